Source: an optimization exercise on an open RTL-to-GDS flow (aim: a short achievable clock period and few clock cycles per item). Production flows keep margins and buffers that such runs may drop.
RTL that was checked went through simulation tests only; none was proved equivalent to the original.
Order is by start time. A run may have started before the one above it ended, and the first run may already hold edits.
Some runs may be left out. An edit can pass the tests and still lose a function that they never use.
Function not checked in run 2: the RTL went through the layout flow alone.
Power figures rest on the tool's default switching activity, not on a simulated workload.

**design/flow/config.mk**
```make
export PLATFORM = sky130hd
export DESIGN_NAME = wtm32
export DESIGN_NICKNAME = wtm32
export VERILOG_FILES = /design/flow/design.v
export SDC_FILE = /design/flow/constraint.sdc
export NUM_CORES = 4
export LEC_CHECK = 0
export CAP_MARGIN = 20
export CORE_MARGIN = 2
export CORE_UTILIZATION = 40
export SLEW_MARGIN = 20
```
**design/flow/constraint.sdc**
```tcl
create_clock -name core_clock -period 8.0 [get_ports {clk}]
set_input_delay 1.6000 -clock core_clock [delete_from_list [all_inputs] [get_ports {clk}]]
set_output_delay 1.6000 -clock core_clock [all_outputs]
set_load 0.01 [all_outputs]
```
**design/flow/design.v**
```verilog
`default_nettype none
package wtm32_pkg;
  typedef logic [64-1:0] row_t;
  typedef union packed {
    logic [64-1:0] word;
    struct packed {
      logic [32-1:0] hi;
      logic [32-1:0] lo;
    } halves;
  } product_t;
endpackage
`default_nettype wire
`timescale 1ns/10ps
`default_nettype none
module pp_gen (
  input  wire logic                                clk,
  input  wire logic                                arst_n,
  input  wire logic                                valid,
  input  wire logic [32-1:0]                a,
  input  wire logic [32-1:0]                b,
  output logic                                     pp_valid,
  output wtm32_pkg::row_t [32-1:0]          rows
);
  wtm32_pkg::row_t [32-1:0] pp;
  always_comb begin
    for (int i = 0; i < 32; i++) begin
      pp[i] = {{(64-32){1'b0}}, b & {32{a[i]}}} << i;
    end
  end
  always_ff @(posedge clk or negedge arst_n) begin
    if (!arst_n) begin
      pp_valid <= 1'b0;
    end else begin
      pp_valid <= valid;
    end
  end
  always_ff @(posedge clk) begin
    rows <= pp;
  end
endmodule
`default_nettype wire
`timescale 1ns/10ps
`default_nettype none
module csa_level #(
  parameter  int rows_in  = 3,
  localparam int rows_out = 2 * (rows_in / 3) + (rows_in % 3)
) (
  input  wire logic                              clk,
  input  wire logic                              arst_n,
  input  wire logic                              in_valid,
  input  wire wtm32_pkg::row_t [rows_in-1:0]     in_rows,
  output logic                                   out_valid,
  output wtm32_pkg::row_t [rows_out-1:0]         out_rows
);
  localparam int groups = rows_in / 3;
  localparam int rem    = rows_in % 3;
  wtm32_pkg::row_t [rows_out-1:0] nxt_rows;
  for (genvar g = 0; g < groups; g++) begin : g_group
    wtm32_pkg::row_t x;
    wtm32_pkg::row_t y;
    wtm32_pkg::row_t z;
    assign x = in_rows[3*g];
    assign y = in_rows[3*g+1];
    assign z = in_rows[3*g+2];
    assign nxt_rows[2*g]   = x ^ y ^ z;
    assign nxt_rows[2*g+1] = ((x & y) | (x & z) | (y & z)) << 1;
  end
  for (genvar r = 0; r < rem; r++) begin : g_pass
    assign nxt_rows[2*groups+r] = in_rows[3*groups+r];
  end
  always_ff @(posedge clk or negedge arst_n) begin
    if (!arst_n) begin
      out_valid <= 1'b0;
    end else begin
      out_valid <= in_valid;
    end
  end
  always_ff @(posedge clk) begin
    out_rows <= nxt_rows;
  end
endmodule
`default_nettype wire
`timescale 1ns/10ps
`default_nettype none
module wallace_tree (
  input  wire logic                               clk,
  input  wire logic                               arst_n,
  input  wire logic                               in_valid,
  input  wire wtm32_pkg::row_t [32-1:0]    rows,
  output logic                                    sum_valid,
  output wtm32_pkg::row_t                         sum_row,
  output wtm32_pkg::row_t                         carry_row
);
  logic [8:0] lvl_valid;
  wtm32_pkg::row_t [21:0] l1_rows;
  wtm32_pkg::row_t [14:0] l2_rows;
  wtm32_pkg::row_t [9:0]  l3_rows;
  wtm32_pkg::row_t [6:0]  l4_rows;
  wtm32_pkg::row_t [4:0]  l5_rows;
  wtm32_pkg::row_t [3:0]  l6_rows;
  wtm32_pkg::row_t [2:0]  l7_rows;
  wtm32_pkg::row_t [1:0]  l8_rows;
  assign lvl_valid[0] = in_valid;
  csa_level #(.rows_in(32)) u_lvl1 (
    .clk(clk), .arst_n(arst_n), .in_valid(lvl_valid[0]), .in_rows(rows),
    .out_valid(lvl_valid[1]), .out_rows(l1_rows));
  csa_level #(.rows_in(22)) u_lvl2 (
    .clk(clk), .arst_n(arst_n), .in_valid(lvl_valid[1]), .in_rows(l1_rows),
    .out_valid(lvl_valid[2]), .out_rows(l2_rows));
  csa_level #(.rows_in(15)) u_lvl3 (
    .clk(clk), .arst_n(arst_n), .in_valid(lvl_valid[2]), .in_rows(l2_rows),
    .out_valid(lvl_valid[3]), .out_rows(l3_rows));
  csa_level #(.rows_in(10)) u_lvl4 (
    .clk(clk), .arst_n(arst_n), .in_valid(lvl_valid[3]), .in_rows(l3_rows),
    .out_valid(lvl_valid[4]), .out_rows(l4_rows));
  csa_level #(.rows_in(7)) u_lvl5 (
    .clk(clk), .arst_n(arst_n), .in_valid(lvl_valid[4]), .in_rows(l4_rows),
    .out_valid(lvl_valid[5]), .out_rows(l5_rows));
  csa_level #(.rows_in(5)) u_lvl6 (
    .clk(clk), .arst_n(arst_n), .in_valid(lvl_valid[5]), .in_rows(l5_rows),
    .out_valid(lvl_valid[6]), .out_rows(l6_rows));
  csa_level #(.rows_in(4)) u_lvl7 (
    .clk(clk), .arst_n(arst_n), .in_valid(lvl_valid[6]), .in_rows(l6_rows),
    .out_valid(lvl_valid[7]), .out_rows(l7_rows));
  csa_level #(.rows_in(3)) u_lvl8 (
    .clk(clk), .arst_n(arst_n), .in_valid(lvl_valid[7]), .in_rows(l7_rows),
    .out_valid(lvl_valid[8]), .out_rows(l8_rows));
  assign sum_valid = lvl_valid[8];
  assign sum_row   = l8_rows[0];
  assign carry_row = l8_rows[1];
endmodule
`default_nettype wire
`timescale 1ns/10ps
`default_nettype none
module final_adder (
  input  wire logic                 clk,
  input  wire logic                 arst_n,
  input  wire logic                 in_valid,
  input  wire wtm32_pkg::row_t      sum_row,
  input  wire wtm32_pkg::row_t      carry_row,
  output logic                      out_valid,
  output wtm32_pkg::product_t       product
);
  wtm32_pkg::product_t sum_w;
  wtm32_pkg::product_t carry_w;
  logic [32:0]   lo_full;
  logic                 mid_valid;
  logic [32-1:0] lo_sum_q;
  logic                 lo_carry_q;
  logic [32-1:0] sum_hi_q;
  logic [32-1:0] carry_hi_q;
  assign sum_w.word   = sum_row;
  assign carry_w.word = carry_row;
  assign lo_full = {1'b0, sum_w.halves.lo} + {1'b0, carry_w.halves.lo};
  always_ff @(posedge clk or negedge arst_n) begin
    if (!arst_n) begin
      mid_valid <= 1'b0;
      out_valid <= 1'b0;
    end else begin
      mid_valid <= in_valid;
      out_valid <= mid_valid;
    end
  end
  always_ff @(posedge clk) begin
    lo_sum_q   <= lo_full[32-1:0];
    lo_carry_q <= lo_full[32];
    sum_hi_q   <= sum_w.halves.hi;
    carry_hi_q <= carry_w.halves.hi;
  end
  always_ff @(posedge clk) begin
    product.halves.hi <= sum_hi_q + carry_hi_q + {{(32-1){1'b0}}, lo_carry_q};
    product.halves.lo <= lo_sum_q;
  end
endmodule
`default_nettype wire
`timescale 1ns/10ps
`default_nettype none
module credit_ctrl (
  input  wire logic clk,
  input  wire logic arst_n,
  input  wire logic in_valid,
  input  wire logic credit_ret,
  output logic      in_ready,
  output logic      accept
);
  localparam int cnt_w = $clog2(4 + 1);
  logic [cnt_w-1:0] credits;
  assign in_ready = (credits != '0);
  assign accept   = in_valid & in_ready;
  always_ff @(posedge clk or negedge arst_n) begin
    if (!arst_n) begin
      credits <= cnt_w'(4);
    end else begin
      case ({accept, credit_ret})
        2'b10:   credits <= credits - 1'b1;
        2'b01:   credits <= credits + 1'b1;
        default: credits <= credits;
      endcase
    end
  end
endmodule
`default_nettype wire
`timescale 1ns/10ps
`default_nettype none
module wtm32 (
  input  wire logic                   clk,
  input  wire logic                   arst_n,
  input  wire logic                   in_valid,
  input  wire logic [32-1:0]   in_a,
  input  wire logic [32-1:0]   in_b,
  output logic                        in_ready,
  output logic                        out_valid,
  output logic [64-1:0]      out_product,
  input  wire logic                   credit_ret
);
  logic                            accept;
  logic                            pp_valid;
  wtm32_pkg::row_t [32-1:0] pp_rows;
  logic                            sum_valid;
  wtm32_pkg::row_t                 sum_row;
  wtm32_pkg::row_t                 carry_row;
  wtm32_pkg::product_t             product;
  credit_ctrl u_credit_ctrl (
    .clk        (clk),
    .arst_n     (arst_n),
    .in_valid   (in_valid),
    .credit_ret (credit_ret),
    .in_ready   (in_ready),
    .accept     (accept)
  );
  pp_gen u_pp_gen (
    .clk      (clk),
    .arst_n   (arst_n),
    .valid    (accept),
    .a        (in_a),
    .b        (in_b),
    .pp_valid (pp_valid),
    .rows     (pp_rows)
  );
  wallace_tree u_wallace_tree (
    .clk       (clk),
    .arst_n    (arst_n),
    .in_valid  (pp_valid),
    .rows      (pp_rows),
    .sum_valid (sum_valid),
    .sum_row   (sum_row),
    .carry_row (carry_row)
  );
  final_adder u_final_adder (
    .clk       (clk),
    .arst_n    (arst_n),
    .in_valid  (sum_valid),
    .sum_row   (sum_row),
    .carry_row (carry_row),
    .out_valid (out_valid),
    .product   (product)
  );
  assign out_product = product.word;
endmodule
`default_nettype wire
```
**design/flow/run.sh**
```bash
#!/bin/bash
# synth_recipe.tcl (not shown) runs the flow's synth.tcl, then flattens the netlist and writes it again
# the make line also repeats each setting of config.mk as NAME=value (left out here)
make -C /OpenROAD-flow-scripts/flow DESIGN_CONFIG=/design/flow/config.mk WORK_HOME=/design/flow/orfs CLKGATE_MAP_FILE= SYNTH_SCRIPT=/design/flow/synth_recipe.tcl finish
```
==> results of run 1 <==
==> cell families after synthesis <==
family | count (synthesis) | synth area share (%)
AOI/OAI and AO/OA | 168 | 1.09
and+or+nand+nor | 1136 | 6.60
xor gates and xnor gates | 51 | 0.425
DFF | 3737 | 71.2
muxes | 2 | 0.0214
adders and majority gates | 1124 | 19.9
buffers and inverters | 219 | 0.785
==> per-stage QoR <==
step / instances / hold slack, ps / setup slack [ps]
finish: 10600 / 295 / 4140
detailed placement: 9915 / 312 / 4480
floorplan: 6437 / 310 / 5300
global placement: 9913 / 310 / 4440
global route: 10567 / 298 / 4040
CTS: 10564 / 292 / 4040
==> synth_stat cells (all sizes together), types with 4 or more instances <==
cell,n
dfxtp,3723
and2,1025
fa,910
ha,214
clkbuf,203
a21oi,47
o21ai,34
xnor2,33
nand2,32
nor2,32
a21o,22
xor2,18
inv,14
dfrtp,13
nand3,12
a211oi,11
o211ai,9
and3,8
nor3,8
o21a,7
o21bai,7
a31oi,6
nand4,6
a221oi,4
==> cell type report <==
| class | instances | area (um^2) |
|---|---|---|
| diodes | 36 | 90.1 |
| clock buffers | 543 | 11000 |
| clock inverters | 106 | 1130 |
| fillers | 22200 | 139000 |
| inverters | 14 | 52.6 |
| multi-input cells | 2481 | 29400 |
| flip-flops and latches | 3737 | 74900 |
| well taps | 3515 | 4400 |
| repair buffers | 168 | 1400 |
==> final timing paths <==
kind                                                      from                                  end  slack [ps]
setup / recovery                      u_credit_ctrl.credits[0]                             in_ready        4140
hold / removal             u_wallace_tree.u_lvl5.out_rows[310]  u_wallace_tree.u_lvl6.out_rows[246]         300
setup reg to reg                   u_final_adder.carry_hi_q[0]            u_final_adder.product[58]        4550
hold reg to reg            u_wallace_tree.u_lvl5.out_rows[310]  u_wallace_tree.u_lvl6.out_rows[246]         300
max in group asynchronous                               arst_n              u_final_adder.out_valid        6540
min in group asynchronous                               arst_n             u_credit_ctrl.credits[0]        1040
==> metal layers <==
layer	up-vias	global-route usage (%)	part of all wire (%)	routed length, um
met5	-	0	0.018	35
met4	6	4.19	2.4	4610
met3	361	2.73	4.7	9290
met2	832	24.2	46	91100
met1	22401	20.9	46	91000
li1	20752	-	-	-
==> power groups by stage <==
stage	clock, uW	sequential [uW]	combinational [uW]
global placement	0	25400	5570
finish	16900	25000	5540
detailed placement	0	25500	5620
CTS	17300	25100	5720
global route	18200	25500	6490
floorplan	0	24900	2930
==> state kept, by name, indices dropped and copies added, names as in the netlist, 118 cells and up <==
signal	cells
u_wallace_tree.u_lvl3.out_rows	364
u_wallace_tree.u_lvl4.out_rows	273
u_wallace_tree.u_lvl2.out_rows	513
u_wallace_tree.u_lvl5.out_rows	215
u_pp_gen.rows	1024
u_wallace_tree.u_lvl7.out_rows	149
u_wallace_tree.u_lvl1.out_rows	724
u_wallace_tree.u_lvl6.out_rows	183
u_wallace_tree.u_lvl8.out_rows	118
==> impl_metrics.yaml, run 1 <==
run_status:
  outcome: "finished clean"
power_and_ir_drop:
  clock_power_share_pct: 35.7
  p_switching_uw: 11800
  comb_power_share_pct: 11.7
  power.leakage_uw: 0.0516
  power_density_nw_per_um2: 388
  netSwitchingFraction_pct: 24.8
  vdd_drop_max_mv: 0.255
  seq_power_share_pct: 52.6
  power_uw: 47500
  p_int_uw: 35700
grt:
  grt_pass1_wl_mm: 299
  antenna_found_initial: 41
  grt_max_degree: 33
  track_usage_pct: 15.0
  grt_overflow_total: 0
  grt_pass1_vias: 48930
timing:
  setup_viol: 0
  fin_crit_ps: 3860
  fin_crit_sh_pct: 48.2
  skew_ps: 61.2
  rsz0062_at_grt: "false"
  worst_pin_slew_ps: 1180
  drv_slew: 0
  max_freq_mhz: 259
  slew_headroom_pct: 21.5
  setup_tns_ps: 0
  hold_viol: 0
logic_synthesis:
  syn_area_per_cell_um2: 16.3
  ys_seq_area_share_pct: 71.2
  postSynthCellCount: 6437
  yosys_register_bits: 3737
  synth_edf_count: 0
  synth_top_area_cell: "dfxtp_1"
  ys_types: 58
  async_flop_share_pct: 0.375
  synth_warnings: 11
  synthTopCellsByArea: "dfxtp_1, fa_1, and2_1"
  synth.cell_area_um2: 105000
  ys.flop_type: "dfxtp_1"
  synth_top_area_share_pct: 70.9
critical_path:
  path_delay_family: "buffers and inverters"
  slowest_delay_ps: 490
  cp_max_fo: 3
  critPathKind: "reg2out"
  required_ps: 6400
  r2r_cells: 9
  startpoint_type: "flop"
  worstPathCellList: "or3_1 -> clkdlybuf4s50_1"
  crit_path_end_kind: "primary output"
  cp.depth: 2
  path_buf_inv: 1
  crit_arrival_ps: 2260
  slowest_stage: "clkdlybuf4s50_1"
placement:
  placed_cell_area_um2: 110000
  port-buffer-count: 133
  dp_hpwl_mm: 120
  globalplace.congestion: 0.761
floorplan:
  num_rows: 188
  core-area_um2: 262000
  ioPinCount: 134
  fp.dieArea_um2: 267000
  die_w_um: 517
  die_y_um: 517
  start_util_pct: 40.2
route:
  drtIter0Drc: 2262
  routedWlPerCell_um: 18.5
  vias: 44352
  routed_wl_mm: 196
  route.detailed.drc: 0
  drtAntennaViolNets: 0
  viasPerCell: 4.18
  first_pass_iters: 5
worst_hold_path:
  min_path_cells: 0
  worstHoldPathType: "reg2reg"
cells_and_area:
  finalNetCount: 7967
  final_cell_mix: "dfxtp_1, and2_1, fa_1, clkbuf_16, ha_1"
  layout-drive-gt1-share_pct: 9.56
  fin_util_pct: 46.8
  fin_area_um2: 122000
  syn2layout_area_growth_pct: 16.4
  final_common_cell: "dfxtp_1"
cts:
  cts_buffer_depth: 4
  ctsHtreeMaxLevel: 5
  cts_setup_buffers: 0
  cts_hold_buf: 0
  cts_root_buffer: "clkbuf_16"
  cts_tree: "built"
  cts-resized-gates: 0
  clk-insertion-delay-late_ps: 950
  cts.sinks: 3737
  cts.clk_slew.worst_paths_ps: 60
  cts_buffers: 373
job:
  drv_cap: 0
Testbench counts, summed over its fixed seeds: cycles 26,408, items 2,400.
## Run 2: large edit since run 1, in outline
design/flow/design.v: 260 -> 3248 lines; modules unchanged: 1
  pp_gen: edited, 26 -> 13 lines
  csa_level: edited, 38 -> 416 lines, not shown
  wallace_tree: edited, 47 -> 2701 lines, shown in part
  final_adder: edited, 40 -> 7 lines
  wtm32: edited, 55 -> 57 lines
==> module pp_gen as of run 2 <==
module pp_gen (
  input  wire logic [32-1:0]            a,
  input  wire logic [32-1:0]            b,
  output logic [32*32-1:0]       pp
);
  always_comb begin
    for (int i = 0; i < 32; i++) begin
      for (int j = 0; j < 32; j++) begin
        pp[i*32+j] = a[i] & b[j];
      end
    end
  end
endmodule
==> module wallace_tree as of run 2, first 79 of 2701 lines <==
module wallace_tree (
  input  wire logic [1023:0] pp,
  output logic [187:0] s1
);
  logic t_s1, t_c2;
  logic t_s3, t_c4;
  logic t_s5, t_c6;
  logic t_s7, t_c8;
  logic t_s9, t_c10;
  logic t_s11, t_c12;
  logic t_s13, t_c14;
  logic t_s15, t_c16;
  logic t_s17, t_c18;
  logic t_s19, t_c20;
  logic t_s21, t_c22;
  logic t_s23, t_c24;
  logic t_s25, t_c26;
  logic t_s27, t_c28;
  logic t_s29, t_c30;
  logic t_s31, t_c32;
  logic t_s33, t_c34;
  logic t_s35, t_c36;
  logic t_s37, t_c38;
  logic t_s39, t_c40;
  logic t_s41, t_c42;
  logic t_s43, t_c44;
  logic t_s45, t_c46;
  logic t_s47, t_c48;
  logic t_s49, t_c50;
  logic t_s51, t_c52;
  logic t_s53, t_c54;
  logic t_s55, t_c56;
  logic t_s57, t_c58;
  logic t_s59, t_c60;
  logic t_s61, t_c62;
  logic t_s63, t_c64;
  logic t_s65, t_c66;
  logic t_s67, t_c68;
  logic t_s69, t_c70;
  logic t_s71, t_c72;
  logic t_s73, t_c74;
  logic t_s75, t_c76;
  logic t_s77, t_c78;
  logic t_s79, t_c80;
  logic t_s81, t_c82;
  logic t_s83, t_c84;
  logic t_s85, t_c86;
  logic t_s87, t_c88;
  logic t_s89, t_c90;
  logic t_s91, t_c92;
  logic t_s93, t_c94;
  logic t_s95, t_c96;
  logic t_s97, t_c98;
  logic t_s99, t_c100;
  logic t_s101, t_c102;
  logic t_s103, t_c104;
  logic t_s105, t_c106;
  logic t_s107, t_c108;
  logic t_s109, t_c110;
  logic t_s111, t_c112;
  logic t_s113, t_c114;
  logic t_s115, t_c116;
  logic t_s117, t_c118;
  logic t_s119, t_c120;
  logic t_s121, t_c122;
  logic t_s123, t_c124;
  logic t_s125, t_c126;
  logic t_s127, t_c128;
  logic t_s129, t_c130;
  logic t_s131, t_c132;
  logic t_s133, t_c134;
  logic t_s135, t_c136;
  logic t_s137, t_c138;
  logic t_s139, t_c140;
  logic t_s141, t_c142;
  logic t_s143, t_c144;
  logic t_s145, t_c146;
  logic t_s147, t_c148;
  logic t_s149, t_c150;
==> module final_adder as of run 2 <==
module final_adder (
  input  wire wtm32_pkg::row_t      sum_row,
  input  wire wtm32_pkg::row_t      carry_row,
  output wtm32_pkg::product_t       product
);
  assign product.word = sum_row + carry_row;
endmodule
==> module wtm32 as of run 2 <==
module wtm32 (
  input  wire logic                   clk,
  input  wire logic                   arst_n,
  input  wire logic                   in_valid,
  input  wire logic [32-1:0]   in_a,
  input  wire logic [32-1:0]   in_b,
  output logic                        in_ready,
  output logic                        out_valid,
  output logic [64-1:0]      out_product,
  input  wire logic                   credit_ret
);
  logic                                  accept;
  logic [32*32-1:0]        pp;
  logic [188-1:0]                 mid_d;
  logic [188-1:0]                 mid_q;
  wtm32_pkg::row_t                       sum_row;
  wtm32_pkg::row_t                       carry_row;
  wtm32_pkg::product_t                   product;
  credit_ctrl u_credit_ctrl (
    .clk        (clk),
    .arst_n     (arst_n),
    .in_valid   (in_valid),
    .credit_ret (credit_ret),
    .in_ready   (in_ready),
    .accept     (accept)
  );
  pp_gen u_pp_gen (
    .a  (in_a),
    .b  (in_b),
    .pp (pp)
  );
  wallace_tree u_wallace_tree (
    .pp (pp),
    .s1 (mid_d)
  );
  always_ff @(posedge clk or negedge arst_n) begin
    if (!arst_n) begin
      out_valid <= 1'b0;
    end else begin
      out_valid <= accept;
    end
  end
  always_ff @(posedge clk) begin
    mid_q <= mid_d;
  end
  csa_level u_csa_level (
    .q (mid_q),
    .x (sum_row),
    .y (carry_row)
  );
  final_adder u_final_adder (
    .sum_row   (sum_row),
    .carry_row (carry_row),
    .product   (product)
  );
  assign out_product = product.word;
endmodule
--- a/design/flow/config.mk
+++ b/design/flow/config.mk
@@ -7,2 +7,3 @@
 export LEC_CHECK = 0
+export ABC_CLOCK_PERIOD_IN_PS = 3000
 export CAP_MARGIN = 20
@@ -10,2 +11,4 @@
 export CORE_UTILIZATION = 40
+export SETUP_SLACK_MARGIN = 5
 export SLEW_MARGIN = 20
+export TNS_END_PERCENT = 100
==> run 2 against run 1 <==
Effect of this change: still clean on timing, DRC and antenna; first-iteration DRC count up 51%; wire length fell by 14%; core utilization is 11 points higher; non-clock buffer count grew 566; maximum frequency down 37%; via count down 30%; critical path type unchanged; critical endpoint is now out_product[59]; largest cell class is now multi-input gates.
==> impl_metrics.yaml, run 2 <==
cts:
  cts_root_buffer: "clkbuf_16"
  cts_tree: "built"
  ctsHtreeMaxLevel: 4
  cts.sinks: 192
  cts_hold_buf: 0
  clk-insertion-delay-late_ps: 500
  cts_buffers: 17
  cts_buffer_depth: 2
  cts.clk_slew.worst_paths_ps: 80
worst_hold_path:
  worstHoldPathType: "reg2reg"
  hp-start: "u_credit_ctrl.credits[0]"
  min_to: "u_credit_ctrl.credits[0]"
  min_path_cells: 2
route:
  first_pass_iters: 9
  routedWlPerCell_um: 30.0
  vias: 31020
  drtAntennaViolNets: 0
  route.detailed.drc: 0
  viasPerCell: 5.53
  drtIter0Drc: 3412
  routed_wl_mm: 168
logic_synthesis:
  ys.flop_type: "dfxtp_1"
  ys_top_cells_by_count: "inv_1, fa_1, and2_1"
  yosys_register_bits: 192
  synth_edf_count: 0
  synth_compound_area_share_pct: 3.76
  synthMuxAreaShare_pct: 0.0310
  synth_most_common_cell: "inv_1"
  synth_warnings: 3
  synthTopCellsByArea: "fa_1, and2_1, inv_1"
  synth_comb_area_leader: "adder cells"
  ys_types: 66
  async_flop_share_pct: 2.08
  syn_area_per_cell_um2: 9.40
  synthAdderAreaFrac_pct: 52.8
  ys_seq_area_share_pct: 10.6
  yosys.area_share.xor_xnor_pct: 1.52
  synth-simple-area-share_pct: 18.4
  synth.cell_area_um2: 36300
  synth_top_area_share_pct: 49.9
  postSynthCellCount: 3866
  synth_top_area_cell: "fa_1"
timing:
  drv_slew: 0
  fin_crit_sh_pct: 76.5
  hold_viol: 0
  skew_ps: 0.410
  setup_tns_ps: 0
  fin_crit_ps: 6120
  rsz0062_at_grt: "true"
  setup_viol: 0
  max_freq_mhz: 163
  worst_pin_slew_ps: 452
  slew_headroom_pct: 69.9
critical_path:
  path_delay_family: "adder cells"
  path_buf_inv: 5
  worstPathCellList: "inv_2 -> fa_1 -> inv_1 -> fa_1 -> ha_4 -> ha_4 -> buf_6 -> nand4_1 -> o221ai_2 -> nand3_2 -> nand4_1 -> a21oi_4 -> o21ai_4 -> a31oi_4 -> buf_6 -> o31a_1 -> xnor2_2 -> buf_2"
  reg2reg_slack_ps: 5970
  cp_max_fo: 5
  crit_path_end_kind: "primary output"
  slowest_delay_ps: 520
  r2r-start: "u_credit_ctrl.credits[2]"
  slowest_stage: "fa_1"
  startpoint_type: "flop"
  crit_arrival_ps: 4520
  r2r_cells: 8
  timing.rr.end: "u_credit_ctrl.credits[2]"
  critPathKind: "reg2out"
  required_ps: 6400
floorplan:
  start_util_pct: 40.4
  ioPinCount: 134
  die_y_um: 305
  fp.dieArea_um2: 93200
  die_w_um: 305
  core-area_um2: 90000
  num_rows: 110
grt:
  met3_usage_pct: 15.5
  grt_overflow_total: 0
  antenna_found_initial: 30
  grt_pass1_vias: 33164
  track_usage_pct: 36.3
  grt_max_degree: 33
  grt_busiest_layer: "met2"
  met1_usage_pct: 43.6
  grt_pass1_wl_mm: 237
  use_met2_pct: 52.8
cells_and_area:
  regMostFlops: "mid_q"
  layout-drive-gt1-share_pct: 47.9
  final_cell_mix: "inv_1, fa_1, and2_1, fa_2, and2_4"
  final_common_cell: "inv_1"
  finalNetCount: 5456
  ff_latch_area_um2: 3880
  top_regs: "mid_q (188), u_credit_ctrl.credits (3), out_valid (1)"
  fillers: 7249
  multiInputGateArea_um2: 31700
  largest_register_ffs: 188
  syn2layout_area_growth_pct: 43.5
run_status:
  outcome: "finished clean"
placement:
  port-buffer-count: 133
  globalplace.congestion: 0.864
  dp_hpwl_mm: 84.0
job:
  drv_cap: 0
-- run 2: changes by cell type in the layout (fill, tap and decap cells not counted), sizes merged, moves of 198 or more --
cell	previous run	this run
dfxtp	3723	188
inv	23	1024
buf	79	717
clkbuf	543	22
nand2	32	247
and2	1025	827
-- run 2: routing by layer --
metal | share of wire [%] | wire (um)
met1 | 35 | 58700
met2 | 42 | 70600
met3 | 14 | 24200
met4 | 8.7 | 14600
met5 | 0.098 | 165
-- run 2: area by class of cell --
type	instances	share of cell area, %
Multi-Input combinational cell	2434	60.8
Timing Repair Buffer	734	20.3
Sequential cell	192	7.45
Inverter	1019	7.35
Tap cell	1176	2.82
Clock buffer	20	0.878
Clock inverter	12	0.319
Antenna cell	25	0.120
-- run 2: worst register-to-register path, cell delays in order (launching register included) --
cell	delay [ps]
dfstp_2	380
or3_4	390
nand2_1	100
ha_1	180
inv_1	70
fa_1	430
xor2_1	150
nor2_1	110
xor2_1	150
-- run 2: kinds of logic after synthesis --
group | Yosys count
xor gates and xnor gates | 63
AOI/OAI and AO/OA | 202
buffers and inverters | 1240
and+or+nand+nor | 1178
muxes | 1
adders and majority gates | 990
DFF | 192
-- run 2: worst max path at each step --
stage,start,to,slack [ps],cells after the start
floorplan,mid_q[94],out_product[63],2720,18
global placement,mid_q[74],out_product[59],1660,15
detailed placement,mid_q[74],out_product[59],1630,15
CTS,mid_q[88],out_product[62],1880,16
global route,mid_q[62],out_product[53],1740,18
finish,mid_q[62],out_product[59],1880,18
-- run 2: timing repair --
item | 4_1_cts | 5_1_grt
pin swaps | 463 | 263
setup buffers | 351 | 70
gates cloned | 100 | 2
setup endpoints to repair | 250 | 242
gates resized for setup | 1689 | 273
-- run 2: metrics by stage --
step	hold slack (ps)	instance area [um^2]	utilization, %	std cells	setup slack, ps
2_1_floorplan	491	39900	-	3866	2720
3_3_place_gp	511	40900	45.5	5032	1660
3_5_place_dp	520	40900	45.5	5032	1630
4_1_cts	530	50700	56.3	5515	1880
5_1_grt	616	52100	57.9	5591	1740
6_report	576	52100	57.9	5612	1880
Power of run 2 is left out: the tool's default activity adds up to more than one toggle a clock period on the data nets, which glitch-free logic cannot reach.
## Run 3: large edit since run 2, in outline
design/flow/design.v: 3248 -> 3259 lines; modules unchanged: 1
  pp_gen: edited, 13 -> 13 lines
  csa_level: edited, 416 -> 134 lines
  wallace_tree: edited, 2701 -> 2920 lines, shown in part
  ks_pre: new, 29 lines
  ks_post: new, 27 lines
  wtm32: edited, 57 -> 82 lines
  removed: final_adder
==> module pp_gen, changes in run 3 <==
@@ -3,3 +3,3 @@
   input  wire logic [32-1:0]            b,
-  output logic [32*32-1:0]       pp
+  output logic [1024-1:0]       pp
 );
==> module csa_level as of run 3 <==
module csa_level (
  input  wire logic [124:0] q,
  output logic [63:0] x,
  output logic [63:0] y
);
  assign x[0] = q[0];
  assign y[0] = 1'b0;
  assign x[1] = q[1];
  assign y[1] = q[2];
  assign x[2] = q[3];
  assign y[2] = q[4];
  assign x[3] = q[5];
  assign y[3] = q[6];
  assign x[4] = q[7];
  assign y[4] = q[8];
  assign x[5] = q[9];
  assign y[5] = q[10];
  assign x[6] = q[11];
  assign y[6] = q[12];
  assign x[7] = q[13];
  assign y[7] = q[14];
  assign x[8] = q[15];
  assign y[8] = q[16];
  assign x[9] = q[17];
  assign y[9] = q[18];
  assign x[10] = q[19];
  assign y[10] = q[20];
  assign x[11] = q[21];
  assign y[11] = q[22];
  assign x[12] = q[23];
  assign y[12] = q[24];
  assign x[13] = q[25];
  assign y[13] = q[26];
  assign x[14] = q[27];
  assign y[14] = q[28];
  assign x[15] = q[29];
  assign y[15] = q[30];
  assign x[16] = q[31];
  assign y[16] = q[32];
  assign x[17] = q[33];
  assign y[17] = q[34];
  assign x[18] = q[35];
  assign y[18] = q[36];
  assign x[19] = q[37];
  assign y[19] = q[38];
  assign x[20] = q[39];
  assign y[20] = q[40];
  assign x[21] = q[41];
  assign y[21] = q[42];
  assign x[22] = q[43];
  assign y[22] = q[44];
  assign x[23] = q[45];
  assign y[23] = q[46];
  assign x[24] = q[47];
  assign y[24] = q[48];
  assign x[25] = q[49];
  assign y[25] = q[50];
  assign x[26] = q[51];
  assign y[26] = q[52];
  assign x[27] = q[53];
  assign y[27] = q[54];
  assign x[28] = q[55];
  assign y[28] = q[56];
  assign x[29] = q[57];
  assign y[29] = q[58];
  assign x[30] = q[59];
  assign y[30] = q[60];
  assign x[31] = q[61];
  assign y[31] = q[62];
  assign x[32] = q[63];
  assign y[32] = q[64];
  assign x[33] = q[65];
  assign y[33] = q[66];
  assign x[34] = q[67];
  assign y[34] = q[68];
  assign x[35] = q[69];
  assign y[35] = q[70];
  assign x[36] = q[71];
  assign y[36] = q[72];
  assign x[37] = q[73];
  assign y[37] = q[74];
  assign x[38] = q[75];
  assign y[38] = q[76];
  assign x[39] = q[77];
  assign y[39] = q[78];
  assign x[40] = q[79];
  assign y[40] = q[80];
  assign x[41] = q[81];
  assign y[41] = q[82];
  assign x[42] = q[83];
  assign y[42] = q[84];
  assign x[43] = q[85];
  assign y[43] = q[86];
  assign x[44] = q[87];
  assign y[44] = q[88];
  assign x[45] = q[89];
  assign y[45] = q[90];
  assign x[46] = q[91];
  assign y[46] = q[92];
  assign x[47] = q[93];
  assign y[47] = q[94];
  assign x[48] = q[95];
  assign y[48] = q[96];
  assign x[49] = q[97];
  assign y[49] = q[98];
  assign x[50] = q[99];
  assign y[50] = q[100];
  assign x[51] = q[101];
  assign y[51] = q[102];
  assign x[52] = q[103];
  assign y[52] = q[104];
  assign x[53] = q[105];
  assign y[53] = q[106];
  assign x[54] = q[107];
  assign y[54] = q[108];
  assign x[55] = q[109];
  assign y[55] = q[110];
  assign x[56] = q[111];
  assign y[56] = q[112];
  assign x[57] = q[113];
  assign y[57] = q[114];
  assign x[58] = q[115];
  assign y[58] = q[116];
  assign x[59] = q[117];
  assign y[59] = q[118];
  assign x[60] = q[119];
  assign y[60] = q[120];
  assign x[61] = q[121];
  assign y[61] = q[122];
  assign x[62] = q[123];
  assign y[62] = q[124];
  assign x[63] = 1'b0;
  assign y[63] = 1'b0;
endmodule
==> module wallace_tree, changes in run 3, first 65 of 3894 lines <==
@@ -2,3 +2,3 @@
   input  wire logic [1023:0] pp,
-  output logic [187:0] s1
+  output logic [124:0] s1
 );
@@ -840,8 +840,102 @@
   logic t_s1671, t_c1672;
-  assign t_s1 = pp[2] ^ pp[33] ^ pp[64];
-  assign t_c2 = (pp[2] & pp[33]) | (pp[2] & pp[64]) | (pp[33] & pp[64]);
+  logic t_s1673, t_c1674;
+  logic t_s1675, t_c1676;
+  logic t_s1677, t_c1678;
+  logic t_s1679, t_c1680;
+  logic t_s1681, t_c1682;
+  logic t_s1683, t_c1684;
+  logic t_s1685, t_c1686;
+  logic t_s1687, t_c1688;
+  logic t_s1689, t_c1690;
+  logic t_s1691, t_c1692;
+  logic t_s1693, t_c1694;
+  logic t_s1695, t_c1696;
+  logic t_s1697, t_c1698;
+  logic t_s1699, t_c1700;
+  logic t_s1701, t_c1702;
+  logic t_s1703, t_c1704;
+  logic t_s1705, t_c1706;
+  logic t_s1707, t_c1708;
+  logic t_s1709, t_c1710;
+  logic t_s1711, t_c1712;
+  logic t_s1713, t_c1714;
+  logic t_s1715, t_c1716;
+  logic t_s1717, t_c1718;
+  logic t_s1719, t_c1720;
+  logic t_s1721, t_c1722;
+  logic t_s1723, t_c1724;
+  logic t_s1725, t_c1726;
+  logic t_s1727, t_c1728;
+  logic t_s1729, t_c1730;
+  logic t_s1731, t_c1732;
+  logic t_s1733, t_c1734;
+  logic t_s1735, t_c1736;
+  logic t_s1737, t_c1738;
+  logic t_s1739, t_c1740;
+  logic t_s1741, t_c1742;
+  logic t_s1743, t_c1744;
+  logic t_s1745, t_c1746;
+  logic t_s1747, t_c1748;
+  logic t_s1749, t_c1750;
+  logic t_s1751, t_c1752;
+  logic t_s1753, t_c1754;
+  logic t_s1755, t_c1756;
+  logic t_s1757, t_c1758;
+  logic t_s1759, t_c1760;
+  logic t_s1761, t_c1762;
+  logic t_s1763, t_c1764;
+  logic t_s1765, t_c1766;
+  logic t_s1767, t_c1768;
+  logic t_s1769, t_c1770;
+  logic t_s1771, t_c1772;
+  logic t_s1773, t_c1774;
+  logic t_s1775, t_c1776;
+  logic t_s1777, t_c1778;
+  logic t_s1779, t_c1780;
+  logic t_s1781, t_c1782;
+  logic t_s1783, t_c1784;
==> module ks_pre as of run 3 <==
module ks_pre #(
  parameter int lv_pre = 0
) (
  input  wire wtm32_pkg::row_t      sum_row,
  input  wire wtm32_pkg::row_t      carry_row,
  output wtm32_pkg::row_t           g_out,
  output wtm32_pkg::row_t           p_out,
  output wtm32_pkg::row_t           x_out
);
  localparam int n = 64;
  logic [n-1:0] g [lv_pre+1];
  logic [n-1:0] p [lv_pre+1];
  assign g[0] = sum_row & carry_row;
  assign p[0] = sum_row ^ carry_row;
  for (genvar l = 0; l < lv_pre; l++) begin : g_lvl
    for (genvar i = 0; i < n; i++) begin : g_bit
      if (i >= (1 << l)) begin : g_op
        assign g[l+1][i] = g[l][i] | (p[l][i] & g[l][i-(1<<l)]);
        assign p[l+1][i] = p[l][i] & p[l][i-(1<<l)];
      end else begin : g_pass
        assign g[l+1][i] = g[l][i];
        assign p[l+1][i] = p[l][i];
      end
    end
  end
  assign g_out = g[lv_pre];
  assign p_out = p[lv_pre];
  assign x_out = p[0];
endmodule
==> module ks_post as of run 3 <==
module ks_post #(
  parameter int lv_pre = 0
) (
  input  wire wtm32_pkg::row_t      g_in,
  input  wire wtm32_pkg::row_t      p_in,
  input  wire wtm32_pkg::row_t      x_in,
  output wtm32_pkg::product_t       product
);
  localparam int n = 64;
  localparam int lv = $clog2(n);
  logic [n-1:0] g [lv+1];
  logic [n-1:0] p [lv+1];
  assign g[lv_pre] = g_in;
  assign p[lv_pre] = p_in;
  for (genvar l = lv_pre; l < lv; l++) begin : g_lvl
    for (genvar i = 0; i < n; i++) begin : g_bit
      if (i >= (1 << l)) begin : g_op
        assign g[l+1][i] = g[l][i] | (p[l][i] & g[l][i-(1<<l)]);
        assign p[l+1][i] = p[l][i] & p[l][i-(1<<l)];
      end else begin : g_pass
        assign g[l+1][i] = g[l][i];
        assign p[l+1][i] = p[l][i];
      end
    end
  end
  assign product.word = x_in ^ {g[lv][n-2:0], 1'b0};
endmodule
==> module wtm32, changes in run 3 <==
@@ -12,5 +12,7 @@
   logic                                  accept;
-  logic [32*32-1:0]        pp;
-  logic [188-1:0]                 mid_d;
-  logic [188-1:0]                 mid_q;
+  logic [1024-1:0]                  pp;
+  logic [125-1:0]                 tree_d;
+  logic [125-1:0]                 tree_q;
+  wtm32_pkg::row_t                       g_d, p_d, x_d;
+  wtm32_pkg::row_t                       g_q, p_q, x_q;
   wtm32_pkg::row_t                       sum_row;
@@ -33,3 +35,3 @@
     .pp (pp),
-    .s1 (mid_d)
+    .s1 (tree_d)
   );
@@ -42,7 +44,11 @@
   end
-  always_ff @(posedge clk) begin
-    mid_q <= mid_d;
+  if (0 == 0) begin : g_cut_tree
+    always_ff @(posedge clk) begin
+      tree_q <= tree_d;
+    end
+  end else begin : g_cut_adder
+    assign tree_q = tree_d;
   end
   csa_level u_csa_level (
-    .q (mid_q),
+    .q (tree_q),
     .x (sum_row),
@@ -50,6 +56,25 @@
   );
-  final_adder u_final_adder (
+  ks_pre #(.lv_pre(0)) u_ks_pre (
     .sum_row   (sum_row),
     .carry_row (carry_row),
-    .product   (product)
+    .g_out     (g_d),
+    .p_out     (p_d),
+    .x_out     (x_d)
+  );
+  if (0 != 0) begin : g_reg_adder
+    always_ff @(posedge clk) begin
+      g_q <= g_d;
+      p_q <= p_d;
+      x_q <= x_d;
+    end
+  end else begin : g_pass_adder
+    assign g_q = g_d;
+    assign p_q = p_d;
+    assign x_q = x_d;
+  end
+  ks_post #(.lv_pre(0)) u_ks_post (
+    .g_in    (g_q),
+    .p_in    (p_q),
+    .x_in    (x_q),
+    .product (product)
   );
removed: design/flow/run.sh
==> design/flow/flow/run.sh (new file) <==
#!/bin/bash
# Own flow: the standard layout, except that synthesis maps no full or
# half adder cells (ADDER_MAP_FILE empty). The multiplier's compression tree
# is then mapped by ABC onto plain XOR/majority gates, which are faster than
# sky130's fa/ha cells. Registers are untouched, so they are the standard
# synthesis's, with the same names and cell types.
set -euo pipefail
cd "$(dirname "$0")/.."
bash standard.sh ADDER_MAP_FILE= finish > standard_flow.log 2>&1
==> design/flow/standard.sh (new file) <==
#!/bin/bash
# synth_recipe.tcl (not shown) runs the flow's synth.tcl, then flattens the netlist and writes it again
# the make line also repeats each setting of config.mk as NAME=value (left out here)
make -C /OpenROAD-flow-scripts/flow DESIGN_CONFIG=/design/flow/config.mk WORK_HOME=/design/flow/orfs CLKGATE_MAP_FILE= SYNTH_SCRIPT=/design/flow/synth_recipe.tcl "${@:-finish}"
--- a/design/flow/config.mk
+++ b/design/flow/config.mk
@@ -7,3 +7,2 @@
 export LEC_CHECK = 0
-export ABC_CLOCK_PERIOD_IN_PS = 3000
 export CAP_MARGIN = 20
@@ -13,2 +12,3 @@
 export SLEW_MARGIN = 20
+export SYNTH_HIERARCHICAL = 1
 export TNS_END_PERCENT = 100
==> run 3 against run 2 <==
Effect of this change: core utilization fell by 3.6 points; synthesized cell count is 30% higher; still clean on timing, DRC and antenna; maximum frequency is 26% higher; highest routed layer unchanged; worst hold slack got worse by 6.8 ps; largest cell class unchanged.
==> impl_metrics.yaml, run 3 <==
floorplan:
  num_rows: 122
  start_util_pct: 40.3
  fp.dieArea_um2: 114000
  ioPinCount: 134
  die_w_um: 338
  die_y_um: 338
  core-area_um2: 111000
cts:
  clk-insertion-delay-late_ps: 500
  cts_buffers: 17
  cts_tree: "built"
  cts.clk_slew.worst_paths_ps: 60
  cts_hold_buf: 0
  cts.sinks: 129
  cts_root_buffer: "clkbuf_16"
  ctsHtreeMaxLevel: 4
  cts_buffer_depth: 2
critical_path:
  critPathKind: "reg2out"
  slowest_stage: "o311a_4"
  path_delay_family: "compound AO/OA/AOI/OAI gates"
  path_buf_inv: 5
  worstPathCellList: "xor2_2 -> o21a_1 -> o2111a_2 -> a211oi_4 -> buf_6 -> o41ai_4 -> buf_4 -> a21oi_4 -> o31ai_4 -> buf_6 -> buf_6 -> o311a_4 -> buf_6"
  slowest_delay_ps: 370
  cp_max_fo: 5
  crit_arrival_ps: 3270
  reg2reg_slack_ps: 6740
  crit_path_end_kind: "primary output"
  cp_common_cell: "buf_6"
  required_ps: 6400
  startpoint_type: "flop"
cells_and_area:
  final_cell_mix: "and2_1, maj3_2, xnor2_1, buf_4, and2_4"
  top_regs: "tree_q (125), u_credit_ctrl.credits (3), out_valid (1)"
  ff_latch_area_um2: 2740
  finalNetCount: 5412
  syn2layout_area_growth_pct: 34.7
  regMostFlops: "tree_q"
  fillers: 9595
  multiInputGateArea_um2: 45300
  largest_register_ffs: 125
  final_common_cell: "and2_1"
  layout-drive-gt1-share_pct: 50.0
route:
  routed_wl_mm: 170
  drtAntennaViolNets: 0
  viasPerCell: 5.52
  drtIter0Drc: 3532
  route.detailed.drc: 0
  vias: 37810
  first_pass_iters: 7
  routedWlPerCell_um: 24.8
timing:
  max_freq_mhz: 205
  timing.hold.ws_ps: 569
  fin_crit_sh_pct: 60.8
  fin_crit_ps: 4870
  worst_pin_slew_ps: 686
  skew_ps: 0.219
  drv_slew: 0
  rsz0062_at_grt: "true"
  slew_headroom_pct: 54.1
  setup_tns_ps: 0
  setup_slack_ps: 3130
  setup_viol: 0
  hold_viol: 0
placement:
  port-buffer-count: 133
  globalplace.congestion: 0.917
  dp_hpwl_mm: 110
  dp_worst_setup_slack_ps: 1520
grt:
  grt_overflow_total: 0
  track_usage_pct: 28.9
  grt_max_degree: 33
  grt_pass1_wl_mm: 240
  antenna_found_initial: 31
  grt_pass1_vias: 36283
job:
  drv_cap: 0
worst_hold_path:
  worstHoldPathType: "reg2reg"
run_status:
  outcome: "finished clean"
logic_synthesis:
  syn_area_per_cell_um2: 8.88
  synth.cell_area_um2: 44500
  postSynthCellCount: 5019
  synth_warnings: 15
## run 3: changes by cell type in the layout (fill, tap and decap cells not counted), sizes merged, moves of 53 or more
cell	previous run	this run
inv	1024	71
fa	905	0
maj3	0	776
xnor2	41	811
xor2	22	419
and2	827	1099
xor3	0	193
xnor3	0	164
nor2	36	175
buf	717	803
ha	85	0
a21oi	66	129
dfxtp	188	125
nand2	247	194
## run 3: final timing paths
check	start	end	depth (start not counted)
setup / recovery	tree_q[8]	out_product[40]	13
hold / removal	u_credit_ctrl.credits[2]	u_credit_ctrl.credits[2]	2
setup reg to reg	u_credit_ctrl.credits[0]	u_credit_ctrl.credits[1]	3
hold reg to reg	u_credit_ctrl.credits[2]	u_credit_ctrl.credits[2]	2
max in group asynchronous	arst_n	u_credit_ctrl.credits[2]	1
min in group asynchronous	arst_n	u_credit_ctrl.credits[0]	1
## run 3: worst register-to-register path, cell delays in order, from the launching register on
cell	delay, ps
dfrtp_1	380
buf_4	150
or3b_1	400
a31o_1	220
## run 3: final cells by class
cell class | instances | share of cell area [%]
diodes | 10 | 0.0417
clock buffers | 19 | 0.773
clock inverters | 13 | 0.229
inverters | 64 | 0.400
multi-input cells | 4308 | 75.5
flip-flops and latches | 129 | 4.57
well taps | 1488 | 3.10
repair buffers | 824 | 15.4
## run 3: metrics by stage
step                      util [%]  cells  instance area [um^2]
after floorplan                  -   5021                 48000
after global placement        42.9   6218                 47400
after detailed placement      42.9   6218                 47400
after CTS                     51.1   6686                 56500
after global routing          54.3   6847                 60000
final                         54.3   6855                 60000
## run 3: routing by layer
layer,up-vias,track usage (%),share of wire [%],routed length [um]
met4,4,9.66,4.0,6760
met1,18843,39.0,41,70000
met5,-,0,0.013,22
li1,16963,-,-,-
met3,321,4.66,9.6,16300
met2,1679,46.7,45,76600
## run 3: repair_timing
item | 4_1_cts | 5_1_grt
pin swaps | 655 | 405
cloned | 36 | 2
hold endpoints to repair | 0 | 0
endpoints found under the setup margin | 186 | 170
setup buffers | 400 | 157
gates resized for setup | 1678 | 468
Testbench counts for the RTL of run 3, summed over its fixed seeds: cycles 2,408, items 2,400.
Power of run 3 is not shown: the default activity estimate is doubtful for this run.
--- run 4: outline of the changes from run 3 ---
design/flow/design.v: 3259 -> 3309 lines; modules unchanged: 3
  wt_xor2: new, 7 lines
  wt_and2: new, 7 lines
  wt_or2: new, 7 lines
  wt_a21o: new, 8 lines
  wt_maj3: new, 8 lines
  wt_mux2: new, 8 lines
  wallace_tree: edited, 2920 -> 2920 lines, shown in part
  ks_pre: edited, 29 -> 31 lines
  ks_post: edited, 27 -> 30 lines
  wtm32: edited, 82 -> 82 lines
==> module wt_xor2 as of run 4 <==
module wt_xor2 (
  input  wire logic a,
  input  wire logic b,
  output logic      y
);
  assign y = a ^ b;
endmodule
==> module wt_and2 as of run 4 <==
module wt_and2 (
  input  wire logic a,
  input  wire logic b,
  output logic      y
);
  assign y = a & b;
endmodule
==> module wt_or2 as of run 4 <==
module wt_or2 (
  input  wire logic a,
  input  wire logic b,
  output logic      y
);
  assign y = a | b;
endmodule
==> module wt_a21o as of run 4 <==
module wt_a21o (
  input  wire logic a1,
  input  wire logic a2,
  input  wire logic b1,
  output logic      y
);
  assign y = (a1 & a2) | b1;
endmodule
==> module wt_maj3 as of run 4 <==
module wt_maj3 (
  input  wire logic a,
  input  wire logic b,
  input  wire logic c,
  output logic      y
);
  assign y = (a & b) | (c & (a | b));
endmodule
==> module wt_mux2 as of run 4 <==
module wt_mux2 (
  input  wire logic a,
  input  wire logic b,
  input  wire logic s,
  output logic      y
);
  assign y = s ? b : a;
endmodule
==> module wallace_tree, changes in run 4, first 36 of 3754 lines <==
@@ -936,1860 +936,1860 @@
   assign t_c2 = pp[2] & pp[33];
-  assign t_s3 = pp[3] ^ pp[34] ^ pp[65];
-  assign t_c4 = (pp[3] & pp[34]) | (pp[3] & pp[65]) | (pp[34] & pp[65]);
+  assign t_s3 = (pp[3] ^ pp[34]) ^ pp[65];
+  assign t_c4 = (pp[3] & pp[34]) | (pp[65] & (pp[3] | pp[34]));
   assign t_s5 = pp[96] ^ t_c2;
   assign t_c6 = pp[96] & t_c2;
-  assign t_s7 = pp[4] ^ pp[35] ^ pp[66];
-  assign t_c8 = (pp[4] & pp[35]) | (pp[4] & pp[66]) | (pp[35] & pp[66]);
-  assign t_s9 = pp[97] ^ pp[128] ^ t_c4;
-  assign t_c10 = (pp[97] & pp[128]) | (pp[97] & t_c4) | (pp[128] & t_c4);
-  assign t_s11 = t_s7 ^ t_c6;
-  assign t_c12 = t_s7 & t_c6;
-  assign t_s13 = pp[5] ^ pp[36] ^ pp[67];
-  assign t_c14 = (pp[5] & pp[36]) | (pp[5] & pp[67]) | (pp[36] & pp[67]);
-  assign t_s15 = pp[98] ^ pp[129] ^ pp[160];
-  assign t_c16 = (pp[98] & pp[129]) | (pp[98] & pp[160]) | (pp[129] & pp[160]);
-  assign t_s17 = t_c8 ^ t_s13 ^ t_s15;
-  assign t_c18 = (t_c8 & t_s13) | (t_c8 & t_s15) | (t_s13 & t_s15);
+  assign t_s7 = (pp[4] ^ pp[35]) ^ pp[66];
+  assign t_c8 = (pp[4] & pp[35]) | (pp[66] & (pp[4] | pp[35]));
+  assign t_s9 = (pp[97] ^ pp[128]) ^ t_c6;
+  assign t_c10 = (pp[97] & pp[128]) | (t_c6 & (pp[97] | pp[128]));
+  assign t_s11 = t_s7 ^ t_c4;
+  assign t_c12 = t_s7 & t_c4;
+  assign t_s13 = (pp[5] ^ pp[36]) ^ pp[67];
+  assign t_c14 = (pp[5] & pp[36]) | (pp[67] & (pp[5] | pp[36]));
+  assign t_s15 = (pp[98] ^ pp[129]) ^ pp[160];
+  assign t_c16 = (pp[98] & pp[129]) | (pp[160] & (pp[98] | pp[129]));
+  assign t_s17 = (t_s13 ^ t_s15) ^ t_c8;
+  assign t_c18 = (t_s13 & t_s15) | (t_c8 & (t_s13 | t_s15));
   assign t_s19 = t_c12 ^ t_c10;
   assign t_c20 = t_c12 & t_c10;
-  assign t_s21 = pp[6] ^ pp[37] ^ pp[68];
-  assign t_c22 = (pp[6] & pp[37]) | (pp[6] & pp[68]) | (pp[37] & pp[68]);
==> module ks_pre, changes in run 4 <==
@@ -12,4 +12,6 @@
   logic [n-1:0] p [lv_pre+1];
-  assign g[0] = sum_row & carry_row;
-  assign p[0] = sum_row ^ carry_row;
+  for (genvar i = 0; i < n; i++) begin : g_pg
+    wt_and2 u_g (.a(sum_row[i]), .b(carry_row[i]), .y(g[0][i]));
+    wt_xor2 u_p (.a(sum_row[i]), .b(carry_row[i]), .y(p[0][i]));
+  end
   for (genvar l = 0; l < lv_pre; l++) begin : g_lvl
@@ -17,4 +19,4 @@
       if (i >= (1 << l)) begin : g_op
-        assign g[l+1][i] = g[l][i] | (p[l][i] & g[l][i-(1<<l)]);
-        assign p[l+1][i] = p[l][i] & p[l][i-(1<<l)];
+        wt_a21o u_g (.a1(p[l][i]), .a2(g[l][i-(1<<l)]), .b1(g[l][i]), .y(g[l+1][i]));
+        wt_and2 u_p (.a(p[l][i]), .b(p[l][i-(1<<l)]), .y(p[l+1][i]));
       end else begin : g_pass
==> module ks_post, changes in run 4 <==
@@ -17,4 +17,4 @@
       if (i >= (1 << l)) begin : g_op
-        assign g[l+1][i] = g[l][i] | (p[l][i] & g[l][i-(1<<l)]);
-        assign p[l+1][i] = p[l][i] & p[l][i-(1<<l)];
+        wt_a21o u_g (.a1(p[l][i]), .a2(g[l][i-(1<<l)]), .b1(g[l][i]), .y(g[l+1][i]));
+        wt_and2 u_p (.a(p[l][i]), .b(p[l][i-(1<<l)]), .y(p[l+1][i]));
       end else begin : g_pass
@@ -25,3 +25,6 @@
   end
-  assign product.word = x_in ^ {g[lv][n-2:0], 1'b0};
+  assign product.word[0] = x_in[0];
+  for (genvar i = 1; i < n; i++) begin : g_sum
+    wt_xor2 u_s (.a(x_in[i]), .b(g[lv][i-1]), .y(product.word[i]));
+  end
 endmodule
==> module wtm32, changes in run 4 <==
@@ -56,3 +56,3 @@
   );
-  ks_pre #(.lv_pre(0)) u_ks_pre (
+  ks_pre #(.lv_pre(0 == 0 ? 0 : 0 - 1)) u_ks_pre (
     .sum_row   (sum_row),
@@ -74,3 +74,3 @@
   end
-  ks_post #(.lv_pre(0)) u_ks_post (
+  ks_post #(.lv_pre(0 == 0 ? 0 : 0 - 1)) u_ks_post (
     .g_in    (g_q),
==> run 4 against run 3 <==
Effect of this change: largest cell class unchanged; critical path type is now in2reg; die area up 5.5%; still clean on timing, DRC and antenna; worst hold slack better by 2.2 ps; critical path depth up 2; flip-flop and latch count unchanged.
==> impl_metrics.yaml, run 4 <==
run_status:
  outcome: "finished clean"
grt:
  grt_max_degree: 24
  grt_pass1_wl_mm: 252
  grt_pass1_vias: 38276
  antenna_found_initial: 9
  track_usage_pct: 28.4
  grt_overflow_total: 0
timing:
  setup_viol: 0
  fin_crit_sh_pct: 60.0
  setup_tns_ps: 0
  max_freq_mhz: 208
  fin_crit_ps: 4800
  skew_ps: 0.311
  slew_headroom_pct: 54.2
  hold_viol: 0
  rsz0062_at_grt: "true"
  drv_slew: 0
  worst_pin_slew_ps: 679
critical_path:
  timing.rr.end: "u_credit_ctrl.credits[1]"
  startpoint: "in_b[8]"
  cp_max_fo: 5
  required_ps: 8430
  crit_arrival_ps: 5230
  crit_path_end_kind: "flop"
  setup.worst_path.end: "tree_q[67]"
  startpoint_type: "input pin"
  r2r_cells: 3
  critPathKind: "in2reg"
  reg2reg_slack_ps: 6760
  r2r-start: "u_credit_ctrl.credits[0]"
cts:
  clk-insertion-delay-late_ps: 500
  cts_tree: "built"
  cts_hold_buf: 0
  cts_root_buffer: "clkbuf_16"
  cts.clk_slew.worst_paths_ps: 100
  cts_buffers: 17
  cts_buffer_depth: 2
  ctsHtreeMaxLevel: 4
  cts.sinks: 129
placement:
  globalplace.congestion: 0.924
  dp_hpwl_mm: 121
  port-buffer-count: 133
  placed_cell_area_um2: 49500
  dp.cells: 6415
route:
  drtAntennaViolNets: 0
  routedWlPerCell_um: 25.5
  route.detailed.drc: 0
  routed_wl_mm: 179
  first_pass_iters: 5
  vias: 38789
  drtIter0Drc: 3036
  viasPerCell: 5.52
floorplan:
  die_y_um: 347
  ioPinCount: 134
  num_rows: 125
  fp.dieArea_um2: 120000
  core-area_um2: 116000
  start_util_pct: 40.4
  die_w_um: 347
cells_and_area:
  finalNetCount: 5549
  final_cell_mix: "and2_1, buf_4, maj3_2, and2_4, xnor2_1"
  finalNonFillerCells: 7023
  syn2layout_area_growth_pct: 33.2
  layout-drive-gt1-share_pct: 45.1
  multiInputGateArea_um2: 47800
  top_regs: "tree_q (125), u_credit_ctrl.credits (3), out_valid (1)"
  ff_latch_area_um2: 2790
  largest_register_ffs: 125
  regMostFlops: "tree_q"
  fin_area_um2: 62700
  fillers: 10094
  final_common_cell: "and2_1"
job:
  drv_cap: 0
worst_hold_path:
  min_path_cells: 2
  worstHoldPathType: "reg2reg"
logic_synthesis:
  postSynthCellCount: 5167
  syn_area_per_cell_um2: 9.11
  synth_warnings: 17
  synth.cell_area_um2: 47000
-- run 4: worst max-delay path, cell delays in order --
cell	delay (ps)
buf_12	100
buf_12	140
buf_6	120
and2_4	140
xor3_2	400
maj3_2	360
buf_6	130
maj3_2	330
buf_6	130
maj3_2	330
xor3_2	440
xnor2_2	180
xnor2_2	150
maj3_2	340
maj3_2	310
-- run 4: worst min path at each step --
stage                                        start                  endpoint  slack, ps
after floorplan           u_credit_ctrl.credits[2]  u_credit_ctrl.credits[2]        530
after global placement    u_credit_ctrl.credits[2]  u_credit_ctrl.credits[2]        560
after detailed placement  u_credit_ctrl.credits[2]  u_credit_ctrl.credits[2]        570
after CTS                 u_credit_ctrl.credits[2]  u_credit_ctrl.credits[2]        580
after global routing      u_credit_ctrl.credits[2]  u_credit_ctrl.credits[2]        610
final                     u_credit_ctrl.credits[2]  u_credit_ctrl.credits[2]        570
-- run 4: repair_timing --
item                       in CTS  in global routing
gates resized for setup      1730                560
setup endpoints to repair     185                173
gates cloned                   30                  6
setup buffers                 372                163
pin swaps                     645                557
-- run 4: layer usage --
| metal | wire length (um) | track usage (%) | vias to the layer above |
|---|---|---|---|
| met1 | 74500 | 36.8 | 19446 |
| met4 | 9180 | 12.5 | 0 |
| met3 | 13100 | 4.13 | 377 |
| li1 | - | - | 17461 |
| met2 | 82200 | 47.0 | 1505 |
| met5 | 0 | 0 | - |
-- run 4: final cells by class --
type	instances	share of cell area, %
Timing Repair Buffer	806	14.9
Sequential cell	129	4.46
Clock inverter	14	0.228
Clock buffer	18	0.701
Inverter	74	0.443
Multi-Input combinational cell	4453	76.2
Antenna cell	5	0.0200
Tap cell	1524	3.04
-- run 4: stage by stage --
step / util, % / hold slack (ps) / setup slack, ps
4_1_cts: 50.5 / 577 / 3200
3_5_place_dp: 42.5 / 565 / 1510
6_report: 53.8 / 571 / 3200
3_3_place_gp: 42.5 / 558 / 1560
2_1_floorplan: - / 534 / 3000
5_1_grt: 53.8 / 607 / 3130
Testbench counts for the RTL of run 4, summed over its fixed seeds: cycles 2,408, items 2,400.
Power of run 4 is not shown: the default activity estimate is doubtful for this run.
## Run 5: large edit since run 4, in outline
design/flow/design.v: 3309 -> 3402 lines; modules unchanged: 10
  csa_level: edited, 134 -> 245 lines
  wallace_tree: edited, 2920 -> 2902 lines, shown in part
  wtm32: edited, 82 -> 82 lines
==> module csa_level as of run 5 <==
module csa_level (
  input  wire logic [127:0] q,
  output logic [63:0] x,
  output logic [63:0] y
);
  logic t_s1847, t_c1848;
  logic t_s1849, t_c1850;
  logic t_s1851, t_c1852;
  logic t_s1853, t_c1854;
  logic t_s1855, t_c1856;
  logic t_s1857, t_c1858;
  logic t_s1859, t_c1860;
  logic t_s1861, t_c1862;
  logic t_s1863, t_c1864;
  logic t_s1865, t_c1866;
  logic t_s1867, t_c1868;
  logic t_s1869, t_c1870;
  logic t_s1871, t_c1872;
  logic t_s1873, t_c1874;
  logic t_s1875, t_c1876;
  logic t_s1877, t_c1878;
  logic t_s1879, t_c1880;
  logic t_s1881, t_c1882;
  logic t_s1883, t_c1884;
  logic t_s1885, t_c1886;
  logic t_s1887, t_c1888;
  logic t_s1889, t_c1890;
  logic t_s1891, t_c1892;
  logic t_s1893, t_c1894;
  logic t_s1895, t_c1896;
  logic t_s1897, t_c1898;
  logic t_s1899, t_c1900;
  logic t_s1901, t_c1902;
  logic t_s1903, t_c1904;
  logic t_s1905, t_c1906;
  logic t_s1907, t_c1908;
  logic t_s1909, t_c1910;
  logic t_s1911, t_c1912;
  logic t_s1913, t_c1914;
  logic t_s1915, t_c1916;
  logic t_s1917, t_c1918;
  logic t_s1919, t_c1920;
  assign t_s1847 = q[53] ^ q[54];
  assign t_c1848 = q[53] & q[54];
  assign t_s1849 = q[56] ^ q[57];
  assign t_c1850 = q[56] & q[57];
  assign t_s1851 = q[58] ^ q[59];
  assign t_c1852 = q[58] & q[59];
  assign t_s1853 = q[60] ^ q[61];
  assign t_c1854 = q[60] & q[61];
  assign t_s1855 = q[62] ^ q[63];
  assign t_c1856 = q[62] & q[63];
  assign t_s1857 = q[64] ^ q[65];
  assign t_c1858 = q[64] & q[65];
  assign t_s1859 = q[66] ^ q[67];
  assign t_c1860 = q[66] & q[67];
  assign t_s1861 = q[68] ^ q[69];
  assign t_c1862 = q[68] & q[69];
  assign t_s1863 = (q[70] ^ q[71]) ^ q[72];
  assign t_c1864 = (q[70] & q[71]) | (q[72] & (q[70] | q[71]));
  assign t_s1865 = q[73] ^ t_c1862;
  assign t_c1866 = q[73] & t_c1862;
  assign t_s1867 = (q[74] ^ q[75]) ^ t_c1866;
  assign t_c1868 = (q[74] & q[75]) | (t_c1866 & (q[74] | q[75]));
  assign t_s1869 = q[76] ^ q[77];
  assign t_c1870 = q[76] & q[77];
  assign t_s1871 = q[78] ^ q[79];
  assign t_c1872 = q[78] & q[79];
  assign t_s1873 = q[80] ^ q[81];
  assign t_c1874 = q[80] & q[81];
  assign t_s1875 = q[82] ^ q[83];
  assign t_c1876 = q[82] & q[83];
  assign t_s1877 = q[84] ^ q[85];
  assign t_c1878 = q[84] & q[85];
  assign t_s1879 = q[86] ^ q[87];
  assign t_c1880 = q[86] & q[87];
  assign t_s1881 = q[88] ^ q[89];
  assign t_c1882 = q[88] & q[89];
  assign t_s1883 = q[90] ^ q[91];
  assign t_c1884 = q[90] & q[91];
  assign t_s1885 = q[92] ^ q[93];
  assign t_c1886 = q[92] & q[93];
  assign t_s1887 = q[94] ^ q[95];
  assign t_c1888 = q[94] & q[95];
  assign t_s1889 = q[96] ^ q[97];
  assign t_c1890 = q[96] & q[97];
  assign t_s1891 = q[98] ^ q[99];
  assign t_c1892 = q[98] & q[99];
  assign t_s1893 = q[100] ^ q[101];
  assign t_c1894 = q[100] & q[101];
  assign t_s1895 = q[102] ^ q[103];
  assign t_c1896 = q[102] & q[103];
  assign t_s1897 = q[104] ^ q[105];
  assign t_c1898 = q[104] & q[105];
  assign t_s1899 = q[106] ^ q[107];
  assign t_c1900 = q[106] & q[107];
  assign t_s1901 = q[108] ^ q[109];
  assign t_c1902 = q[108] & q[109];
  assign t_s1903 = q[110] ^ q[111];
  assign t_c1904 = q[110] & q[111];
  assign t_s1905 = q[112] ^ q[113];
  assign t_c1906 = q[112] & q[113];
  assign t_s1907 = q[114] ^ q[115];
  assign t_c1908 = q[114] & q[115];
  assign t_s1909 = q[116] ^ q[117];
  assign t_c1910 = q[116] & q[117];
  assign t_s1911 = q[118] ^ q[119];
  assign t_c1912 = q[118] & q[119];
  assign t_s1913 = q[120] ^ q[121];
  assign t_c1914 = q[120] & q[121];
  assign t_s1915 = q[122] ^ q[123];
  assign t_c1916 = q[122] & q[123];
  assign t_s1917 = q[124] ^ q[125];
  assign t_c1918 = q[124] & q[125];
  assign t_s1919 = q[126] ^ q[127];
  assign t_c1920 = q[126] & q[127];
  assign x[0] = q[0];
  assign y[0] = 1'b0;
  assign x[1] = q[1];
  assign y[1] = q[2];
  assign x[2] = q[3];
  assign y[2] = q[4];
  assign x[3] = q[5];
  assign y[3] = q[6];
  assign x[4] = q[7];
  assign y[4] = q[8];
  assign x[5] = q[9];
  assign y[5] = q[10];
  assign x[6] = q[11];
  assign y[6] = q[12];
  assign x[7] = q[13];
  assign y[7] = q[14];
  assign x[8] = q[15];
  assign y[8] = q[16];
  assign x[9] = q[17];
  assign y[9] = q[18];
  assign x[10] = q[19];
  assign y[10] = q[20];
  assign x[11] = q[21];
  assign y[11] = q[22];
  assign x[12] = q[23];
  assign y[12] = q[24];
  assign x[13] = q[25];
  assign y[13] = q[26];
  assign x[14] = q[27];
  assign y[14] = q[28];
  assign x[15] = q[29];
  assign y[15] = q[30];
  assign x[16] = q[31];
  assign y[16] = q[32];
  assign x[17] = q[33];
  assign y[17] = q[34];
  assign x[18] = q[35];
  assign y[18] = q[36];
  assign x[19] = q[37];
  assign y[19] = q[38];
  assign x[20] = q[39];
  assign y[20] = q[40];
  assign x[21] = q[41];
  assign y[21] = q[42];
  assign x[22] = q[43];
  assign y[22] = q[44];
  assign x[23] = q[45];
  assign y[23] = q[46];
  assign x[24] = q[47];
  assign y[24] = q[48];
  assign x[25] = q[49];
  assign y[25] = q[50];
  assign x[26] = q[51];
  assign y[26] = q[52];
  assign x[27] = q[55];
  assign y[27] = t_s1847;
  assign x[28] = t_c1848;
  assign y[28] = t_s1849;
  assign x[29] = t_c1850;
  assign y[29] = t_s1851;
  assign x[30] = t_c1852;
  assign y[30] = t_s1853;
  assign x[31] = t_c1854;
  assign y[31] = t_s1855;
  assign x[32] = t_c1856;
  assign y[32] = t_s1857;
  assign x[33] = t_c1858;
  assign y[33] = t_s1859;
  assign x[34] = t_c1860;
  assign y[34] = t_s1861;
  assign x[35] = t_s1863;
  assign y[35] = t_s1865;
  assign x[36] = t_c1864;
  assign y[36] = t_s1867;
  assign x[37] = t_c1868;
  assign y[37] = t_s1869;
  assign x[38] = t_c1870;
  assign y[38] = t_s1871;
  assign x[39] = t_c1872;
  assign y[39] = t_s1873;
  assign x[40] = t_c1874;
  assign y[40] = t_s1875;
  assign x[41] = t_c1876;
  assign y[41] = t_s1877;
  assign x[42] = t_c1878;
  assign y[42] = t_s1879;
  assign x[43] = t_c1880;
  assign y[43] = t_s1881;
  assign x[44] = t_c1882;
  assign y[44] = t_s1883;
  assign x[45] = t_c1884;
  assign y[45] = t_s1885;
  assign x[46] = t_c1886;
  assign y[46] = t_s1887;
  assign x[47] = t_c1888;
  assign y[47] = t_s1889;
  assign x[48] = t_c1890;
  assign y[48] = t_s1891;
  assign x[49] = t_c1892;
  assign y[49] = t_s1893;
  assign x[50] = t_c1894;
  assign y[50] = t_s1895;
  assign x[51] = t_c1896;
  assign y[51] = t_s1897;
  assign x[52] = t_c1898;
  assign y[52] = t_s1899;
  assign x[53] = t_c1900;
  assign y[53] = t_s1901;
  assign x[54] = t_c1902;
  assign y[54] = t_s1903;
  assign x[55] = t_c1904;
  assign y[55] = t_s1905;
  assign x[56] = t_c1906;
  assign y[56] = t_s1907;
  assign x[57] = t_c1908;
  assign y[57] = t_s1909;
  assign x[58] = t_c1910;
  assign y[58] = t_s1911;
  assign x[59] = t_c1912;
  assign y[59] = t_s1913;
  assign x[60] = t_c1914;
  assign y[60] = t_s1915;
  assign x[61] = t_c1916;
  assign y[61] = t_s1917;
  assign x[62] = t_c1918;
  assign y[62] = t_s1919;
  assign x[63] = t_c1920;
  assign y[63] = 1'b0;
endmodule
==> module wallace_tree as of run 5, first 79 of 2902 lines <==
module wallace_tree (
  input  wire logic [1023:0] pp,
  output logic [127:0] s1
);
  logic t_s1, t_c2;
  logic t_s3, t_c4;
  logic t_s5, t_c6;
  logic t_s7, t_c8;
  logic t_s9, t_c10;
  logic t_s11, t_c12;
  logic t_s13, t_c14;
  logic t_s15, t_c16;
  logic t_s17, t_c18;
  logic t_s19, t_c20;
  logic t_s21, t_c22;
  logic t_s23, t_c24;
  logic t_s25, t_c26;
  logic t_s27, t_c28;
  logic t_s29, t_c30;
  logic t_s31, t_c32;
  logic t_s33, t_c34;
  logic t_s35, t_c36;
  logic t_s37, t_c38;
  logic t_s39, t_c40;
  logic t_s41, t_c42;
  logic t_s43, t_c44;
  logic t_s45, t_c46;
  logic t_s47, t_c48;
  logic t_s49, t_c50;
  logic t_s51, t_c52;
  logic t_s53, t_c54;
  logic t_s55, t_c56;
  logic t_s57, t_c58;
  logic t_s59, t_c60;
  logic t_s61, t_c62;
  logic t_s63, t_c64;
  logic t_s65, t_c66;
  logic t_s67, t_c68;
  logic t_s69, t_c70;
  logic t_s71, t_c72;
  logic t_s73, t_c74;
  logic t_s75, t_c76;
  logic t_s77, t_c78;
  logic t_s79, t_c80;
  logic t_s81, t_c82;
  logic t_s83, t_c84;
  logic t_s85, t_c86;
  logic t_s87, t_c88;
  logic t_s89, t_c90;
  logic t_s91, t_c92;
  logic t_s93, t_c94;
  logic t_s95, t_c96;
  logic t_s97, t_c98;
  logic t_s99, t_c100;
  logic t_s101, t_c102;
  logic t_s103, t_c104;
  logic t_s105, t_c106;
  logic t_s107, t_c108;
  logic t_s109, t_c110;
  logic t_s111, t_c112;
  logic t_s113, t_c114;
  logic t_s115, t_c116;
  logic t_s117, t_c118;
  logic t_s119, t_c120;
  logic t_s121, t_c122;
  logic t_s123, t_c124;
  logic t_s125, t_c126;
  logic t_s127, t_c128;
  logic t_s129, t_c130;
  logic t_s131, t_c132;
  logic t_s133, t_c134;
  logic t_s135, t_c136;
  logic t_s137, t_c138;
  logic t_s139, t_c140;
  logic t_s141, t_c142;
  logic t_s143, t_c144;
  logic t_s145, t_c146;
  logic t_s147, t_c148;
  logic t_s149, t_c150;
==> module wtm32, changes in run 5 <==
@@ -13,4 +13,4 @@
   logic [1024-1:0]                  pp;
-  logic [125-1:0]                 tree_d;
-  logic [125-1:0]                 tree_q;
+  logic [128-1:0]                 tree_d;
+  logic [128-1:0]                 tree_q;
   wtm32_pkg::row_t                       g_d, p_d, x_d;
==> run 5 against run 4 <==
Effect of this change: critical endpoint is now tree_q[73]; register-to-register slack is essentially flat; wire length is 3.1% lower; area after synthesis increased by 1.1%; critical path depth down 2; flip-flop and latch count is 3 higher; global-route usage shrank 1.0 points; sequential share of layout area is 0.088 points lower; non-clock buffer count grew 75; clock skew about the same.
==> impl_metrics.yaml, run 5 <==
run_status:
  outcome: "finished clean"
floorplan:
  fp.dieArea_um2: 122000
  start_util_pct: 40.3
  ioPinCount: 134
  core-area_um2: 118000
  die_w_um: 349
  num_rows: 126
  die_y_um: 349
timing:
  fin_crit_ps: 4770
  setup_viol: 0
  worst_pin_slew_ps: 599
  fin_crit_sh_pct: 59.6
  rsz0062_at_grt: "true"
  skew_ps: 0.400
  max_freq_mhz: 210
  hold_viol: 0
  setup_tns_ps: 0
  drv_slew: 0
  timing.hold.ws_ps: 572
  slew_headroom_pct: 59.7
critical_path:
  r2r-start: "u_credit_ctrl.credits[0]"
  reg2reg_slack_ps: 6750
  startpoint: "in_a[8]"
  cp_max_fo: 5
  required_ps: 8380
  setup.worst_path.end: "tree_q[73]"
  r2r_cells: 3
  crit_path_end_kind: "flop"
  startpoint_type: "input pin"
  timing.rr.end: "u_credit_ctrl.credits[1]"
  critPathKind: "in2reg"
  crit_arrival_ps: 5150
cells_and_area:
  largest_register_ffs: 128
  syn2layout_area_growth_pct: 33.8
  top_regs: "tree_q (128), u_credit_ctrl.credits (3), out_valid (1)"
  final_common_cell: "and2_1"
  finalNonFillerCells: 7170
  fillers: 10195
  final_cell_mix: "and2_1, buf_4, maj3_2, and2_4, a21o_1"
  regMostFlops: "tree_q"
  layout-drive-gt1-share_pct: 47.1
  finalNetCount: 5686
worst_hold_path:
  hp-start: "u_credit_ctrl.credits[2]"
  worstHoldPathType: "reg2reg"
placement:
  port-buffer-count: 133
  globalplace.congestion: 0.921
  dp.cells: 6489
  dp_hpwl_mm: 118
route:
  drtAntennaViolNets: 0
  drtIter0Drc: 2516
  vias: 38898
  first_pass_iters: 5
  routedWlPerCell_um: 24.2
  viasPerCell: 5.43
  route.detailed.drc: 0
  routed_wl_mm: 173
cts:
  cts_buffers: 17
  ctsHtreeMaxLevel: 4
  cts_root_buffer: "clkbuf_16"
  cts.sinks: 132
  cts.clk_slew.worst_paths_ps: 80
  clk-insertion-delay-late_ps: 510
  cts_buffer_depth: 2
  cts_hold_buf: 0
  cts_tree: "built"
grt:
  track_usage_pct: 27.4
  antenna_found_initial: 9
  use_met2_pct: 46.6
  grt_max_degree: 26
  grt_pass1_vias: 38319
  grt_busiest_layer: "met2"
  met1_usage_pct: 35.2
  grt_overflow_total: 0
  grt_pass1_wl_mm: 247
  met3_usage_pct: 3.30
job:
  drv_cap: 0
logic_synthesis:
  syn_area_per_cell_um2: 9.08
  postSynthCellCount: 5234
  synth_warnings: 17
  synth.cell_area_um2: 47600
[run 5: worst max-delay path, stage by stage]
cell and delay, ps:
buf_12 120, buf_12 120, buf_12 130, and2_4 160, xor3_1 390, maj3_2 350
xnor3_2 420, xnor3_2 450, xnor3_2 460, xor2_2 180, xnor2_2 160, xnor3_2 310
maj3_2 300
[run 5: stage by stage]
step / util [%] / setup slack (ps) / instance area (um^2)
detailed placement: 42.7 / 1450 / 50400
global route: 54.0 / 3200 / 63600
global placement: 42.7 / 1470 / 50400
CTS: 50.6 / 3280 / 59700
floorplan: - / 2940 / 50800
finish: 54.0 / 3230 / 63600
[run 5: timing repair]
item | 4_1_cts | 5_1_grt
endpoints found under the setup margin | 187 | 179
pin swaps | 681 | 541
setup buffers | 427 | 191
cloned | 26 | 2
resized for setup | 1738 | 564
[run 5: how the worst min path moves through the flow]
stage	endpoint	slack, ps	cells past startpoint
floorplan	u_credit_ctrl.credits[2]	530	2
global placement	u_credit_ctrl.credits[2]	550	2
detailed placement	u_credit_ctrl.credits[2]	560	2
CTS	u_credit_ctrl.credits[2]	570	2
global route	u_credit_ctrl.credits[2]	620	2
finish	u_credit_ctrl.credits[2]	570	2
[run 5: cell type report]
class / instances / area [um^2] / area share, %
multi-input cells: 4512 / 48200 / 75.8
repair buffers: 881 / 9820 / 15.4
flip-flops and latches: 132 / 2780 / 4.37
well taps: 1536 / 1920 / 3.02
clock buffers: 17 / 425 / 0.668
inverters: 74 / 278 / 0.436
clock inverters: 15 / 159 / 0.250
diodes: 3 / 7.51 / 0.0118
[run 5: per-layer routing]
layer	wire (um)	vias to the layer above	part of all wire (%)
li1	-	17783	-
met1	71800	19374	41
met2	82200	1362	47
met3	11200	375	6.4
met4	8320	4	4.8
met5	23	-	0.013
Testbench counts for the RTL of run 5, summed over its fixed seeds: cycles 2,408, items 2,400.
Power of run 5 is not shown: the default activity estimate is doubtful for this run.
==> inputs of run 6 (changes only) <==
--- a/design/flow/design.v
+++ b/design/flow/design.v
@@ -73,2 +73,38 @@
 endmodule
+module wt_a21oi (
+  input  wire logic a1,
+  input  wire logic a2,
+  input  wire logic b1,
+  output logic      y
+);
+  assign y = ~((a1 & a2) | b1);
+endmodule
+module wt_o21ai (
+  input  wire logic a1,
+  input  wire logic a2,
+  input  wire logic b1,
+  output logic      y
+);
+  assign y = ~((a1 | a2) & b1);
+endmodule
+module wt_nand2 (
+  input  wire logic a,
+  input  wire logic b,
+  output logic      y
+);
+  assign y = ~(a & b);
+endmodule
+module wt_nor2 (
+  input  wire logic a,
+  input  wire logic b,
+  output logic      y
+);
+  assign y = ~(a | b);
+endmodule
+module wt_inv (
+  input  wire logic a,
+  output logic      y
+);
+  assign y = ~a;
+endmodule
 `timescale 1ns/10ps
@@ -3247,7 +3283,12 @@
       if (i >= (1 << l)) begin : g_op
-        wt_a21o u_g (.a1(p[l][i]), .a2(g[l][i-(1<<l)]), .b1(g[l][i]), .y(g[l+1][i]));
-        wt_and2 u_p (.a(p[l][i]), .b(p[l][i-(1<<l)]), .y(p[l+1][i]));
+        if (l % 2 == 0) begin : g_pos
+          wt_a21oi u_g (.a1(p[l][i]), .a2(g[l][i-(1<<l)]), .b1(g[l][i]), .y(g[l+1][i]));
+          wt_nand2 u_p (.a(p[l][i]), .b(p[l][i-(1<<l)]), .y(p[l+1][i]));
+        end else begin : g_neg
+          wt_o21ai u_g (.a1(p[l][i]), .a2(g[l][i-(1<<l)]), .b1(g[l][i]), .y(g[l+1][i]));
+          wt_nor2  u_p (.a(p[l][i]), .b(p[l][i-(1<<l)]), .y(p[l+1][i]));
+        end
       end else begin : g_pass
-        assign g[l+1][i] = g[l][i];
-        assign p[l+1][i] = p[l][i];
+        wt_inv u_g (.a(g[l][i]), .y(g[l+1][i]));
+        wt_inv u_p (.a(p[l][i]), .y(p[l+1][i]));
       end
@@ -3276,7 +3317,12 @@
       if (i >= (1 << l)) begin : g_op
-        wt_a21o u_g (.a1(p[l][i]), .a2(g[l][i-(1<<l)]), .b1(g[l][i]), .y(g[l+1][i]));
-        wt_and2 u_p (.a(p[l][i]), .b(p[l][i-(1<<l)]), .y(p[l+1][i]));
+        if (l % 2 == 0) begin : g_pos
+          wt_a21oi u_g (.a1(p[l][i]), .a2(g[l][i-(1<<l)]), .b1(g[l][i]), .y(g[l+1][i]));
+          wt_nand2 u_p (.a(p[l][i]), .b(p[l][i-(1<<l)]), .y(p[l+1][i]));
+        end else begin : g_neg
+          wt_o21ai u_g (.a1(p[l][i]), .a2(g[l][i-(1<<l)]), .b1(g[l][i]), .y(g[l+1][i]));
+          wt_nor2  u_p (.a(p[l][i]), .b(p[l][i-(1<<l)]), .y(p[l+1][i]));
+        end
       end else begin : g_pass
-        assign g[l+1][i] = g[l][i];
-        assign p[l+1][i] = p[l][i];
+        wt_inv u_g (.a(g[l][i]), .y(g[l+1][i]));
+        wt_inv u_p (.a(p[l][i]), .y(p[l+1][i]));
       end
==> design/flow/flow/run.sh (replaced) <==
#!/bin/bash
# Own flow: the standard layout with two changes.
# - Synthesis maps no full or half adder cells (ADDER_MAP_FILE empty): the
#   multiplier's compression tree is mapped onto plain XOR/majority gates,
#   which are faster than sky130's fa/ha cells.
# - The port buffers that placement inserts are buf_4 cells
#   (BUFFER_PORTS_ARGS); every input and output port still gets one.
# Registers are untouched, so they are the standard synthesis's, with the
# same names and cell types. The tools' output goes to standard_flow.log
# here and ORFS's own per-step logs under orfs/logs.
set -euo pipefail
cd "$(dirname "$0")/.."
bash standard.sh ADDER_MAP_FILE= "BUFFER_PORTS_ARGS=-buffer_cell sky130_fd_sc_hd__buf_4" finish > standard_flow.log 2>&1
==> run 6 against run 5 <==
Effect of this change: worst hold slack improved by 13 ps; maximum frequency increased by 3.9%; global-route usage increased by 3.1 points; clock skew increased by 2.5 ps; core utilization is 2.3 points higher; synthesized cell count is 1.2% higher; critical path depth decreased by 2; cell count is 0.40% lower; largest cell class unchanged.
==> impl_metrics.yaml, run 6 <==
timing:
  worst_pin_slew_ps: 900
  rsz0062_at_grt: "true"
  setup_tns_ps: 0
  timing.hold.ws_ps: 585
  setup_viol: 0
  hold_viol: 0
  max_freq_mhz: 218
  skew_ps: 2.89
  fin_crit_ps: 4590
  fin_crit_sh_pct: 57.4
  drv_slew: 0
  slew_headroom_pct: 39.5
grt:
  grt_overflow_total: 0
  grt_pass1_wl_mm: 266
  antenna_found_initial: 27
  track_usage_pct: 30.5
  grt_pass1_vias: 38645
  grt_max_degree: 17
route:
  routed_wl_mm: 194
  drtIter0Drc: 3779
  viasPerCell: 5.68
  route.detailed.drc: 0
  vias: 40596
  drtAntennaViolNets: 0
  first_pass_iters: 6
  routedWlPerCell_um: 27.1
critical_path:
  crit_path_end_kind: "flop"
  crit_arrival_ps: 4980
  required_ps: 8390
  path_buf_inv: 1
  slowest_stage: "xor3_2"
  critPathKind: "in2reg"
  reg2reg_slack_ps: 6750
  worstPathCellList: "buf_16 -> and2_4 -> xor3_1 -> xor3_2 -> maj3_2 -> xnor3_1 -> xnor3_2 -> xor2_2 -> xnor2_2 -> xnor3_1 -> maj3_2"
  path_delay_family: "XOR/XNOR gates"
  startpoint_type: "input pin"
  slowest_delay_ps: 490
  cp_max_fo: 6
logic_synthesis:
  synth_warnings: 17
  synth.cell_area_um2: 47000
  syn_area_per_cell_um2: 8.87
  postSynthCellCount: 5297
floorplan:
  fp.dieArea_um2: 120000
  die_y_um: 347
  start_util_pct: 40.4
  ioPinCount: 134
  core-area_um2: 116000
  die_w_um: 347
  num_rows: 125
cells_and_area:
  fillers: 9584
  largest_register_ffs: 128
  layout-drive-gt1-share_pct: 53.7
  final_cell_mix: "and2_1, buf_4, maj3_2, and2_4, xnor2_1"
  top_regs: "tree_q (128), u_credit_ctrl.credits (3), out_valid (1)"
  syn2layout_area_growth_pct: 39.3
  finalNonFillerCells: 7141
  final_common_cell: "and2_1"
  finalNetCount: 5662
  regMostFlops: "tree_q"
  fin_area_um2: 65400
placement:
  globalplace.congestion: 0.906
  placed_cell_area_um2: 50200
  dp_hpwl_mm: 107
  port-buffer-count: 133
  dp.cells: 6443
cts:
  clk-insertion-delay-late_ps: 510
  cts_buffers: 17
  ctsHtreeMaxLevel: 4
  cts.sinks: 132
  cts_tree: "built"
  cts.clk_slew.worst_paths_ps: 70
  cts_buffer_depth: 2
  cts_root_buffer: "clkbuf_16"
worst_hold_path:
  worstHoldPathType: "reg2reg"
job:
  drv_cap: 0
run_status:
  outcome: "finished clean"
==> run 6: repair_timing <==
item | CTS | global route
resized for setup | 1262 | 524
gates cloned | 70 | 6
hold buffers | 0 | 0
pin swaps | 711 | 511
setup buffers | 391 | 189
endpoints found under the hold margin | 0 | 0
setup endpoints to repair | 173 | 170
==> run 6: path summary, 6_finish.rpt <==
kind / startpoint / endpoint / depth (start not counted)
setup reg to reg: u_credit_ctrl.credits[0] / u_credit_ctrl.credits[1] / 3
max in group asynchronous: arst_n / u_credit_ctrl.credits[2] / 1
min in group asynchronous: arst_n / out_valid / 1
setup / recovery: in_b[30] / tree_q[73] / 11
hold / removal: u_credit_ctrl.credits[2] / u_credit_ctrl.credits[2] / 2
hold reg to reg: u_credit_ctrl.credits[2] / u_credit_ctrl.credits[2] / 2
==> run 6: through the flow <==
stage	worst slack [ps]	util (%)
floorplan	2940	-
global placement	2360	43.1
detailed placement	2330	43.1
CTS	3390	52.7
global route	3330	56.2
finish	3410	56.2
==> run 6: worst min-delay path: stages (launching register included) <==
cell,delay (ps)
dfstp_2,400
a21oi_1,130
nor2_1,60
==> run 6: layout make-up <==
| cell class | instances | area (um^2) | share of cell area, % |
|---|---|---|---|
| Inverter | 137 | 539 | 0.824 |
| Sequential cell | 132 | 2820 | 4.31 |
| Clock inverter | 15 | 211 | 0.323 |
| Multi-Input combinational cell | 4512 | 49800 | 76.1 |
| Tap cell | 1524 | 1910 | 2.91 |
| Antenna cell | 10 | 25.0 | 0.0382 |
| Clock buffer | 17 | 425 | 0.650 |
| Timing Repair Buffer | 794 | 9690 | 14.8 |
==> run 6: routing by layer <==
layer  global-route usage, %  part of all wire, %
met1                    39.1                   39
met2                    49.1                   45
met3                    6.64                   10
met4                    13.7                  6.5
met5                       0                0.021
Testbench counts for the RTL of run 6, summed over its fixed seeds: cycles 2,408, items 2,400.
Power of run 6 is not shown: the default activity estimate is doubtful for this run.
--- run 7: outline of the changes from run 6 ---
design/flow/design.v: 3448 -> 2255 lines; modules unchanged: 14
  pp_gen: edited, 13 -> 27 lines
  csa_level: edited, 245 -> 236 lines
  wallace_tree: edited, 2902 -> 1704 lines, shown in part
  wtm32: edited, 82 -> 82 lines
==> module pp_gen as of run 7 <==
module pp_gen (
  input  wire logic [32-1:0] a,
  input  wire logic [32-1:0] b,
  output logic [608-1:0]       pp
);
  logic [32:0] bx;
  logic [33:0] ax;
  assign bx = {b, 1'b0};
  assign ax = {1'b0, a, 1'b0};
  always_comb begin
    pp = '0;
    for (int k = 0; k < 16; k++) begin
      logic one, two, neg;
      one = bx[2*k+1] ^ bx[2*k];
      two = bx[2*k+2] ? (~bx[2*k+1] & ~bx[2*k]) : (bx[2*k+1] & bx[2*k]);
      neg = bx[2*k+2];
      for (int j = 0; j < 33; j++) begin
        pp[k*36+j] = ((one & ax[j+1]) | (two & ax[j])) ^ neg;
      end
      pp[k*36+33] = neg;
      pp[k*36+34] = ~neg;
    end
    for (int j = 0; j < 32; j++) begin
      pp[576+j] = a[j] & b[31];
    end
  end
endmodule
==> module csa_level as of run 7 <==
module csa_level (
  input  wire logic [129:0] q,
  output logic [63:0] x,
  output logic [63:0] y
);
  logic t_s1047, t_c1048;
  logic t_s1049, t_c1050;
  logic t_s1051, t_c1052;
  logic t_s1053, t_c1054;
  logic t_s1055, t_c1056;
  logic t_s1057, t_c1058;
  logic t_s1059, t_c1060;
  logic t_s1061, t_c1062;
  logic t_s1063, t_c1064;
  logic t_s1065, t_c1066;
  logic t_s1067, t_c1068;
  logic t_s1069, t_c1070;
  logic t_s1071, t_c1072;
  logic t_s1073, t_c1074;
  logic t_s1075, t_c1076;
  logic t_s1077, t_c1078;
  logic t_s1079, t_c1080;
  logic t_s1081, t_c1082;
  logic t_s1083, t_c1084;
  logic t_s1085, t_c1086;
  logic t_s1087, t_c1088;
  logic t_s1089, t_c1090;
  logic t_s1091, t_c1092;
  logic t_s1093, t_c1094;
  logic t_s1095, t_c1096;
  logic t_s1097, t_c1098;
  logic t_s1099, t_c1100;
  logic t_s1101, t_c1102;
  logic t_s1103, t_c1104;
  logic t_s1105, t_c1106;
  logic t_s1107, t_c1108;
  logic t_s1109, t_c1110;
  logic t_s1111, t_c1112;
  logic t_s1113, t_c1114;
  assign t_s1047 = q[61] ^ q[62];
  assign t_c1048 = q[61] & q[62];
  assign t_s1049 = q[64] ^ q[65];
  assign t_c1050 = q[64] & q[65];
  assign t_s1051 = q[66] ^ q[67];
  assign t_c1052 = q[66] & q[67];
  assign t_s1053 = q[68] ^ q[69];
  assign t_c1054 = q[68] & q[69];
  assign t_s1055 = (q[70] ^ q[71]) ^ q[72];
  assign t_c1056 = (q[70] & q[71]) | (q[72] & (q[70] | q[71]));
  assign t_s1057 = q[73] ^ t_c1054;
  assign t_c1058 = q[73] & t_c1054;
  assign t_s1059 = (q[74] ^ q[75]) ^ t_c1058;
  assign t_c1060 = (q[74] & q[75]) | (t_c1058 & (q[74] | q[75]));
  assign t_s1061 = q[76] ^ q[77];
  assign t_c1062 = q[76] & q[77];
  assign t_s1063 = q[78] ^ q[79];
  assign t_c1064 = q[78] & q[79];
  assign t_s1065 = q[80] ^ q[81];
  assign t_c1066 = q[80] & q[81];
  assign t_s1067 = q[82] ^ q[83];
  assign t_c1068 = q[82] & q[83];
  assign t_s1069 = q[84] ^ q[85];
  assign t_c1070 = q[84] & q[85];
  assign t_s1071 = q[86] ^ q[87];
  assign t_c1072 = q[86] & q[87];
  assign t_s1073 = q[88] ^ q[89];
  assign t_c1074 = q[88] & q[89];
  assign t_s1075 = q[90] ^ q[91];
  assign t_c1076 = q[90] & q[91];
  assign t_s1077 = q[92] ^ q[93];
  assign t_c1078 = q[92] & q[93];
  assign t_s1079 = q[94] ^ q[95];
  assign t_c1080 = q[94] & q[95];
  assign t_s1081 = q[96] ^ q[97];
  assign t_c1082 = q[96] & q[97];
  assign t_s1083 = q[98] ^ q[99];
  assign t_c1084 = q[98] & q[99];
  assign t_s1085 = q[100] ^ q[101];
  assign t_c1086 = q[100] & q[101];
  assign t_s1087 = q[102] ^ q[103];
  assign t_c1088 = q[102] & q[103];
  assign t_s1089 = q[104] ^ q[105];
  assign t_c1090 = q[104] & q[105];
  assign t_s1091 = q[106] ^ q[107];
  assign t_c1092 = q[106] & q[107];
  assign t_s1093 = q[108] ^ q[109];
  assign t_c1094 = q[108] & q[109];
  assign t_s1095 = q[110] ^ q[111];
  assign t_c1096 = q[110] & q[111];
  assign t_s1097 = q[112] ^ q[113];
  assign t_c1098 = q[112] & q[113];
  assign t_s1099 = q[114] ^ q[115];
  assign t_c1100 = q[114] & q[115];
  assign t_s1101 = q[116] ^ q[117];
  assign t_c1102 = q[116] & q[117];
  assign t_s1103 = q[118] ^ q[119];
  assign t_c1104 = q[118] & q[119];
  assign t_s1105 = q[120] ^ q[121];
  assign t_c1106 = q[120] & q[121];
  assign t_s1107 = q[122] ^ q[123];
  assign t_c1108 = q[122] & q[123];
  assign t_s1109 = q[124] ^ q[125];
  assign t_c1110 = q[124] & q[125];
  assign t_s1111 = q[126] ^ q[127];
  assign t_c1112 = q[126] & q[127];
  assign t_s1113 = q[128] ^ q[129];
  assign t_c1114 = q[128] & q[129];
  assign x[0] = q[0];
  assign y[0] = q[1];
  assign x[1] = q[2];
  assign y[1] = 1'b0;
  assign x[2] = q[3];
  assign y[2] = q[4];
  assign x[3] = q[5];
  assign y[3] = q[6];
  assign x[4] = q[7];
  assign y[4] = q[8];
  assign x[5] = q[9];
  assign y[5] = q[10];
  assign x[6] = q[11];
  assign y[6] = q[12];
  assign x[7] = q[13];
  assign y[7] = q[14];
  assign x[8] = q[15];
  assign y[8] = q[16];
  assign x[9] = q[17];
  assign y[9] = q[18];
  assign x[10] = q[19];
  assign y[10] = q[20];
  assign x[11] = q[21];
  assign y[11] = q[22];
  assign x[12] = q[23];
  assign y[12] = q[24];
  assign x[13] = q[25];
  assign y[13] = q[26];
  assign x[14] = q[27];
  assign y[14] = q[28];
  assign x[15] = q[29];
  assign y[15] = q[30];
  assign x[16] = q[31];
  assign y[16] = q[32];
  assign x[17] = q[33];
  assign y[17] = q[34];
  assign x[18] = q[35];
  assign y[18] = q[36];
  assign x[19] = q[37];
  assign y[19] = q[38];
  assign x[20] = q[39];
  assign y[20] = q[40];
  assign x[21] = q[41];
  assign y[21] = q[42];
  assign x[22] = q[43];
  assign y[22] = q[44];
  assign x[23] = q[45];
  assign y[23] = q[46];
  assign x[24] = q[47];
  assign y[24] = q[48];
  assign x[25] = q[49];
  assign y[25] = q[50];
  assign x[26] = q[51];
  assign y[26] = q[52];
  assign x[27] = q[53];
  assign y[27] = q[54];
  assign x[28] = q[55];
  assign y[28] = q[56];
  assign x[29] = q[57];
  assign y[29] = q[58];
  assign x[30] = q[59];
  assign y[30] = q[60];
  assign x[31] = q[63];
  assign y[31] = t_s1047;
  assign x[32] = t_c1048;
  assign y[32] = t_s1049;
  assign x[33] = t_c1050;
  assign y[33] = t_s1051;
  assign x[34] = t_c1052;
  assign y[34] = t_s1053;
  assign x[35] = t_s1055;
  assign y[35] = t_s1057;
  assign x[36] = t_c1056;
  assign y[36] = t_s1059;
  assign x[37] = t_c1060;
  assign y[37] = t_s1061;
  assign x[38] = t_c1062;
  assign y[38] = t_s1063;
  assign x[39] = t_c1064;
  assign y[39] = t_s1065;
  assign x[40] = t_c1066;
  assign y[40] = t_s1067;
  assign x[41] = t_c1068;
  assign y[41] = t_s1069;
  assign x[42] = t_c1070;
  assign y[42] = t_s1071;
  assign x[43] = t_c1072;
  assign y[43] = t_s1073;
  assign x[44] = t_c1074;
  assign y[44] = t_s1075;
  assign x[45] = t_c1076;
  assign y[45] = t_s1077;
  assign x[46] = t_c1078;
  assign y[46] = t_s1079;
  assign x[47] = t_c1080;
  assign y[47] = t_s1081;
  assign x[48] = t_c1082;
  assign y[48] = t_s1083;
  assign x[49] = t_c1084;
  assign y[49] = t_s1085;
  assign x[50] = t_c1086;
  assign y[50] = t_s1087;
  assign x[51] = t_c1088;
  assign y[51] = t_s1089;
  assign x[52] = t_c1090;
  assign y[52] = t_s1091;
  assign x[53] = t_c1092;
  assign y[53] = t_s1093;
  assign x[54] = t_c1094;
  assign y[54] = t_s1095;
  assign x[55] = t_c1096;
  assign y[55] = t_s1097;
  assign x[56] = t_c1098;
  assign y[56] = t_s1099;
  assign x[57] = t_c1100;
  assign y[57] = t_s1101;
  assign x[58] = t_c1102;
  assign y[58] = t_s1103;
  assign x[59] = t_c1104;
  assign y[59] = t_s1105;
  assign x[60] = t_c1106;
  assign y[60] = t_s1107;
  assign x[61] = t_c1108;
  assign y[61] = t_s1109;
  assign x[62] = t_c1110;
  assign y[62] = t_s1111;
  assign x[63] = t_c1112;
  assign y[63] = t_s1113;
endmodule
==> module wallace_tree as of run 7, first 80 of 1704 lines <==
module wallace_tree (
  input  wire logic [607:0] pp,
  output logic [129:0] s1
);
  logic t_s1, t_c2;
  logic t_s3, t_c4;
  logic t_s5, t_c6;
  logic t_s7, t_c8;
  logic t_s9, t_c10;
  logic t_s11, t_c12;
  logic t_s13, t_c14;
  logic t_s15, t_c16;
  logic t_s17, t_c18;
  logic t_s19, t_c20;
  logic t_s21, t_c22;
  logic t_s23, t_c24;
  logic t_s25, t_c26;
  logic t_s27, t_c28;
  logic t_s29, t_c30;
  logic t_s31, t_c32;
  logic t_s33, t_c34;
  logic t_s35, t_c36;
  logic t_s37, t_c38;
  logic t_s39, t_c40;
  logic t_s41, t_c42;
  logic t_s43, t_c44;
  logic t_s45, t_c46;
  logic t_s47, t_c48;
  logic t_s49, t_c50;
  logic t_s51, t_c52;
  logic t_s53, t_c54;
  logic t_s55, t_c56;
  logic t_s57, t_c58;
  logic t_s59, t_c60;
  logic t_s61, t_c62;
  logic t_s63, t_c64;
  logic t_s65, t_c66;
  logic t_s67, t_c68;
  logic t_s69, t_c70;
  logic t_s71, t_c72;
  logic t_s73, t_c74;
  logic t_s75, t_c76;
  logic t_s77, t_c78;
  logic t_s79, t_c80;
  logic t_s81, t_c82;
  logic t_s83, t_c84;
  logic t_s85, t_c86;
  logic t_s87, t_c88;
  logic t_s89, t_c90;
  logic t_s91, t_c92;
  logic t_s93, t_c94;
  logic t_s95, t_c96;
  logic t_s97, t_c98;
  logic t_s99, t_c100;
  logic t_s101, t_c102;
  logic t_s103, t_c104;
  logic t_s105, t_c106;
  logic t_s107, t_c108;
  logic t_s109, t_c110;
  logic t_s111, t_c112;
  logic t_s113, t_c114;
  logic t_s115, t_c116;
  logic t_s117, t_c118;
  logic t_s119, t_c120;
  logic t_s121, t_c122;
  logic t_s123, t_c124;
  logic t_s125, t_c126;
  logic t_s127, t_c128;
  logic t_s129, t_c130;
  logic t_s131, t_c132;
  logic t_s133, t_c134;
  logic t_s135, t_c136;
  logic t_s137, t_c138;
  logic t_s139, t_c140;
  logic t_s141, t_c142;
  logic t_s143, t_c144;
  logic t_s145, t_c146;
  logic t_s147, t_c148;
  logic t_s149, t_c150;
  logic t_s151, t_c152;
==> module wtm32, changes in run 7 <==
@@ -12,5 +12,5 @@
   logic                                  accept;
-  logic [1024-1:0]                  pp;
-  logic [128-1:0]                 tree_d;
-  logic [128-1:0]                 tree_q;
+  logic [608-1:0]                  pp;
+  logic [130-1:0]                 tree_d;
+  logic [130-1:0]                 tree_q;
   wtm32_pkg::row_t                       g_d, p_d, x_d;
==> run 7 against run 6 <==
Effect of this change: worst hold slack got worse by 5.9 ps; first-iteration DRC count increased by 140%; core utilization up 0.90 points; synthesized cell count up 36%; maximum frequency shrank 4.8%; global-route usage rose by 4.5 points; cell area grew 17%; clock skew is 2.6 ps lower; die area rose by 15%; area after synthesis is 15% higher; critical path type unchanged; critical endpoint is now tree_q[82]; largest cell class unchanged.
==> impl_metrics.yaml, run 7 <==
floorplan:
  die_y_um: 371
  fp.dieArea_um2: 138000
  ioPinCount: 134
  core-area_um2: 134000
  die_w_um: 371
  start_util_pct: 40.3
  num_rows: 134
cells_and_area:
  final_common_cell: "maj3_1"
  final_cell_mix: "maj3_1, buf_4, nor2_1, a211o_1, nand3b_1"
  largest_register_ffs: 130
  multiInputGateArea_um2: 54100
  finalNonFillerCells: 8870
  regMostFlops: "tree_q"
  ff_latch_area_um2: 2910
  syn2layout_area_growth_pct: 41.7
  top_regs: "tree_q (130), u_credit_ctrl.credits (3), out_valid (1)"
  finalNetCount: 7149
  fillers: 10827
  layout-drive-gt1-share_pct: 41.8
timing:
  fin_crit_sh_pct: 60.3
  hold_viol: 0
  setup_tns_ps: 0
  setup_viol: 0
  fin_crit_ps: 4820
  setup_slack_ps: 3180
  rsz0062_at_grt: "true"
  timing.hold.ws_ps: 579
  worst_pin_slew_ps: 765
  max_freq_mhz: 207
  skew_ps: 0.283
  slew_headroom_pct: 48.5
  drv_slew: 0
grt:
  track_usage_pct: 35.0
  antenna_found_initial: 19
  grt_pass1_vias: 54838
  grt_overflow_total: 0
  grt_pass1_wl_mm: 366
  grt_max_degree: 78
power_and_ir_drop:
  power_density_nw_per_um2: 423
  seq_power_share_pct: 5.6
  clock_power_share_pct: 2.5
  vdd_drop_max_mv: 0.384
  power.leakage_uw: 0.0307
  p_switching_uw: 16200
  netSwitchingFraction_pct: 50.1
  power_uw: 32300
  p_int_uw: 16100
  comb_power_share_pct: 91.8
placement:
  dp_worst_setup_slack_ps: 1790
  dp.cells: 7997
  dp_hpwl_mm: 132
  globalplace.congestion: 0.977
  port-buffer-count: 133
critical_path:
  worstPathCellList: "buf_16 -> xor2_4 -> and2_4 -> a221oi_4 -> xnor3_1 -> xnor3_2 -> maj3_2 -> xnor2_2 -> xnor2_2 -> xor3_2 -> maj3_2 -> maj3_2"
  crit_arrival_ps: 5210
  critPathKind: "in2reg"
  startpoint: "in_b[11]"
  cp_max_fo: 7
  cp_common_cell: "maj3_2"
  setup.worst_path.end: "tree_q[82]"
  startpoint_type: "input pin"
  required_ps: 8380
  r2r-start: "u_credit_ctrl.credits[0]"
  r2r_cells: 4
  slowest_delay_ps: 500
  path_delay_family: "XOR/XNOR gates"
  crit_path_end_kind: "flop"
  slowest_stage: "xnor3_1"
  cp.depth: 12
  timing.rr.end: "u_credit_ctrl.credits[1]"
  path_buf_inv: 1
  reg2reg_slack_ps: 6640
cts:
  ctsHtreeMaxLevel: 4
  cts_root_buffer: "clkbuf_16"
  cts_buffers: 17
  clk-insertion-delay-late_ps: 500
  cts.clk_slew.worst_paths_ps: 70
  cts_buffer_depth: 2
  cts.sinks: 134
  cts_tree: "built"
  cts_hold_buf: 0
run_status:
  outcome: "finished clean"
route:
  viasPerCell: 6.90
  route.detailed.drc: 0
  routedWlPerCell_um: 30.3
  drtIter0Drc: 8883
  vias: 61161
  drtAntennaViolNets: 0
  first_pass_iters: 14
  routed_wl_mm: 269
logic_synthesis:
  postSynthCellCount: 7195
  synth_warnings: 17
  syn_area_per_cell_um2: 7.49
  synth.cell_area_um2: 53900
worst_hold_path:
  worstHoldPathType: "reg2reg"
job:
  drv_cap: 0
-- run 7: metrics by stage --
stage | cell area (um^2) | utilization, %
finish | 76400 | 57.1
global route | 76300 | 57.1
CTS | 71500 | 53.5
detailed placement | 55000 | 41.2
global placement | 55000 | 41.2
floorplan | 58400 | -
-- run 7: worst min-delay path by stage --
stage | from | to | slack (ps) | cells past startpoint
after floorplan | u_credit_ctrl.credits[2] | u_credit_ctrl.credits[2] | 530 | 2
after global placement | u_credit_ctrl.credits[2] | u_credit_ctrl.credits[2] | 550 | 2
after detailed placement | u_credit_ctrl.credits[2] | u_credit_ctrl.credits[2] | 570 | 2
after CTS | u_credit_ctrl.credits[2] | u_credit_ctrl.credits[2] | 590 | 2
after global routing | u_credit_ctrl.credits[2] | u_credit_ctrl.credits[2] | 610 | 2
final | u_credit_ctrl.credits[2] | u_credit_ctrl.credits[2] | 580 | 2
-- run 7: worst register-to-register path: stages, from the launching register on --
cell     delay, ps
dfrtp_1        390
buf_4          130
buf_4          130
or3b_1         390
a31o_1         210
-- run 7: layout make-up --
class                           instances  share of cell area, %
Clock inverter                         15                  0.208
Tap cell                             1768                   2.90
Clock buffer                           17                  0.557
Sequential cell                       134                   3.81
Timing Repair Buffer                 1058                   20.8
Antenna cell                            8                 0.0262
Multi-Input combinational cell       5740                   70.8
Inverter                              130                  0.883
-- run 7: timing repair --
item | in CTS | in global routing
pin swaps | 682 | 494
cloned | 175 | 29
setup endpoints to repair | 188 | 179
setup buffers | 432 | 197
gates resized for setup | 1690 | 543
-- run 7: per-layer routing --
metal / global-route usage [%] / share of wire [%] / vias to the layer above
met4: 22.5 / 9.0 / 22
met3: 12.5 / 14 / 1503
li1: - / - / 25616
met5: 0 / 0.15 / -
met2: 52.7 / 41 / 4580
met1: 42.1 / 35 / 29440
-- run 7: power by group through the flow --
stage          Clock [uW]  Sequential [uW]  Combinational (uW)
5_1_grt               862             1830               31000
4_1_cts               833             1760               25700
2_1_floorplan           0             1360               19800
6_report              822             1820               29700
3_3_place_gp            0             1660               19600
3_5_place_dp            0             1670               19900
Testbench counts for the RTL of run 7, summed over its fixed seeds: cycles 2,408, items 2,400.

port drivers added, routing unchanged:
In the flow no input, the clock included, has a driving cell. The finished layouts below were timed again as built, in two steps. Step 1: set_driving_cell puts a clkbuf_16 on clk and a buf_2 on each other input, an assumption about the parent block. Step 2 adds t to the input delays and takes it off the output delays; t is the mean of the earliest and latest rising clock arrival at the registers after step 1. Input paths then give back, and output paths get back, about the clock's delay inside the block. a / b / c = no drivers / after step 1 / after step 2; a / b = the first two.
run	t, ns	slack for setup (ns)	hold slack, ns	worst slew at a driven data input, ns	pins driven straight from the clock port
run 1	1.019	4.141 / 4.047 / 4.548	0.295 / 0.295 / 0.295	0.14	1
run 2	0.573	1.884 / 1.809 / 2.382	0.576 / 0.576 / 0.576	0.13	1
run 3	0.559	3.133 / 3.070 / 2.619	0.569 / 0.569 / 0.569	0.23	1
run 4	0.595	3.200 / 3.041 / 2.447	0.571 / 0.571 / 0.571	0.33	1
run 5	0.565	3.230 / 3.207 / 2.642	0.572 / 0.572 / 0.572	0.19	1
run 6	0.575	3.407 / 3.063 / 2.489	0.585 / 0.585 / 0.585	0.51	1
run 7	0.581	3.176 / 2.894 / 2.314	0.579 / 0.579 / 0.579	0.56	1
After both steps setup and hold are still met in every run listed. The setup slack of run 6, which loses most, moves by -0.344 ns with the drivers and by -0.918 ns with both steps.
